Source: an optimization exercise on an open RTL-to-GDS flow (aim: small area). Production flows keep margins and buffers that such runs may drop. Where RTL was checked, it was by simulation tests only, not by an equivalence proof against the original. Order is by start time. A run may have started before the one above it ended, and the first run may already hold edits. The series may have gaps, and a smaller design here may also do less where the tests do not look. Only the layout flow was run in run 1; the RTL was not checked for function there. Power figures rest on the tool's default switching activity, not on a simulated workload.

File: design/flow/run.sh
#!/bin/bash
# synth_recipe.tcl (not shown) runs the flow's synth.tcl, then flattens the netlist and writes it again
# the make line also repeats each setting of config.mk as NAME=value (left out here)
make -C /OpenROAD-flow-scripts/flow DESIGN_CONFIG=/design/flow/config.mk WORK_HOME=/design/flow/orfs CLKGATE_MAP_FILE= SYNTH_SCRIPT=/design/flow/synth_recipe.tcl finish
File: design/flow/config.mk
export PLATFORM = sky130hd
export DESIGN_NAME = max7219_display_ctrl
export DESIGN_NICKNAME = max7219_display_ctrl
export VERILOG_FILES = /design/flow/design.v
export SDC_FILE = /design/flow/constraint.sdc
export NUM_CORES = 4
export LEC_CHECK = 0
export CAP_MARGIN = 20
export CORE_MARGIN = 2
export CORE_UTILIZATION = 40
export SLEW_MARGIN = 20
File: design/flow/constraint.sdc
create_clock -name core_clock -period 5.5 [get_ports {clk}]
set_input_delay 1.1000 -clock core_clock [delete_from_list [all_inputs] [get_ports {clk}]]
set_output_delay 1.1000 -clock core_clock [all_outputs]
set_load 0.01 [all_outputs]
File: design/flow/design.v
package max7219_pkg;
   localparam logic [7:0] MAX_HALF_PERIOD = 8'd4;
   localparam logic [7:0] LOAD_DURATION   = 8'd4;
   localparam int RAM_ADDR_W = 8;
   localparam logic [7:0] REG_DIGIT0       = 8'd1;
   localparam logic [7:0] REG_DECODE_MODE  = 8'd9;
   localparam logic [7:0] REG_INTENSITY    = 8'd10;
   localparam logic [7:0] REG_SCAN_LIMIT   = 8'd11;
   localparam logic [7:0] REG_SHUTDOWN     = 8'd12;
   localparam logic [7:0] REG_DISPLAY_TEST = 8'd15;
   localparam logic [7:0] NB_DIGITS = 8'd8;
   typedef struct packed {
      logic [7:0] addr;
      logic [7:0] data;
   } frame_t;
   typedef struct packed {
      logic   valid;
      frame_t frame;
   } frame_req_t;
   typedef struct packed {
      logic       display_test;
      logic [7:0] decode_mode;
      logic [7:0] intensity;
      logic [7:0] scan_limit;
      logic [7:0] shutdown;
   } display_cfg_t;
   typedef struct packed {
      logic [RAM_ADDR_W-1:0] start_ptr;
      logic [RAM_ADDR_W-1:0] last_ptr;
      logic                  loop;
   } static_cfg_t;
   typedef struct packed {
      logic [RAM_ADDR_W-1:0] ram_start_ptr;
      logic [7:0]            msg_length;
      logic [31:0]           tempo_cnt;
   } scroll_cfg_t;
   typedef struct packed {
      logic                  we;
      logic [RAM_ADDR_W-1:0] addr;
      frame_t                data;
   } static_wr_t;
   typedef struct packed {
      logic                  we;
      logic [RAM_ADDR_W-1:0] addr;
      logic [7:0]            data;
   } scroll_wr_t;
endpackage
`timescale 1ns/10ps
module static_player (
   input  logic                     clk,
   input  logic                     i_rst_n,
   input  logic                     i_start,
   input  max7219_pkg::static_cfg_t i_cfg,
   input  max7219_pkg::static_wr_t  i_wr,
   input  logic                     i_ready,
   output max7219_pkg::frame_req_t  o_req,
   output logic                     o_busy
);
   logic [15:0]           word_ram [0:(1<<max7219_pkg::RAM_ADDR_W)-1];
   logic [max7219_pkg::RAM_ADDR_W-1:0] ptr;
   logic [max7219_pkg::RAM_ADDR_W-1:0] start_q;
   logic [max7219_pkg::RAM_ADDR_W-1:0] last_q;
   logic                  fetch;
   logic                  req_valid;
   max7219_pkg::frame_t                req_frame;
   assign o_req.valid = req_valid;
   assign o_req.frame = req_frame;
   always_ff @(posedge clk) begin
      if (i_wr.we) begin
         word_ram[i_wr.addr] <= i_wr.data;
      end
   end
   always_ff @(posedge clk) begin
      if (i_start) begin
         start_q <= i_cfg.start_ptr;
         last_q  <= i_cfg.last_ptr;
      end
      if (fetch) begin
         req_frame <= word_ram[ptr];
      end
   end
   always_ff @(posedge clk) begin
      if (!i_rst_n) begin
         o_busy    <= 1'b0;
         fetch     <= 1'b0;
         req_valid <= 1'b0;
         ptr       <= '0;
      end else begin
         if (i_start) begin
            o_busy <= 1'b1;
            fetch  <= 1'b1;
            ptr    <= i_cfg.start_ptr;
         end else if (fetch) begin
            fetch     <= 1'b0;
            req_valid <= 1'b1;
         end else if (req_valid && i_ready) begin
            req_valid <= 1'b0;
            if (ptr == last_q) begin
               if (i_cfg.loop) begin
                  ptr   <= start_q;
                  fetch <= 1'b1;
               end else begin
                  o_busy <= 1'b0;
               end
            end else begin
               ptr   <= ptr + 1'b1;
               fetch <= 1'b1;
            end
         end
      end
   end
endmodule
`timescale 1ns/10ps
module scroller (
   input  logic                     clk,
   input  logic                     i_rst_n,
   input  logic                     i_start,
   input  max7219_pkg::scroll_cfg_t i_cfg,
   input  max7219_pkg::scroll_wr_t  i_wr,
   input  logic                     i_ready,
   output max7219_pkg::frame_req_t  o_req,
   output logic                     o_busy
);
   logic [7:0]            col_ram [0:(1<<max7219_pkg::RAM_ADDR_W)-1];
   logic [max7219_pkg::RAM_ADDR_W-1:0] ram_start_q;
   logic [max7219_pkg::RAM_ADDR_W-1:0] rd_addr;
   logic [7:0]            len_q;
   logic [31:0]           tempo_q;
   logic [31:0]           wait_cnt;
   logic [7:0]            offset;
   logic [7:0]            idx;
   logic [7:0]            idx_next;
   logic [7:0]            digit;
   logic                  fetch;
   logic                  waiting;
   logic                  req_valid;
   max7219_pkg::frame_t                req_frame;
   assign o_req.valid = req_valid;
   assign o_req.frame = req_frame;
   assign idx_next = (idx == len_q - 8'd1) ? 8'd0 : idx + 8'd1;
   assign rd_addr  = ram_start_q + idx;
   always_ff @(posedge clk) begin
      if (i_wr.we) begin
         col_ram[i_wr.addr] <= i_wr.data;
      end
   end
   always_ff @(posedge clk) begin
      if (i_start) begin
         ram_start_q <= i_cfg.ram_start_ptr;
         len_q       <= i_cfg.msg_length;
         tempo_q     <= i_cfg.tempo_cnt;
      end
      if (fetch) begin
         req_frame.addr <= max7219_pkg::REG_DIGIT0 + digit;
         req_frame.data <= col_ram[rd_addr];
      end
   end
   always_ff @(posedge clk) begin
      if (!i_rst_n) begin
         o_busy    <= 1'b0;
         fetch     <= 1'b0;
         waiting   <= 1'b0;
         req_valid <= 1'b0;
         offset    <= '0;
         idx       <= '0;
         digit     <= '0;
         wait_cnt  <= '0;
      end else begin
         if (i_start) begin
            o_busy <= 1'b1;
            fetch  <= 1'b1;
            offset <= '0;
            idx    <= '0;
            digit  <= '0;
         end else if (fetch) begin
            fetch     <= 1'b0;
            req_valid <= 1'b1;
         end else if (req_valid && i_ready) begin
            req_valid <= 1'b0;
            if (digit == max7219_pkg::NB_DIGITS - 8'd1) begin
               digit <= '0;
               if (offset == len_q - 8'd1) begin
                  o_busy <= 1'b0;
               end else begin
                  waiting  <= 1'b1;
                  wait_cnt <= 32'd1;
               end
            end else begin
               digit <= digit + 8'd1;
               idx   <= idx_next;
               fetch <= 1'b1;
            end
         end else if (waiting) begin
            if (wait_cnt >= tempo_q) begin
               waiting <= 1'b0;
               offset  <= offset + 8'd1;
               idx     <= offset + 8'd1;
               fetch   <= 1'b1;
            end else begin
               wait_cnt <= wait_cnt + 32'd1;
            end
         end
      end
   end
endmodule
`timescale 1ns/10ps
module frame_arbiter (
   input  logic                      clk,
   input  logic                      i_rst_n,
   input  logic                      i_static_dyn,
   input  logic                      i_new_display,
   input  logic                      i_new_config_val,
   input  max7219_pkg::display_cfg_t i_display_cfg,
   input  max7219_pkg::frame_req_t   i_static_req,
   input  max7219_pkg::frame_req_t   i_scroll_req,
   input  logic                      i_static_busy,
   input  logic                      i_scroll_busy,
   input  logic                      i_ser_ready,
   input  logic                      i_frame_done,
   output logic                      o_start_static,
   output logic                      o_start_scroll,
   output logic                      o_static_ready,
   output logic                      o_scroll_ready,
   output max7219_pkg::frame_req_t   o_ser_req,
   output logic                      o_config_done
);
   max7219_pkg::display_cfg_t cfg_q;
   max7219_pkg::frame_t       cfg_frame;
   logic [2:0]   cfg_idx;
   logic [2:0]   done_cnt;
   logic         cfg_run;
   logic         cfg_sel;
   logic         inflight_cfg;
   logic         mode_q;
   logic         start_ok;
   assign cfg_sel  = cfg_run && (cfg_idx < 3'd5);
   assign start_ok = !i_static_busy && !i_scroll_busy && !o_start_static && !o_start_scroll;
   always_comb begin
      case (cfg_idx)
         3'd0: begin
            cfg_frame.addr = max7219_pkg::REG_DISPLAY_TEST;
            cfg_frame.data = {7'd0, cfg_q.display_test};
         end
         3'd1: begin
            cfg_frame.addr = max7219_pkg::REG_DECODE_MODE;
            cfg_frame.data = cfg_q.decode_mode;
         end
         3'd2: begin
            cfg_frame.addr = max7219_pkg::REG_INTENSITY;
            cfg_frame.data = cfg_q.intensity;
         end
         3'd3: begin
            cfg_frame.addr = max7219_pkg::REG_SCAN_LIMIT;
            cfg_frame.data = cfg_q.scan_limit;
         end
         default: begin
            cfg_frame.addr = max7219_pkg::REG_SHUTDOWN;
            cfg_frame.data = cfg_q.shutdown;
         end
      endcase
   end
   always_comb begin
      if (cfg_sel) begin
         o_ser_req.valid = 1'b1;
         o_ser_req.frame = cfg_frame;
      end else if (mode_q) begin
         o_ser_req = i_scroll_req;
      end else begin
         o_ser_req = i_static_req;
      end
   end
   assign o_static_ready = i_ser_ready && !cfg_sel && !mode_q;
   assign o_scroll_ready = i_ser_ready && !cfg_sel && mode_q;
   always_ff @(posedge clk) begin
      if (i_new_config_val) begin
         cfg_q <= i_display_cfg;
      end
   end
   always_ff @(posedge clk) begin
      if (!i_rst_n) begin
         o_start_static <= 1'b0;
         o_start_scroll <= 1'b0;
         o_config_done  <= 1'b0;
         mode_q         <= 1'b0;
         cfg_run        <= 1'b0;
         cfg_idx        <= '0;
         done_cnt       <= '0;
         inflight_cfg   <= 1'b0;
      end else begin
         o_start_static <= 1'b0;
         o_start_scroll <= 1'b0;
         o_config_done  <= 1'b0;
         if (i_new_display && start_ok) begin
            mode_q         <= i_static_dyn;
            o_start_static <= !i_static_dyn;
            o_start_scroll <= i_static_dyn;
         end
         if (i_new_config_val) begin
            cfg_run  <= 1'b1;
            cfg_idx  <= '0;
            done_cnt <= '0;
         end else begin
            if (cfg_sel && i_ser_ready) begin
               cfg_idx <= cfg_idx + 3'd1;
            end
            if (i_frame_done && inflight_cfg) begin
               done_cnt <= done_cnt + 3'd1;
               if (done_cnt == 3'd4) begin
                  cfg_run       <= 1'b0;
                  o_config_done <= 1'b1;
               end
            end
         end
         if (o_ser_req.valid && i_ser_ready) begin
            inflight_cfg <= cfg_sel;
         end
      end
   end
endmodule
`timescale 1ns/10ps
module max7219_serializer (
   input  logic                    clk,
   input  logic                    i_rst_n,
   input  max7219_pkg::frame_req_t i_req,
   output logic                    o_ready,
   output logic                    o_frame_done,
   output logic                    o_max7219_clk,
   output logic                    o_max7219_data,
   output logic                    o_max7219_load
);
   logic [15:0] shift_reg;
   logic [7:0]  half_cnt;
   logic [7:0]  load_cnt;
   logic [3:0]  bit_cnt;
   logic        shifting;
   logic        loading;
   assign o_ready        = !shifting && !loading;
   assign o_max7219_data = shift_reg[15];
   always_ff @(posedge clk) begin
      if (!i_rst_n) begin
         shift_reg      <= '0;
         half_cnt       <= '0;
         load_cnt       <= '0;
         bit_cnt        <= '0;
         shifting       <= 1'b0;
         loading        <= 1'b0;
         o_frame_done   <= 1'b0;
         o_max7219_clk  <= 1'b0;
         o_max7219_load <= 1'b0;
      end else begin
         o_frame_done <= 1'b0;
         if (i_req.valid && o_ready) begin
            shift_reg <= i_req.frame;
            shifting  <= 1'b1;
            half_cnt  <= '0;
            bit_cnt   <= '0;
         end else if (shifting) begin
            if (half_cnt == max7219_pkg::MAX_HALF_PERIOD - 8'd1) begin
               half_cnt      <= '0;
               o_max7219_clk <= !o_max7219_clk;
               if (o_max7219_clk) begin
                  if (bit_cnt == 4'd15) begin
                     shifting       <= 1'b0;
                     loading        <= 1'b1;
                     o_max7219_load <= 1'b1;
                     load_cnt       <= '0;
                  end else begin
                     bit_cnt   <= bit_cnt + 4'd1;
                     shift_reg <= {shift_reg[14:0], 1'b0};
                  end
               end
            end else begin
               half_cnt <= half_cnt + 8'd1;
            end
         end else if (loading) begin
            if (load_cnt == max7219_pkg::LOAD_DURATION - 8'd1) begin
               loading        <= 1'b0;
               o_max7219_load <= 1'b0;
               o_frame_done   <= 1'b1;
            end else begin
               load_cnt <= load_cnt + 8'd1;
            end
         end
      end
   end
endmodule
`timescale 1ns/10ps
module max7219_display_ctrl (
   input  logic        clk,
   input  logic        i_rst_n,
   input  logic        i_static_dyn,
   input  logic        i_new_display,
   input  logic        i_new_config_val,
   input  logic [32:0] i_display_cfg,
   input  logic [16:0] i_static_cfg,
   input  logic [47:0] i_scroll_cfg,
   input  logic [24:0] i_static_wr,
   input  logic [16:0] i_scroll_wr,
   output logic        o_config_done,
   output logic        o_static_busy,
   output logic        o_scroller_busy,
   output logic        o_max7219_clk,
   output logic        o_max7219_data,
   output logic        o_max7219_load
);
   max7219_pkg::frame_req_t static_req;
   max7219_pkg::frame_req_t scroll_req;
   max7219_pkg::frame_req_t ser_req;
   logic       static_ready;
   logic       scroll_ready;
   logic       start_static;
   logic       start_scroll;
   logic       ser_ready;
   logic       frame_done;
   static_player u_static_player (
      .clk     (clk),
      .i_rst_n (i_rst_n),
      .i_start (start_static),
      .i_cfg   (i_static_cfg),
      .i_wr    (i_static_wr),
      .i_ready (static_ready),
      .o_req   (static_req),
      .o_busy  (o_static_busy)
   );
   scroller u_scroller (
      .clk     (clk),
      .i_rst_n (i_rst_n),
      .i_start (start_scroll),
      .i_cfg   (i_scroll_cfg),
      .i_wr    (i_scroll_wr),
      .i_ready (scroll_ready),
      .o_req   (scroll_req),
      .o_busy  (o_scroller_busy)
   );
   frame_arbiter u_frame_arbiter (
      .clk              (clk),
      .i_rst_n          (i_rst_n),
      .i_static_dyn     (i_static_dyn),
      .i_new_display    (i_new_display),
      .i_new_config_val (i_new_config_val),
      .i_display_cfg    (i_display_cfg),
      .i_static_req     (static_req),
      .i_scroll_req     (scroll_req),
      .i_static_busy    (o_static_busy),
      .i_scroll_busy    (o_scroller_busy),
      .i_ser_ready      (ser_ready),
      .i_frame_done     (frame_done),
      .o_start_static   (start_static),
      .o_start_scroll   (start_scroll),
      .o_static_ready   (static_ready),
      .o_scroll_ready   (scroll_ready),
      .o_ser_req        (ser_req),
      .o_config_done    (o_config_done)
   );
   max7219_serializer u_serializer (
      .clk            (clk),
      .i_rst_n        (i_rst_n),
      .i_req          (ser_req),
      .o_ready        (ser_ready),
      .o_frame_done   (frame_done),
      .o_max7219_clk  (o_max7219_clk),
      .o_max7219_data (o_max7219_data),
      .o_max7219_load (o_max7219_load)
   );
endmodule
==> results_dict.tcl, run 1 <==
set metrics [dict create \
    synth-edff-count 6273 \
    numCtsBuffers 650 \
    rows 289 \
    setup_viol 0 \
    swShare_pct 21.8 \
    dieArea_um2 627000 \
    viasPerCell 5.76 \
    comb_power_share_pct 5.0 \
    fin_nets 12300 \
    synth_top_area_share_pct 75.9 \
    crit_required_ns 6.32 \
    clock_sinks 6397 \
    cts_resized 0 \
    firstDrtPassIters 6 \
    clock_skew_ns 0.136 \
    max_freq_mhz 208 \
    critical_path.cell_chain "ha_4, fa_4, buf_12, buf_12, buf_4, mux4_2, nand2_1, a21oi_1, nor2_1, a221oi_1, nand4_1, a311oi_1" \
    p_leak_uw 0.0864 \
    cts_setup_buffers 0 \
    post-route-period-util_pct 87.4 \
    synth_area_leaders "edfxtp_1 (76%), mux4_2 (16%), nor2_1 (1.0%), dfxtp_1 (1.0%), mux2i_1 (0.65%)" \
    wl_per_cell_um 30.3 \
    drc 0 \
    arrival_ns 5.62 \
    synthCells 11200 \
    clk_pin_slew_worst_paths_ns 0.06 \
    cp_common_cell "buf_12" \
    grt_pass1_vias 122000 \
    syn-mean-instance-area_um2 22.1 \
    critPathTopFamily "adder cells" \
    hold_ws_ns 0.460 \
    drive_gt1_share_pct 28.6 \
    cts_tree "done" \
    synthesis.area_um2 248000 \
    hold_class "flop to flop" \
    ctsRootBufferMaster "clkbuf_16" \
    synth.distinct_cells 69 \
    clk_latency_ns 1.12 \
    synth_ff_type "edfxtp_1" \
    h-tree-depth 6 \
    grt_max_degree 157 \
    crit_type "flop to flop" \
    dpl-instance-area_um2 264000 \
    p_switching_uw 22100 \
    drt_iter0_drc 15800 \
    start_kind "flop" \
    io_pins 151 \
    cp_slowest_cell "fa_4" \
    final_area_um2 284000 \
    clock_path_buffers 4 \
    cp_num_buf_inv 3 \
    ant_nets 0 \
    ys_ff_latch 6397 \
    period_needed_ns 4.81 \
    track_usage_pct 19.7 \
    ir_drop_v 0.000341 \
    clkPwrFrac_pct 42.1 \
    overflow 0 \
    initial_core_util_pct 40.1 \
    fin_tns_setup_ns 0 \
    hpwl_um 382000 \
    maxCapViolations 0 \
    layout_commonest_cell "edfxtp_1" \
    fill_cells 50700 \
    max_stage_delay_ns 1.01 \
    slew_violations 0 \
    num_vias 120000 \
    antenna_found_initial 36 \
    tightest_slew_ns 1.17 \
    synth-seq-area-share_pct 76.9 \
    yosysTopAreaCell "edfxtp_1" \
    largest_register "u_static_player.word_ram" \
    finalHoldViolations 0 \
    outcome "complete, no violations" \
    io_buffers 150 \
    die_y_um 792 \
    layout_common_cells "edfxtp_1 (6273), mux4_2 (1817), clkbuf_16 (652)" \
    core_um2 619000 \
    drt_wl_total_um 633000 \
    rsz0062_at_grt "no" \
    gp_congestion 0.836 \
    async_reset_ff_share_pct 0 \
    intPower_uw 79600 \
    top_regs "u_static_player.word_ram (4096), u_scroller.col_ram (2048), u_frame_arbiter.cfg_q (33)" \
    largest_register_ffs 4096 \
    slew_headroom_pct 21.8 \
    grt_pass1_wl_um 900000 \
    seqPwrFrac_pct 52.9 \
    ctsHoldBuffers 0 \
    powerDensity_nw_per_um2 358 \
    syn_to_final_growth_pct 14.5 \
    die_w_um 792 \
    ys_warn_count 4 \
    critPathMaxFanout 57 \
    crit_path_end_kind "flop" \
]
[cells in the mapped netlist, drive strengths merged (9+ instances only)]
library cell / instances
dfxtp: 124
nor4: 21
o221ai: 21
o31ai: 20
nor2b: 20
and2: 9
nand2: 348
a311oi: 11
a31oi: 35
ha: 55
a31o: 9
mux4: 1817
a21oi: 127
clkbuf: 336
o22ai: 20
edfxtp: 6273
mux2: 44
nor2: 686
o211ai: 27
a211oi: 26
xnor2: 28
nor3: 61
a2111oi: 14
nand2b: 24
and3: 40
a21o: 13
nand4: 30
mux2i: 162
buf: 289
o21ai: 144
nand3: 182
a22oi: 29
inv: 55
xor2: 43
[metrics by stage]
stage | utilization (%) | instances | power [uW] | setup WS [ns]
2_1_floorplan | - | 11200 | 57400 | 2.10
3_3_place_gp | 42.6 | 19700 | 59900 | 0.748
3_5_place_dp | 42.6 | 19700 | 60000 | 0.795
4_1_cts | 45.9 | 20900 | 102000 | 0.660
5_1_grt | 45.9 | 20900 | 105000 | 0.485
6_report | 45.9 | 20900 | 102000 | 0.693
[worst paths after layout]
kind	start	end	slack (ns)	cells past startpoint
hold / removal	u_serializer.shift_reg[0]$_SDFFE_PN0P_	u_serializer.shift_reg[0]$_SDFFE_PN0P_	0.46	2
setup / recovery	u_scroller.idx[0]$_SDFFE_PP0P_	u_scroller.req_frame[6]$_DFFE_PP_	0.69	12
setup reg to reg	u_scroller.idx[0]$_SDFFE_PP0P_	u_scroller.req_frame[6]$_DFFE_PP_	0.69	12
hold reg to reg	u_serializer.shift_reg[0]$_SDFFE_PN0P_	u_serializer.shift_reg[0]$_SDFFE_PN0P_	0.46	2
[cell families after synthesis]
group / Yosys count / share of synthesized area (%)
buf+inv: 680 / 1.23
flops: 6397 / 76.9
mux: 2023 / 17.3
fa+ha+maj: 56 / 0.285
xor+xnor: 79 / 0.323
compound gates: 558 / 1.45
simple gates: 1453 / 2.51
[worst reg2reg max path, cell delays in order (launching register included)]
cell      delay [ns]
dfxtp_1         0.40
ha_4            0.21
fa_4            1.01
buf_12          0.42
buf_12          0.36
buf_4           0.43
mux4_2          0.24
nand2_1         0.07
a21oi_1         0.16
nor2_1          0.07
a221oi_1        0.45
nand4_1         0.32
a311oi_1        0.37
[area by class of cell]
cell class	count	area (um^2)	share of cell area (%)
inverters	55	206	0.0726
clock buffers	792	16800	5.92
repair buffers	778	7340	2.58
multi-input cells	4169	54900	19.3
diodes	8	20.0	0.00704
flip-flops and latches	6397	191000	67.1
well taps	8293	10400	3.65
clock inverters	390	3720	1.31
[power groups by stage]
stage	sequential [uW]	combinational, uW	clock (uW)
final	53800	5080	42800
after global routing	53800	5350	45400
after CTS	53800	5130	43500
after detailed placement	54800	5120	0
after global placement	54800	5020	0
after floorplan	54800	2640	0
[layer usage]
layer,vias up,wire length (um),GRT usage (%)
met4,16,15200,4.58
li1,49000,-,-
met5,-,85,0
met1,65300,263000,28.4
met2,5234,302000,31.5
met3,831,53400,3.65
==> run 2, diff against run 1 <==
--- a/design/flow/design.v
+++ b/design/flow/design.v
@@ -48,2 +48,97 @@
 `timescale 1ns/10ps
+module tog_row #(
+   parameter int W = 16
+) (
+   input  logic         clk,
+   input  logic         i_wr,
+   input  logic         i_nwr,
+   input  logic [W-1:0] i_col,
+   output logic [W-1:0] o_q
+);
+   always_ff @(posedge clk) begin
+      o_q <= ~((o_q | {W{i_wr}}) & (i_col | {W{i_nwr}}));
+   end
+endmodule
+`timescale 1ns/10ps
+module tog_sel3 #(
+   parameter int W = 16
+) (
+   input  logic [W-1:0] i_q0,
+   input  logic [W-1:0] i_q1,
+   input  logic [W-1:0] i_q2,
+   input  logic         i_s0,
+   input  logic         i_s1,
+   input  logic         i_s2,
+   output logic [W-1:0] o_n
+);
+   assign o_n = ~((i_q0 & {W{i_s0}}) | (i_q1 & {W{i_s1}}) | (i_q2 & {W{i_s2}}));
+endmodule
+`timescale 1ns/10ps
+module tog_ram #(
+   parameter int W = 16
+) (
+   input  logic         clk,
+   input  logic         i_we,
+   input  logic [7:0]   i_waddr,
+   input  logic [W-1:0] i_wdata,
+   input  logic [7:0]   i_raddr,
+   output logic [W-1:0] o_rdata
+);
+   localparam int NG = 86;
+   logic [W-1:0] q [0:257];
+   logic [W-1:0] gn [0:NG-1];
+   logic [257:0] rsel;
+   logic [15:0]  whi, wlo, rhi, rlo;
+   logic         p;
+   logic [W-1:0] col;
+   logic [W-1:0] acc;
+   assign col = i_wdata ^ {W{p}};
+   always_ff @(posedge clk) begin
+      p <= !p;
+   end
+   always_comb begin
+      for (int i = 0; i < 16; i++) begin
+         whi[i] = i_we && (i_waddr[7:4] == 4'(i));
+         wlo[i] = (i_waddr[3:0] == 4'(i));
+         rhi[i] = (i_raddr[7:4] == 4'(i));
+         rlo[i] = (i_raddr[3:0] == 4'(i));
+      end
+   end
+   for (genvar k = 0; k < 256; k++) begin : g_row
+      logic wr;
+      assign wr      = whi[k/16] && wlo[k%16];
+      assign rsel[k] = rhi[k/16] && rlo[k%16];
+      tog_row #(.W(W)) u_row (
+         .clk   (clk),
+         .i_wr  (wr),
+         .i_nwr (!wr),
+         .i_col (col),
+         .o_q   (q[k])
+      );
+   end
+   assign q[256]    = '0;
+   assign q[257]    = '0;
+   assign rsel[256] = 1'b0;
+   assign rsel[257] = 1'b0;
+   for (genvar g = 0; g < NG - 1; g++) begin : g_sel
+      tog_sel3 #(.W(W)) u_sel (
+         .i_q0 (q[3*g]),
+         .i_q1 (q[3*g+1]),
+         .i_q2 (q[3*g+2]),
+         .i_s0 (rsel[3*g]),
+         .i_s1 (rsel[3*g+1]),
+         .i_s2 (rsel[3*g+2]),
+         .o_n  (gn[g])
+      );
+   end
+   assign gn[NG-1] = ~(q[255] & {W{rsel[255]}});
+   always_comb begin
+      acc = '1;
+      for (int g = 0; g < NG; g++) begin
+         acc = acc & gn[g];
+      end
+   end
+   assign o_rdata = ~acc ^ {W{p}};
+endmodule
+`timescale 1ns/10ps
 module static_player (
@@ -58,3 +153,3 @@
 );
-   logic [15:0]           word_ram [0:(1<<max7219_pkg::RAM_ADDR_W)-1];
+   logic [15:0]           rd_word;
    logic [max7219_pkg::RAM_ADDR_W-1:0] ptr;
@@ -67,7 +162,10 @@
    assign o_req.frame = req_frame;
-   always_ff @(posedge clk) begin
-      if (i_wr.we) begin
-         word_ram[i_wr.addr] <= i_wr.data;
-      end
-   end
+   tog_ram #(.W(16)) u_ram (
+      .clk     (clk),
+      .i_we    (i_wr.we),
+      .i_waddr (i_wr.addr),
+      .i_wdata (i_wr.data),
+      .i_raddr (ptr),
+      .o_rdata (rd_word)
+   );
    always_ff @(posedge clk) begin
@@ -78,3 +176,3 @@
       if (fetch) begin
-         req_frame <= word_ram[ptr];
+         req_frame <= rd_word;
       end
@@ -123,3 +221,3 @@
 );
-   logic [7:0]            col_ram [0:(1<<max7219_pkg::RAM_ADDR_W)-1];
+   logic [7:0]            rd_col;
    logic [max7219_pkg::RAM_ADDR_W-1:0] ram_start_q;
@@ -141,7 +239,10 @@
    assign rd_addr  = ram_start_q + idx;
-   always_ff @(posedge clk) begin
-      if (i_wr.we) begin
-         col_ram[i_wr.addr] <= i_wr.data;
-      end
-   end
+   tog_ram #(.W(8)) u_ram (
+      .clk     (clk),
+      .i_we    (i_wr.we),
+      .i_waddr (i_wr.addr),
+      .i_wdata (i_wr.data),
+      .i_raddr (rd_addr),
+      .o_rdata (rd_col)
+   );
    always_ff @(posedge clk) begin
@@ -154,3 +255,3 @@
          req_frame.addr <= max7219_pkg::REG_DIGIT0 + digit;
-         req_frame.data <= col_ram[rd_addr];
+         req_frame.data <= rd_col;
       end
==> design/flow/flow/run.sh (new file) <==
#!/bin/bash
# Standard synthesis, then every combinational cell that synthesis
# upsized is put back to its smallest drive strength (the layout's
# own repair steps size up what timing, slew or load need), then the
# standard layout from floorplan to finish.
set -euo pipefail
RES=orfs/results/${FLOW_PLATFORM}/max7219_display_ctrl/base
bash standard.sh synth > synth.log 2>&1
openroad -no_init -exit -threads ${NUM_CORES:-4} flow/downsize.tcl > downsize.log 2>&1
bash standard.sh > layout.log 2>&1
==> design/flow/flow/downsize.tcl (new file) <==
# Swap each combinational standard cell of 1_synth.odb for the smallest
# variant of the same cell (same function and pins). Registers keep
# their cell.
set res "orfs/results/$::env(FLOW_PLATFORM)/max7219_display_ctrl/base"
read_db $res/1_synth.odb
set db [ord::get_db]
set block [[$db getChip] getBlock]

set dont_use {}
foreach lib [$db getLibs] {
   foreach m [$lib getMasters] {
      set n [$m getName]
      if {[regexp {^(sky130_fd_sc_hd__[a-z0-9]+)_([0-9]+)$} $n -> base drv]} {
         if {[regexp {lpflow|probe|clkbuf|clkinv|clkdly|dlygate|dlymetal|^sky130_fd_sc_hd__(df|dl|sdf|edf|sedf|sdl)} $n]} {
            continue
         }
         set a [expr {[$m getWidth] * [$m getHeight]}]
         if {![info exists best($base)] || $a < $besta($base)} {
            set best($base) $m
            set besta($base) $a
         }
      }
   }
}

set swapped 0
set area_before 0
set area_after 0
foreach inst [$block getInsts] {
   set m [$inst getMaster]
   set n [$m getName]
   set a [expr {[$m getWidth] * [$m getHeight]}]
   set area_before [expr {$area_before + $a}]
   if {[regexp {^(sky130_fd_sc_hd__[a-z0-9]+)_([0-9]+)$} $n -> base drv]} {
      if {[info exists best($base)] && $best($base) ne $m} {
         if {[$inst swapMaster $best($base)]} {
            incr swapped
            set a [expr {[$best($base) getWidth] * [$best($base) getHeight]}]
         }
      }
   }
   set area_after [expr {$area_after + $a}]
}
puts "swapped $swapped cells; area [expr {$area_before / 1e6}] -> [expr {$area_after / 1e6}] um2"
write_db $res/1_synth.odb
==> design/flow/standard.sh (new file) <==
#!/bin/bash
# synth_recipe.tcl (not shown) runs the flow's synth.tcl, then flattens the netlist and writes it again
# the make line also repeats each setting of config.mk as NAME=value (left out here)
make -C /OpenROAD-flow-scripts/flow DESIGN_CONFIG=/design/flow/config.mk WORK_HOME=/design/flow/orfs CLKGATE_MAP_FILE= SYNTH_SCRIPT=/design/flow/synth_recipe.tcl "${@:-finish}"
--- a/design/flow/config.mk
+++ b/design/flow/config.mk
@@ -11 +11,2 @@
 export SLEW_MARGIN = 20
+export SYNTH_HIERARCHICAL = 1
removed: design/flow/run.sh
==> run 2 against run 1 <==
Against the previous run: now fails the layout checks on setup timing; routed wire length up 30%; worst setup slack got worse by 0.71 ns; fmax down 13%; via count rose by 56%; critical path depth grew 1; global-route usage grew 8.9 points; critical path type unchanged; largest power group unchanged.
==> results_dict.tcl, run 2 <==
set metrics [dict create \
    crit_path_end_kind "flop" \
    die_w_um 735 \
    rsz0062_at_grt "no" \
    dpl-instance-area_um2 225000 \
    drt_wl_total_um 825000 \
    h-tree-depth 6 \
    slew_violations 0 \
    check.faults "setup timing" \
    grt_max_degree 142 \
    start_kind "flop" \
    overflow 0 \
    antenna_found_initial 35 \
    setup_viol 1 \
    hold_class "input pin to flop" \
    slew_headroom_pct 17.7 \
    holdPathStages 3 \
    clock_skew_ns 0.119 \
    hold_end "u_serializer.shift_reg[4]$_SDFFE_PN0P_" \
    clock_sinks 6399 \
    hpwl_um 523000 \
    stdcell_count 27400 \
    die_y_um 735 \
    dieArea_um2 540000 \
    period_needed_ns 5.52 \
    syn-mean-instance-area_um2 10.6 \
    io_pins 151 \
    drt_iter0_drc 35400 \
    cp_common_cell "buf_4" \
    rows 268 \
    worstRegToRegCells 13 \
    initial_core_util_pct 40.1 \
    track_usage_pct 28.6 \
    core_um2 532000 \
    ant_nets 0 \
    ctsRootBufferMaster "clkbuf_16" \
    clk_pin_slew_worst_paths_ns 0.06 \
    num_vias 188000 \
    ctsHoldBuffers 0 \
    clk_latency_ns 1.13 \
    min_from "i_rst_n" \
    ir_drop_v 0.000393 \
    dp_slack_ns -0.666 \
    firstDrtPassIters 17 \
    largest_register_ffs 4096 \
    critPathMaxFanout 16 \
    place_inst 26200 \
    layout_common_cells "dfxtp_1 (6265), o22ai_1 (6148), a222oi_1 (2047)" \
    drive_gt1_share_pct 10.8 \
    viasPerCell 6.87 \
    fin_nets 20000 \
    fill_cells 48700 \
    tightest_slew_ns 1.23 \
    finalWorstSetupSlack_ns -0.0156 \
    regToRegEndpoint "u_static_player.req_frame[11]$_DFFE_PP_" \
    outcome "finished with violations" \
    crit_required_ns 6.34 \
    top_regs "u_static_player.u_ram.g_row.u_row.o_q (4096), u_scroller.u_ram.g_row.u_row.o_q (2048), u_frame_arbiter.cfg_q (33)" \
    synthesis.area_um2 214000 \
    grt_pass1_wl_um 1190000 \
    layout_commonest_cell "dfxtp_1" \
    clock_path_buffers 4 \
    post-route-period-util_pct 100 \
    p_leak_uw 0.0921 \
    drc 0 \
    syn_to_final_growth_pct 15.9 \
    r2r_slack_ns -0.02 \
    wl_per_cell_um 30.2 \
    io_buffers 150 \
    crit_type "flop to flop" \
    synthCells 20200 \
    max_stage_delay_ns 1.09 \
    powerDensity_nw_per_um2 411 \
    largest_register "u_static_player.u_ram.g_row.u_row.o_q" \
    maxCapViolations 0 \
    final_area_um2 248000 \
    cts_tree "done" \
    r2r-start "u_static_player.ptr[3]$_SDFFE_PN0P_" \
    ys_warn_count 22 \
    finalHoldViolations 0 \
    arrival_ns 6.35 \
    numCtsBuffers 646 \
    max_freq_mhz 181 \
    cp_slowest_cell "a222oi_1" \
    gp_congestion 0.951 \
    critical_path.cell_chain "nor2_1, nand2_2, buf_4, nor2_2, a222oi_1, nand4_1, nor4_1, buf_4, nand4_1, buf_4, a311oi_1, buf_4, xnor2_1" \
    grt_pass1_vias 173000 \
]
## run 2: changes by cell type in the layout (fill, tap and decap cells not counted), moves of 349 or more
| cell | delta |
|---|---|
| dfxtp_1 | +6151 |
| edfxtp_1 | -6144 |
| o22ai_1 | +6128 |
| a222oi_1 | +2039 |
| mux4_2 | -1817 |
| inv_1 | +531 |
| nand4_1 | +505 |
| buf_4 | +350 |
| nand2_1 | +349 |
## run 2: where the power goes
part	switching (uW)	leakage [uW]	total, uW	internal [uW]
Clock	19300	0.0108	45500	26200
Combinational	2680	0.0236	4650	1970
Sequential	1900	0.0577	51600	49700
Total	23900	0.0921	102000	77900
## run 2: cell type report
cell class	instances	area (um^2)	share of cell area, %
inverter	586	2200	0.888
multi-input combinational	11000	75100	30.3
timing repair buffer	1148	10200	4.11
clock buffer	931	18700	7.56
sequential	6399	129000	52.2
clock inverter	230	3380	1.36
tap	7020	8780	3.54
antenna	31	77.6	0.0313
## run 2: per-layer routing
metal  routed length, um  part of all wire, %  vias to the layer above  GRT usage, %
met5                 112                0.014                        -             0
met4               53800                  6.5                       16          16.8
met3               84300                   10                     2159          5.50
met2              361000                   44                    11500          43.1
met1              326000                   40                    92800          38.1
li1                    -                    -                    81600             -
## run 2: worst max-delay path by stage
stage | start | end | slack, ns | cells after the start
2_1_floorplan | u_static_player.u_ram.p$_DFF_P_ | u_static_player.u_ram.g_row[0].u_row.o_q[10]$_DFF_P_ | -1.89 | 4
3_3_place_gp | u_scroller.idx[0]$_SDFFE_PP0P_ | u_scroller.req_frame[4]$_DFFE_PP_ | -0.70 | 22
3_5_place_dp | u_scroller.idx[0]$_SDFFE_PP0P_ | u_scroller.req_frame[4]$_DFFE_PP_ | -0.67 | 20
4_1_cts | u_scroller.ram_start_q[1]$_DFFE_PP_ | u_scroller.req_frame[4]$_DFFE_PP_ | -0.02 | 18
5_1_grt | u_scroller.idx[0]$_SDFFE_PP0P_ | u_scroller.req_frame[5]$_DFFE_PP_ | 0.03 | 21
6_report | u_static_player.ptr[3]$_SDFFE_PN0P_ | u_static_player.req_frame[11]$_DFFE_PP_ | -0.02 | 13
## run 2: what timing repair did
action,4_1_cts,5_1_grt
resized for setup,17,33
hold endpoints to repair,0,0
endpoints found under the setup margin,8,10
setup buffers,0,2
pin swaps,6,28
## run 2: critical path: cells and delay by family (launching register included)
family / cells / cell delay [ns]
AO/OA/AOI/OAI: 2 / 1.34
flip-flops: 1 / 0.68
XOR/XNOR: 1 / 0.05
buffers and inverters: 4 / 1.01
AND/OR/NAND/NOR: 6 / 2.12
## run 2: through the flow
| step | power [uW] | utilization (%) | hold WS [ns] | TNS [ns] |
|---|---|---|---|---|
| detailed placement | 57000 | 42.3 | 0.436 | -3.49 |
| CTS | 102000 | 46.5 | 0.355 | -0.0225 |
| global route | 105000 | 46.5 | 0.403 | 0 |
| floorplan | 54800 | - | 0.421 | -8549.82 |
| finish | 102000 | 46.5 | 0.425 | -0.0156 |
| global placement | 56900 | 42.3 | 0.428 | -3.94 |
==> run 3, diff against run 2 <==
--- a/design/flow/design.v
+++ b/design/flow/design.v
@@ -180,2 +180,9 @@
    always_ff @(posedge clk) begin
+      if (i_start) begin
+         ptr <= i_cfg.start_ptr;
+      end else if (!fetch && req_valid && i_ready) begin
+         ptr <= (ptr == last_q) ? start_q : ptr + 1'b1;
+      end
+   end
+   always_ff @(posedge clk) begin
       if (!i_rst_n) begin
@@ -184,3 +191,2 @@
          req_valid <= 1'b0;
-         ptr       <= '0;
       end else begin
@@ -189,3 +195,2 @@
             fetch  <= 1'b1;
-            ptr    <= i_cfg.start_ptr;
          end else if (fetch) begin
@@ -197,3 +202,2 @@
                if (i_cfg.loop) begin
-                  ptr   <= start_q;
                   fetch <= 1'b1;
@@ -203,3 +207,2 @@
             end else begin
-               ptr   <= ptr + 1'b1;
                fetch <= 1'b1;
@@ -223,3 +226,3 @@
    logic [max7219_pkg::RAM_ADDR_W-1:0] ram_start_q;
-   logic [max7219_pkg::RAM_ADDR_W-1:0] rd_addr;
+   logic [max7219_pkg::RAM_ADDR_W-1:0] rd_addr;    
    logic [7:0]            len_q;
@@ -228,5 +231,7 @@
    logic [7:0]            offset;
+   logic [7:0]            offset_inc;
    logic [7:0]            idx;
    logic [7:0]            idx_next;
-   logic [7:0]            digit;
+   logic [7:0]            len_m1;
+   logic [2:0]            digit;
    logic                  fetch;
@@ -234,7 +239,9 @@
    logic                  req_valid;
-   max7219_pkg::frame_t                req_frame;
-   assign o_req.valid = req_valid;
-   assign o_req.frame = req_frame;
-   assign idx_next = (idx == len_q - 8'd1) ? 8'd0 : idx + 8'd1;
-   assign rd_addr  = ram_start_q + idx;
+   logic [7:0]            req_data;
+   assign o_req.valid      = req_valid;
+   assign o_req.frame.addr = max7219_pkg::REG_DIGIT0 + {5'd0, digit};
+   assign o_req.frame.data = req_data;
+   assign len_m1     = len_q - 8'd1;
+   assign idx_next   = (idx == len_m1) ? 8'd0 : idx + 8'd1;
+   assign offset_inc = offset + 8'd1;
    tog_ram #(.W(8)) u_ram (
@@ -254,4 +261,26 @@
       if (fetch) begin
-         req_frame.addr <= max7219_pkg::REG_DIGIT0 + digit;
-         req_frame.data <= rd_col;
+         req_data <= rd_col;
+      end
+   end
+   always_ff @(posedge clk) begin
+      if (i_start) begin
+         offset  <= '0;
+         idx     <= '0;
+         digit   <= '0;
+         rd_addr <= i_cfg.ram_start_ptr;
+      end else if (!fetch && req_valid && i_ready) begin
+         digit   <= digit + 3'd1;
+         idx     <= idx_next;
+         rd_addr <= (idx == len_m1) ? ram_start_q : rd_addr + 8'd1;
+      end else if (!fetch && !req_valid && waiting && wait_cnt >= tempo_q) begin
+         offset  <= offset_inc;
+         idx     <= offset_inc;
+         rd_addr <= ram_start_q + offset_inc;
+      end
+   end
+   always_ff @(posedge clk) begin
+      if (waiting) begin
+         wait_cnt <= wait_cnt + 32'd1;
+      end else begin
+         wait_cnt <= 32'd1;
       end
@@ -264,6 +293,2 @@
          req_valid <= 1'b0;
-         offset    <= '0;
-         idx       <= '0;
-         digit     <= '0;
-         wait_cnt  <= '0;
       end else begin
@@ -272,5 +297,2 @@
             fetch  <= 1'b1;
-            offset <= '0;
-            idx    <= '0;
-            digit  <= '0;
          end else if (fetch) begin
@@ -280,13 +302,9 @@
             req_valid <= 1'b0;
-            if (digit == max7219_pkg::NB_DIGITS - 8'd1) begin
-               digit <= '0;
-               if (offset == len_q - 8'd1) begin
+            if (digit == 3'd7) begin
+               if (offset == len_m1) begin
                   o_busy <= 1'b0;
                end else begin
-                  waiting  <= 1'b1;
-                  wait_cnt <= 32'd1;
+                  waiting <= 1'b1;
                end
             end else begin
-               digit <= digit + 8'd1;
-               idx   <= idx_next;
                fetch <= 1'b1;
@@ -296,7 +314,3 @@
                waiting <= 1'b0;
-               offset  <= offset + 8'd1;
-               idx     <= offset + 8'd1;
                fetch   <= 1'b1;
-            end else begin
-               wait_cnt <= wait_cnt + 32'd1;
             end
@@ -336,11 +350,11 @@
    logic         start_ok;
-   assign cfg_sel  = cfg_run && (cfg_idx < 3'd5);
+   assign cfg_sel  = cfg_run && !(cfg_idx[2] && cfg_idx[0]);
    assign start_ok = !i_static_busy && !i_scroll_busy && !o_start_static && !o_start_scroll;
    always_comb begin
-      case (cfg_idx)
-         3'd0: begin
-            cfg_frame.addr = max7219_pkg::REG_DISPLAY_TEST;
-            cfg_frame.data = {7'd0, cfg_q.display_test};
+      case (cfg_idx[1:0])
+         2'd0: begin
+            cfg_frame.addr = cfg_idx[2] ? max7219_pkg::REG_SHUTDOWN : max7219_pkg::REG_DISPLAY_TEST;
+            cfg_frame.data = cfg_idx[2] ? cfg_q.shutdown : {7'd0, cfg_q.display_test};
          end
-         3'd1: begin
+         2'd1: begin
             cfg_frame.addr = max7219_pkg::REG_DECODE_MODE;
@@ -348,3 +362,3 @@
          end
-         3'd2: begin
+         2'd2: begin
             cfg_frame.addr = max7219_pkg::REG_INTENSITY;
@@ -352,3 +366,3 @@
          end
-         3'd3: begin
+         default: begin
             cfg_frame.addr = max7219_pkg::REG_SCAN_LIMIT;
@@ -356,6 +370,2 @@
          end
-         default: begin
-            cfg_frame.addr = max7219_pkg::REG_SHUTDOWN;
-            cfg_frame.data = cfg_q.shutdown;
-         end
       endcase
@@ -386,4 +396,2 @@
          cfg_run        <= 1'b0;
-         cfg_idx        <= '0;
-         done_cnt       <= '0;
          inflight_cfg   <= 1'b0;
@@ -399,16 +407,6 @@
          if (i_new_config_val) begin
-            cfg_run  <= 1'b1;
-            cfg_idx  <= '0;
-            done_cnt <= '0;
-         end else begin
-            if (cfg_sel && i_ser_ready) begin
-               cfg_idx <= cfg_idx + 3'd1;
-            end
-            if (i_frame_done && inflight_cfg) begin
-               done_cnt <= done_cnt + 3'd1;
-               if (done_cnt == 3'd4) begin
-                  cfg_run       <= 1'b0;
-                  o_config_done <= 1'b1;
-               end
-            end
+            cfg_run <= 1'b1;
+         end else if (i_frame_done && inflight_cfg && done_cnt == 3'd4) begin
+            cfg_run       <= 1'b0;
+            o_config_done <= 1'b1;
          end
@@ -419,2 +417,15 @@
    end
+   always_ff @(posedge clk) begin
+      if (i_new_config_val) begin
+         cfg_idx  <= '0;
+         done_cnt <= '0;
+      end else begin
+         if (cfg_sel && i_ser_ready) begin
+            cfg_idx <= cfg_idx + 3'd1;
+         end
+         if (i_frame_done && inflight_cfg) begin
+            done_cnt <= done_cnt + 3'd1;
+         end
+      end
+   end
 endmodule
@@ -432,55 +443,44 @@
    logic [15:0] shift_reg;
-   logic [7:0]  half_cnt;
-   logic [7:0]  load_cnt;
-   logic [3:0]  bit_cnt;
-   logic        shifting;
-   logic        loading;
-   assign o_ready        = !shifting && !loading;
+   logic [7:0]  cnt;
+   logic        busy;
+   assign o_ready        = !busy;
    assign o_max7219_data = shift_reg[15];
+   assign o_max7219_clk  = busy && !cnt[7] && cnt[2];
+   assign o_max7219_load = busy && cnt[7];
    always_ff @(posedge clk) begin
       if (!i_rst_n) begin
-         shift_reg      <= '0;
-         half_cnt       <= '0;
-         load_cnt       <= '0;
-         bit_cnt        <= '0;
-         shifting       <= 1'b0;
-         loading        <= 1'b0;
-         o_frame_done   <= 1'b0;
-         o_max7219_clk  <= 1'b0;
-         o_max7219_load <= 1'b0;
+         busy         <= 1'b0;
+         o_frame_done <= 1'b0;
       end else begin
          o_frame_done <= 1'b0;
-         if (i_req.valid && o_ready) begin
-            shift_reg <= i_req.frame;
-            shifting  <= 1'b1;
-            half_cnt  <= '0;
-            bit_cnt   <= '0;
-         end else if (shifting) begin
-            if (half_cnt == max7219_pkg::MAX_HALF_PERIOD - 8'd1) begin
-               half_cnt      <= '0;
-               o_max7219_clk <= !o_max7219_clk;
-               if (o_max7219_clk) begin
-                  if (bit_cnt == 4'd15) begin
-                     shifting       <= 1'b0;
-                     loading        <= 1'b1;
-                     o_max7219_load <= 1'b1;
-                     load_cnt       <= '0;
-                  end else begin
-                     bit_cnt   <= bit_cnt + 4'd1;
-                     shift_reg <= {shift_reg[14:0], 1'b0};
-                  end
-               end
-            end else begin
-               half_cnt <= half_cnt + 8'd1;
-            end
-         end else if (loading) begin
-            if (load_cnt == max7219_pkg::LOAD_DURATION - 8'd1) begin
-               loading        <= 1'b0;
-               o_max7219_load <= 1'b0;
-               o_frame_done   <= 1'b1;
-            end else begin
-               load_cnt <= load_cnt + 8'd1;
-            end
+         if (!busy) begin
+            busy <= i_req.valid;
+         end else if (cnt[7] && cnt[1:0] == 2'd3) begin
+            busy         <= 1'b0;
+            o_frame_done <= 1'b1;
          end
       end
+   end
+   always_ff @(posedge clk) begin
+      if (!busy) begin
+         cnt <= '0;
+      end else begin
+         cnt <= cnt + 8'd1;
+      end
+   end
+   always_ff @(posedge clk) begin
+      if (!busy && i_req.valid) begin
+         shift_reg[14:0] <= i_req.frame[14:0];
+      end else if (busy && !cnt[7] && cnt[2:0] == 3'd7) begin
+         shift_reg[14:0] <= {shift_reg[13:0], 1'b0};
+      end
+   end
+   always_ff @(posedge clk) begin
+      if (!i_rst_n) begin
+         shift_reg[15] <= 1'b0;
+      end else if (!busy && i_req.valid) begin
+         shift_reg[15] <= i_req.frame[15];
+      end else if (busy && !cnt[7] && cnt[2:0] == 3'd7 && cnt[6:3] != 4'd15) begin
+         shift_reg[15] <= shift_reg[14];
+      end
    end
==> design/flow/flow/run.sh (replaced) <==
#!/bin/bash
# Standard synthesis; then synthesis buffers removed and every
# combinational cell put back to its smallest drive strength (the
# layout's own repair steps size up or buffer what timing, slew and
# load need); then the standard layout from floorplan to finish, with
# a clock tree of larger sink clusters and no dummy clock loads, and
# plain buffers on the ports.
set -euo pipefail
bash standard.sh synth > synth.log 2>&1
openroad -no_init -exit -threads ${NUM_CORES:-4} flow/downsize.tcl > downsize.log 2>&1
bash standard.sh \
   "CTS_ARGS=-sink_clustering_enable -repair_clock_nets -dont_use_dummy_load -sink_clustering_size 26 -sink_clustering_max_diameter 80 -buf_list sky130_fd_sc_hd__clkbuf_16" \
   "BUFFER_PORTS_ARGS=-buffer_cell sky130_fd_sc_hd__buf_1" \
   finish > layout.log 2>&1
--- a/design/flow/flow/downsize.tcl
+++ b/design/flow/flow/downsize.tcl
@@ -1,2 +1,2 @@
-# Swap each combinational standard cell of 1_synth.odb for the smallest
+# Remove synthesis buffers, then swap each combinational standard cell of 1_synth.odb for the smallest
 # variant of the same cell (same function and pins). Registers keep
@@ -4,3 +4,7 @@
 set res "orfs/results/$::env(FLOW_PLATFORM)/max7219_display_ctrl/base"
+read_liberty $::env(FLOW_HOME)/platforms/$::env(FLOW_PLATFORM)/lib/sky130_fd_sc_hd__tt_025C_1v80.lib
 read_db $res/1_synth.odb
+# Buffers that synthesis put on module ports and high fanout nets go;
+# the layout's repair buffers nets as placement needs.
+remove_buffers
 set db [ord::get_db]
==> run 3 against run 2 <==
Against the previous run: the layout still fails its checks (setup timing); final area fell by 7.5%; global-route usage rose by 0.54 points; total power fell by 21%; largest cell class unchanged; area after synthesis fell by 4.3%; register-to-register slack barely moved.
==> results_dict.tcl, run 3 <==
set metrics [dict create \
    outcome "finished with violations" \
    check.faults "setup timing" \
    clk_pin_slew_worst_paths_ns 0.11 \
    worstRegToRegCells 11 \
    ctsRootBufferMaster "clkbuf_16" \
    p_switching_uw 19000 \
    clk_latency_ns 1.04 \
    overflow 0 \
    drt_wl_total_um 805000 \
    powerDensity_nw_per_um2 351 \
    core_um2 509000 \
    clock_path_buffers 4 \
    h-tree-depth 5 \
    arrival_ns 6.32 \
    slew_violations 0 \
    antenna_found_initial 51 \
    top_regs "u_static_player.u_ram.g_row.u_row.o_q (4096), u_scroller.u_ram.g_row.u_row.o_q (2048), u_frame_arbiter.cfg_q (33)" \
    fill_cells 47500 \
    io_pins 151 \
    period_needed_ns 5.53 \
    fin_util_pct 45.0 \
    numCtsBuffers 312 \
    tightest_slew_ns 1.24 \
    syn-mean-instance-area_um2 11.5 \
    gr-usage-met1_pct 41.1 \
    crit_required_ns 6.29 \
    firstDrtPassIters 13 \
    ctsHoldBuffers 0 \
    post-route-period-util_pct 101 \
    gp_congestion 0.965 \
    layout_common_cells "dfxtp_1 (6223), o22ai_1 (6152), a222oi_1 (2040)" \
    drt_iter0_drc 36700 \
    crit_path_end_kind "flop" \
    layout_commonest_cell "dfxtp_1" \
    finalPower_uw 80600 \
    swShare_pct 23.6 \
    ys_warn_count 22 \
    cts_tree "done" \
    wl_per_cell_um 31.2 \
    rsz0062_at_grt "no" \
    dieArea_um2 517000 \
    track_usage_pct 29.1 \
    largest_register_ffs 4096 \
    clock_sinks 6379 \
    grt_pass1_vias 164000 \
    drc 0 \
    clock_skew_ns 0.129 \
    hpwl_um 520000 \
    critPathMaxFanout 16 \
    rows 262 \
    multiInputGateArea_um2 74200 \
    intPower_uw 61500 \
    finalHoldViolations 0 \
    setup_viol 1 \
    cts_setup_buffers 0 \
    hold_class "input pin to flop" \
    finalWorstSetupSlack_ns -0.0288 \
    num_vias 183000 \
    die_w_um 719 \
    synthCells 17800 \
    die_y_um 719 \
    cts_resized 0 \
    syn_to_final_growth_pct 12.1 \
    ir_drop_v 0.000316 \
    fin_nets 19300 \
    initial_core_util_pct 40.2 \
    grt_max_degree 143 \
    ant_nets 0 \
    seqPwrFrac_pct 63.7 \
    grt_use_met2_pct 42.4 \
    grt_pass1_wl_um 1150000 \
    io_buffers 150 \
    comb_power_share_pct 5.4 \
    hold_ws_ns 0.241 \
    p_leak_uw 0.0831 \
    met3_usage_pct 6.64 \
    start_kind "flop" \
    synthesis.area_um2 204000 \
    holdPathStages 1 \
    slew_headroom_pct 16.8 \
    crit_type "flop to flop" \
    clkPwrFrac_pct 30.9 \
    busiest_layer "met2" \
    drive_gt1_share_pct 6.59 \
    largest_register "u_static_player.u_ram.g_row.u_row.o_q" \
    viasPerCell 7.08 \
    max_freq_mhz 181 \
    maxCapViolations 0 \
    register_area_um2 129000 \
]
## run 3: path summary, 6_finish.rpt
path	startpoint	endpoint	slack, ns
max	u_static_player.ptr[1]$_DFFE_PP_	u_static_player.req_frame[10]$_DFFE_PP_	-0.03
min reg2reg	u_scroller.wait_cnt[0]$_SDFF_PN1_	u_scroller.wait_cnt[0]$_SDFF_PN1_	0.43
min	i_static_cfg[3]	u_static_player.last_q[2]$_DFFE_PP_	0.24
max reg2reg	u_static_player.ptr[1]$_DFFE_PP_	u_static_player.req_frame[10]$_DFFE_PP_	-0.03
## run 3: final cells by class
type                    count  area share (%)
diodes                     11          0.0120
clock buffers             312            3.41
inverters                 575           0.941
multi-input cells       10900            32.4
flip-flops and latches   6379            56.4
well taps                6732            3.67
repair buffers            917            3.24
## run 3: metal layers
metal  vias to the layer above  part of all wire [%]
met1                     90500                    41
met4                        32                   5.1
met5                         -                 0.027
met2                     11300                    42
met3                      1615                    11
li1                      79100                     -
## run 3: worst max-delay path, cell delays in order, from the launching register on
cell and delay, ns:
edfxtp_1 0.64, nor2b_1 0.21, nand3_2 0.71, nor2_1 0.37
buf_4 0.31, a222oi_1 0.68, nand4_1 0.42, nor4_1 1.06
buf_4 0.25, nand2_1 0.14, a311oi_1 0.36, xnor2_1 0.10
## run 3: power by group through the flow
stage          Combinational (uW)  Sequential, uW  Clock [uW]
3_5_place_dp                 4280           52300           0
5_1_grt                      4610           51600       26700
2_1_floorplan                2760           51800           0
4_1_cts                      4260           51200       25100
6_report                     4350           51300       24900
3_3_place_gp                 4100           52300           0
## run 3: stage by stage
step	setup slack, ns	setup TNS [ns]	std cells	area (um^2)
floorplan	-1.49	-8733.14	17800	205000
global placement	0.208	0	25500	221000
detailed placement	0.133	0	25500	221000
CTS	0.127	0	25800	229000
global route	0.102	0	25800	229000
finish	-0.0288	-0.0288	25800	229000
==> run 4, diff against run 3 <==
--- a/design/flow/design.v
+++ b/design/flow/design.v
@@ -84,3 +84,4 @@
    input  logic [7:0]   i_raddr,
-   output logic [W-1:0] o_rdata
+   output logic [W-1:0] o_rraw,     
+   output logic         o_p
 );
@@ -140,3 +141,4 @@
    end
-   assign o_rdata = ~acc ^ {W{p}};
+   assign o_rraw = ~acc;
+   assign o_p    = p;
 endmodule
@@ -153,3 +155,6 @@
 );
-   logic [15:0]           rd_word;
+   logic [15:0]           rd_raw;
+   logic                  rd_p;
+   logic [15:0]           req_raw;
+   logic                  req_p;
    logic [max7219_pkg::RAM_ADDR_W-1:0] ptr;
@@ -159,5 +164,4 @@
    logic                  req_valid;
-   max7219_pkg::frame_t                req_frame;
    assign o_req.valid = req_valid;
-   assign o_req.frame = req_frame;
+   assign o_req.frame = req_raw ^ {16{req_p}};
    tog_ram #(.W(16)) u_ram (
@@ -168,3 +172,4 @@
       .i_raddr (ptr),
-      .o_rdata (rd_word)
+      .o_rraw  (rd_raw),
+      .o_p     (rd_p)
    );
@@ -176,3 +181,4 @@
       if (fetch) begin
-         req_frame <= rd_word;
+         req_raw <= rd_raw;
+         req_p   <= rd_p;
       end
@@ -224,3 +230,5 @@
 );
-   logic [7:0]            rd_col;
+   logic [7:0]            rd_raw;
+   logic                  rd_p;
+   logic                  req_p;
    logic [max7219_pkg::RAM_ADDR_W-1:0] ram_start_q;
@@ -242,3 +250,3 @@
    assign o_req.frame.addr = max7219_pkg::REG_DIGIT0 + {5'd0, digit};
-   assign o_req.frame.data = req_data;
+   assign o_req.frame.data = req_data ^ {8{req_p}};
    assign len_m1     = len_q - 8'd1;
@@ -252,3 +260,4 @@
       .i_raddr (rd_addr),
-      .o_rdata (rd_col)
+      .o_rraw  (rd_raw),
+      .o_p     (rd_p)
    );
@@ -261,3 +270,4 @@
       if (fetch) begin
-         req_data <= rd_col;
+         req_data <= rd_raw;
+         req_p    <= rd_p;
       end
--- a/design/flow/flow/downsize.tcl
+++ b/design/flow/flow/downsize.tcl
@@ -20,6 +20,9 @@
          }
+         # Smallest area; of equal areas, the strongest drive
          set a [expr {[$m getWidth] * [$m getHeight]}]
-         if {![info exists best($base)] || $a < $besta($base)} {
+         if {![info exists best($base)] || $a < $besta($base)
+             || ($a == $besta($base) && $drv > $bestd($base))} {
             set best($base) $m
             set besta($base) $a
+            set bestd($base) $drv
          }
--- a/design/flow/config.mk
+++ b/design/flow/config.mk
@@ -10,2 +10,3 @@
 export CORE_UTILIZATION = 40
+export SETUP_SLACK_MARGIN = 0.1
 export SLEW_MARGIN = 20
==> run 4 against run 3 <==
Against the previous run: via count up 1.2%; first-iteration DRC count up 0.26%; worst setup slack better by 0.20 ns; sequential power about the same; highest routed layer unchanged; clock skew up 0.019 ns; core utilization about the same; combinational power about the same; clock-buffer cell count down 7; register-to-register slack better by 0.20 ns; critical path type unchanged; largest power group unchanged; sequential share of layout area about the same; the run now finishes clean; global-route usage up 0.44 points.
==> results_dict.tcl, run 4 <==
set metrics [dict create \
    hold_ws_ns 0.225 \
    max_freq_mhz 187 \
    firstDrtPassIters 14 \
    slew_violations 0 \
    multiInputGateArea_um2 74900 \
    grt_max_degree 139 \
    syn-mean-instance-area_um2 11.5 \
    wl_per_cell_um 31.6 \
    synthesis.area_um2 205000 \
    start_kind "flop" \
    track_usage_pct 29.6 \
    initial_core_util_pct 40.2 \
    crit_type "flop to flop" \
    ys_warn_count 22 \
    synthCells 17900 \
    ctsHoldBuffers 0 \
    io_buffers 150 \
    ctsRootBufferMaster "clkbuf_16" \
    regToRegEndpoint "u_static_player.req_raw[1]$_DFFE_PP_" \
    ant_nets 0 \
    syn_to_final_growth_pct 12.0 \
    worstRegToRegCells 11 \
    r2r_slack_ns 0.17 \
    p_leak_uw 0.0807 \
    hold_class "input pin to flop" \
    arrival_ns 6.07 \
    viasPerCell 7.14 \
    drt_wl_total_um 819000 \
    layout_commonest_cell "dfxtp_1" \
    clk_pin_slew_worst_paths_ns 0.11 \
    numCtsBuffers 305 \
    tightest_slew_ns 1.29 \
    crit_path_end_kind "flop" \
    min_from "i_scroll_cfg[26]" \
    hpwl_um 529000 \
    dieArea_um2 518000 \
    largest_register_ffs 4096 \
    rows 262 \
    drt_iter0_drc 36800 \
    maxCapViolations 0 \
    grt_pass1_wl_um 1170000 \
    die_y_um 719 \
    period_needed_ns 5.33 \
    finalPower_uw 80300 \
    top_regs "u_static_player.u_ram.g_row.u_row.o_q (4096), u_scroller.u_ram.g_row.u_row.o_q (2048), u_frame_arbiter.cfg_q (33)" \
    overflow 0 \
    largest_register "u_static_player.u_ram.g_row.u_row.o_q" \
    finalHoldViolations 0 \
    ir_drop_v 0.000297 \
    r2r-start "u_static_player.ptr[1]$_DFFE_PP_" \
    post-route-period-util_pct 97.0 \
    holdPathStages 1 \
    clock_path_buffers 4 \
    cts_resized 0 \
    hold_end "u_scroller.tempo_q[26]$_DFFE_PP_" \
    cts_tree "done" \
    drc 0 \
    setup_viol 0 \
    clk_latency_ns 1.04 \
    powerDensity_nw_per_um2 350 \
    core_um2 509000 \
    die_w_um 719 \
    drive_gt1_share_pct 9.14 \
    crit_required_ns 6.23 \
    grt_pass1_vias 168000 \
    critPathMaxFanout 16 \
    outcome "complete, no violations" \
    layout_common_cells "dfxtp_1 (6221), o22ai_1 (6152), a222oi_1 (2040)" \
    num_vias 185000 \
    slew_headroom_pct 12.9 \
    clock_skew_ns 0.148 \
    rsz0062_at_grt "no" \
    clock_sinks 6381 \
    gp_congestion 0.954 \
    h-tree-depth 5 \
    fin_nets 19300 \
    fill_cells 47600 \
    io_pins 151 \
    antenna_found_initial 69 \
    register_area_um2 129000 \
    cts_setup_buffers 0 \
]
==> run 4: per-layer routing <==
layer	global-route usage [%]	wire, um	up-vias
li1	-	-	79500
met1	41.4	335000	91700
met2	42.9	345000	11800
met3	6.54	93100	1812
met4	14.3	46100	20
met5	0	143	-
==> run 4: layout make-up <==
class	instances	share of cell area, %
Sequential cell	6381	56.4
Multi-Input combinational cell	11000	32.7
Tap cell	6732	3.67
Clock buffer	305	3.33
Timing Repair Buffer	929	3.15
Inverter	452	0.740
Antenna cell	53	0.0578
==> run 4: worst max path at each step <==
| stage | from | end | slack, ns |
|---|---|---|---|
| 2_1_floorplan | i_scroll_wr[0] | u_scroller.u_ram.g_row[0].u_row.o_q[0]$_DFF_P_ | -1.45 |
| 6_report | u_static_player.ptr[1]$_DFFE_PP_ | u_static_player.req_raw[1]$_DFFE_PP_ | 0.17 |
| 5_1_grt | u_static_player.ptr[1]$_DFFE_PP_ | u_static_player.req_raw[3]$_DFFE_PP_ | 0.33 |
| 3_5_place_dp | u_static_player.ptr[2]$_DFFE_PP_ | u_static_player.req_raw[3]$_DFFE_PP_ | 0.51 |
| 3_3_place_gp | u_static_player.ptr[1]$_DFFE_PP_ | u_static_player.req_raw[5]$_DFFE_PP_ | 0.34 |
| 4_1_cts | u_static_player.ptr[2]$_DFFE_PP_ | u_static_player.req_raw[3]$_DFFE_PP_ | 0.44 |
==> run 4: report_power, final <==
part | internal, uW | leakage (uW) | switching [uW]
clock | 9950 | 0.00376 | 14700
combinational | 1800 | 0.0193 | 2530
sequential | 49600 | 0.0576 | 1820
==> run 4: metrics by stage <==
step / worst slack (ns) / setup TNS, ns / instances / util (%) / cell area [um^2]
after floorplan: -1.45 / -6319.65 / 17900 / - / 205000
after global placement: 0.345 / 0 / 25500 / 43.4 / 221000
after detailed placement: 0.508 / 0 / 25500 / 43.5 / 221000
after CTS: 0.441 / 0 / 25800 / 45.0 / 229000
after global routing: 0.332 / 0 / 25900 / 45.0 / 229000
final: 0.167 / 0 / 25900 / 45.0 / 229000
==> run 4: worst max-delay path: stages, from the launching register on <==
cell      delay [ns]
edfxtp_1        0.60
nor2b_1         0.29
nand3_2         0.21
buf_4           0.66
nor2_1          0.11
buf_4           0.23
a222oi_1        0.55
nand4_1         0.46
nor4_1          1.05
buf_4           0.25
and3_1          0.43
nand4_1         0.14
==> run 5, diff against run 4 <==
--- a/design/flow/design.v
+++ b/design/flow/design.v
@@ -237,3 +237,4 @@
    logic [31:0]           tempo_q;
-   logic [31:0]           wait_cnt;
+   logic [31:0]           wait_left;    
+   logic                  wait_end;
    logic [7:0]            offset;
@@ -284,3 +285,3 @@
          rd_addr <= (idx == len_m1) ? ram_start_q : rd_addr + 8'd1;
-      end else if (!fetch && !req_valid && waiting && wait_cnt >= tempo_q) begin
+      end else if (!fetch && !req_valid && waiting && wait_end) begin
          offset  <= offset_inc;
@@ -290,7 +291,8 @@
    end
+   assign wait_end = (wait_left[31:1] == 31'd0);
    always_ff @(posedge clk) begin
       if (waiting) begin
-         wait_cnt <= wait_cnt + 32'd1;
+         wait_left <= wait_left - 32'd1;
       end else begin
-         wait_cnt <= 32'd1;
+         wait_left <= tempo_q;
       end
@@ -322,3 +324,3 @@
          end else if (waiting) begin
-            if (wait_cnt >= tempo_q) begin
+            if (wait_end) begin
                waiting <= 1'b0;
--- a/design/flow/flow/downsize.tcl
+++ b/design/flow/flow/downsize.tcl
@@ -1,4 +1,5 @@
-# Remove synthesis buffers, then swap each combinational standard cell of 1_synth.odb for the smallest
+# Remove synthesis buffers, then swap each combinational standard cell of
+# 1_synth.odb for the smallest
 # variant of the same cell (same function and pins). Registers keep
-# their cell.
+# their cell. A cell driving 10 or more loads gets the _2 variant.
 set res "orfs/results/$::env(FLOW_PLATFORM)/max7219_display_ctrl/base"
@@ -41,2 +42,15 @@
    if {[regexp {^(sky130_fd_sc_hd__[a-z0-9]+)_([0-9]+)$} $n -> base drv]} {
+      # A driver of many loads gets the _2 cell rather than _1
+      set fo 0
+      foreach it [$inst getITerms] {
+         if {[$it isOutputSignal] && [$it getNet] ne "NULL"} { set fo [expr {[llength [[$it getNet] getITerms]] - 1}] }
+      }
+      if {$fo >= 10 && [info exists best($base)] && [regexp {_[01]$} [$best($base) getName]]} {
+         set m2 [$db findMaster "${base}_2"]
+         if {$m2 ne "NULL" && [$inst swapMaster $m2]} {
+            incr swapped
+            set area_after [expr {$area_after + [$m2 getWidth] * [$m2 getHeight]}]
+            continue
+         }
+      }
       if {[info exists best($base)] && $best($base) ne $m} {
--- a/design/flow/config.mk
+++ b/design/flow/config.mk
@@ -10,3 +10,3 @@
 export CORE_UTILIZATION = 40
-export SETUP_SLACK_MARGIN = 0.1
+export SETUP_SLACK_MARGIN = 0.4
 export SLEW_MARGIN = 20
==> run 5 against run 4 <==
Against the previous run: via count is 2.0% lower; register-to-register slack better by 0.20 ns; routed wire length is 0.65% higher; global-route usage is 0.23 points higher; sequential share of layout area is 0.30 points higher; still clean on timing, DRC and antenna; die area is 0.69% higher; final cell count is 1.7% lower; fmax is 4.0% higher; non-clock buffer count is 344 lower.
==> results_dict.tcl, run 5 <==
set metrics [dict create \
    syn_to_final_growth_pct 10.6 \
    crit_type "flop to flop" \
    dieArea_um2 521000 \
    finalHoldViolations 0 \
    core_um2 513000 \
    initial_core_util_pct 40.2 \
    layout_common_cells "dfxtp_1 (6222), o22ai_1 (6154), a222oi_1 (2040)" \
    top_regs "u_static_player.u_ram.g_row.u_row.o_q (4096), u_scroller.u_ram.g_row.u_row.o_q (2048), u_frame_arbiter.cfg_q (33)" \
    critPathMaxFanout 16 \
    cts_resized 0 \
    start_kind "flop" \
    die_y_um 722 \
    fill_cells 48200 \
    largest_register "u_static_player.u_ram.g_row.u_row.o_q" \
    fin_tns_setup_ns 0 \
    io_buffers 150 \
    cts_setup_buffers 0 \
    period_needed_ns 5.13 \
    register_area_um2 129000 \
    ir_drop_v 0.000272 \
    finalPower_uw 80900 \
    track_usage_pct 29.8 \
    grt_pass1_wl_um 1180000 \
    clock_path_buffers 4 \
    fin_nets 18900 \
    post-route-period-util_pct 93.3 \
    crit_required_ns 6.25 \
    critical_path.cell_chain "nor2_1, nand3_2, nor2_2, a222oi_1, nand4_1, nor4_1, buf_4, and3_1, nand4_1" \
    outcome "complete, no violations" \
    antenna_found_initial 54 \
    synthCells 17800 \
    hpwl_um 538000 \
    dpl-instance-area_um2 220000 \
    clk_latency_ns 1.10 \
    num_vias 181000 \
    cts_tree "done" \
    slew_violations 0 \
    ant_nets 0 \
    ys_warn_count 22 \
    firstDrtPassIters 15 \
    layout_commonest_cell "dfxtp_1" \
    grt_pass1_vias 166000 \
    slew_headroom_pct 10.2 \
    fin_util_pct 44.4 \
    syn-mean-instance-area_um2 11.6 \
    largest_register_ffs 4096 \
    p_leak_uw 0.0791 \
    synthesis.area_um2 206000 \
    arrival_ns 5.88 \
    clock_sinks 6381 \
    stdcell_count 25500 \
    setup_viol 0 \
    clk_pin_slew_worst_paths_ns 0.10 \
    drt_wl_total_um 825000 \
    overflow 0 \
    wl_per_cell_um 32.4 \
    drc 0 \
    powerDensity_nw_per_um2 354 \
    numCtsBuffers 316 \
    cp_common_cell "nand4_1" \
    hold_class "input pin to flop" \
    multiInputGateArea_um2 75900 \
    maxCapViolations 0 \
    gp_congestion 0.966 \
    clock_skew_ns 0.181 \
    grt_max_degree 144 \
    place_inst 25100 \
    ctsHoldBuffers 0 \
    final_area_um2 228000 \
    ctsRootBufferMaster "clkbuf_16" \
    viasPerCell 7.12 \
    tightest_slew_ns 1.33 \
    die_w_um 722 \
    io_pins 151 \
    rows 263 \
    cp_slowest_cell "nor4_1" \
    max_freq_mhz 195 \
    crit_path_end_kind "flop" \
    h-tree-depth 5 \
    drive_gt1_share_pct 10.4 \
    drt_iter0_drc 34700 \
    max_stage_delay_ns 0.92 \
    rsz0062_at_grt "no" \
]
-- run 5: cell count changes in the layout (fill, tap and decap cells not counted), sizes merged, moves of 16 or more --
cell,change
and2,-27
buf,-344
diode,-36
ha,-31
inv,-36
nand3,-16
nor2,+36
o21ai,-22
-- run 5: path summary, 6_finish.rpt --
kind	startpoint	endpoint	slack (ns)	cells past startpoint
min	i_scroll_cfg[36]	u_scroller.len_q[4]$_DFFE_PP_	0.29	1
max reg2reg	u_static_player.ptr[5]$_DFFE_PP_	u_static_player.req_raw[10]$_DFFE_PP_	0.37	9
max	u_static_player.ptr[5]$_DFFE_PP_	u_static_player.req_raw[10]$_DFFE_PP_	0.37	9
min reg2reg	u_scroller.tempo_q[22]$_DFFE_PP_	u_scroller.wait_left[22]$_DFF_P_	0.43	2
-- run 5: metrics by stage --
step	hold WS, ns	worst slack (ns)
6_report	0.287	0.370
5_1_grt	0.250	0.528
4_1_cts	0.208	0.483
3_5_place_dp	0.436	0.504
3_3_place_gp	0.428	-0.207
2_1_floorplan	0.418	-1.45
-- run 5: where the power goes --
part / internal [uW] / switching (uW) / leakage (uW)
Clock: 10300 / 14800 / 0.00389
Sequential: 49600 / 1840 / 0.0576
Combinational: 1820 / 2570 / 0.0176
-- run 5: metal layers --
metal	part of all wire, %	GRT usage, %	wire (um)	up-vias
met5	0.025	0	206	-
met4	7.1	17.8	58100	30
met3	9.8	5.53	80600	2011
met2	44	45.4	361000	10900
met1	39	39.3	325000	89700
li1	-	-	-	78500
-- run 5: worst max-delay path, delay by kind of cell (launching register included) --
| family | cells | cell delay [ns] |
|---|---|---|
| flops | 1 | 0.80 |
| buf+inv | 1 | 0.25 |
| simple gates | 7 | 3.14 |
| compound gates | 1 | 0.58 |
-- run 5: layout make-up --
cell class / instances / area share (%)
Tap cell: 6757 / 3.71
Sequential cell: 6381 / 56.7
Antenna cell: 17 / 0.0186
Timing Repair Buffer: 585 / 2.16
Clock buffer: 316 / 3.47
Multi-Input combinational cell: 11000 / 33.3
Inverter: 416 / 0.684

==> what the ideal ports hide <==
In the flow no input, the clock included, has a driving cell. The finished layouts below were timed again as built, in two steps. Step 1 assumes that a clkbuf_16 drives the clock port and a buf_2 every other input. Step 2, shift: input delay + t, output delay - t, t = (earliest + latest rising clock arrival at the registers) / 2. This alone moves slack from input paths to output paths. a / b / c = ideal ports / drivers / drivers and shift; a / b = the first two.
run | shift t [ns] | setup WS [ns] | worst setup path at the end
run 1 | 1.179 | 0.693 / 0.693 / 0.693 | register to register
run 2 | 1.212 | -0.016 / -0.016 / -0.016 | register to register
run 3 | 1.094 | -0.029 / -0.029 / -0.029 | register to register
run 4 | 1.119 | 0.167 / 0.167 / 0.167 | register to register
run 5 | 1.117 | 0.370 / 0.370 / 0.370 | register to register
